This is an optimization exercise on Yosys and OpenROAD, whose aim is small area, a short achievable clock period and few clock cycles per item, not a production implementation.
Where RTL was checked, it was by simulation tests only, not by an equivalence proof against the original.
Runs are listed by start time; runs that overlapped did not see each other's results, and the first one shown may already differ from the original design.
Some runs may be left out. An edit can pass the tests and still lose a function that they never use.
Only the layout flow was run in runs 2 and 5; the RTL was not checked for function there.

### design/flow/run.sh
#!/bin/bash
# synth_recipe.tcl (not shown) runs the flow's synth.tcl, then flattens the netlist and writes it again
# the make line also repeats each setting of config.mk as NAME=value (left out here)
make -C /OpenROAD-flow-scripts/flow DESIGN_CONFIG=/design/flow/config.mk WORK_HOME=/design/flow/orfs CLKGATE_MAP_FILE= SYNTH_SCRIPT=/design/flow/synth_recipe.tcl finish
### design/flow/design.v
package sri_pkg;
  localparam int unsigned COORD_WIDTH_DEFAULT = 16;
  localparam int unsigned COORD_WIDTH_MIN = 8;
  localparam int unsigned COORD_WIDTH_MAX = 32;
endpackage
module sri_edge_chk #(
  parameter int unsigned DEPTH = 6
) (
  input  logic clk_i,
  input  logic rst_ni,
  input  logic push_i,
  input  logic data_i,
  input  logic pop_i,
  output logic valid_o,
  output logic data_o
);
  logic [DEPTH-1:0] vld_q;
  logic [DEPTH-1:0] dat_q;
  logic [DEPTH:0]   vld_s;
  logic [DEPTH:0]   dat_s;
  assign vld_s = pop_i ? {1'b0, vld_q} >> 1 : {1'b0, vld_q};
  assign dat_s = pop_i ? {1'b0, dat_q} >> 1 : {1'b0, dat_q};
  always_ff @(posedge clk_i or negedge rst_ni) begin
    if (!rst_ni) begin
      vld_q <= '0;
    end else begin
      for (int i = 0; i < DEPTH; i++) begin
        vld_q[i] <= vld_s[i] | (push_i & (i == 0 ? 1'b1 : vld_s[i-1]));
      end
    end
  end
  always_ff @(posedge clk_i) begin
    for (int i = 0; i < DEPTH; i++) begin
      if (!vld_s[i] && (i == 0 || vld_s[i-1])) dat_q[i] <= data_i;
      else dat_q[i] <= dat_s[i];
    end
  end
  assign valid_o = vld_q[0];
  assign data_o  = dat_q[0];
endmodule
module segment_rect_intersect #(
  parameter int unsigned COORD_WIDTH = sri_pkg::COORD_WIDTH_DEFAULT
) (
  input  logic                 clk_i,
  input  logic                 rst_ni,
  input  logic                 in_valid_i,
  output logic                 in_ready_o,
  input  logic signed [COORD_WIDTH-1:0] seg_x1_i,
  input  logic signed [COORD_WIDTH-1:0] seg_y1_i,
  input  logic signed [COORD_WIDTH-1:0] seg_x2_i,
  input  logic signed [COORD_WIDTH-1:0] seg_y2_i,
  input  logic signed [COORD_WIDTH-1:0] rect_left_i,
  input  logic signed [COORD_WIDTH-1:0] rect_top_i,
  input  logic        [COORD_WIDTH-2:0] rect_width_i,
  input  logic        [COORD_WIDTH-2:0] rect_height_i,
  output logic                 out_valid_o,
  input  logic                 out_ready_i,
  output logic                 hit_o
);
  localparam int unsigned CW = COORD_WIDTH;
  localparam int unsigned DW = CW + 1;       
  localparam int unsigned PW = 2 * CW + 3;   
  localparam int unsigned NSTAGE = 2;        
  localparam int unsigned CAP = NSTAGE + 2;  
  logic fire_in, fire_out, hit_d;
  logic [CAP-1:0] cnt_q;                     
  logic [NSTAGE-1:0] v_q;
  assign in_ready_o = ~cnt_q[CAP-1];
  assign fire_in    = in_valid_i & ~cnt_q[CAP-1];
  assign fire_out   = out_valid_o & out_ready_i;
  always_ff @(posedge clk_i or negedge rst_ni) begin
    if (!rst_ni) begin
      cnt_q <= '0;
      v_q   <= '0;
    end else begin
      if (fire_in & ~fire_out) cnt_q <= {cnt_q[CAP-2:0], 1'b1};
      else if (~fire_in & fire_out) cnt_q <= {1'b0, cnt_q[CAP-1:1]};
      v_q <= {v_q[NSTAGE-2:0], fire_in};
    end
  end
  logic signed [DW-1:0] dx_d, dy_d, a_d, c_d;
  logic signed [DW-1:0] dx_q, dy_q, a_q, c_q;
  logic signed [DW:0]   w_q, h_q;
  assign dx_d = DW'(seg_x1_i) - DW'(seg_x2_i);
  assign dy_d = DW'(seg_y1_i) - DW'(seg_y2_i);
  assign a_d  = DW'(seg_x1_i) - DW'(rect_left_i);
  assign c_d  = DW'(seg_y1_i) - DW'(rect_top_i);
  always_ff @(posedge clk_i) begin
    dx_q <= dx_d;
    dy_q <= dy_d;
    a_q  <= a_d;
    c_q  <= c_d;
    w_q  <= {3'b000, rect_width_i};
    h_q  <= {3'b000, rect_height_i};
  end
  logic signed [DW+1:0] x2l, x1r, x2r, y2t, y1b, y2b;
  logic top_en, bot_en, lft_en, rgt_en;
  logic signed [PW-1:0] pa, pb, pw, ph;
  logic signed [PW-1:0] pa_q, pb_q, pw_q, ph_q;
  logic top_en_q, bot_en_q, lft_en_q, rgt_en_q;
  assign x2l = a_q - dx_q;
  assign x1r = a_q - w_q;
  assign x2r = a_q - dx_q - w_q;
  assign y2t = c_q - dy_q;
  assign y1b = c_q - h_q;
  assign y2b = c_q - dy_q - h_q;
  function automatic logic straddle(input logic signed [DW+1:0] p, input logic signed [DW+1:0] q);
    straddle = !((p > 0) && (q > 0)) && !((p < 0) && (q < 0));
  endfunction
  assign top_en = (dy_q != 0) && (w_q != 0) && straddle(DW'(c_q), y2t);
  assign bot_en = (dy_q != 0) && (w_q != 0) && straddle(y1b, y2b);
  assign lft_en = (dx_q != 0) && (h_q != 0) && straddle(DW'(a_q), x2l);
  assign rgt_en = (dx_q != 0) && (h_q != 0) && straddle(x1r, x2r);
  assign pa = a_q * dy_q;
  assign pb = c_q * dx_q;
  assign pw = w_q * dy_q;
  assign ph = h_q * dx_q;
  always_ff @(posedge clk_i) begin
    pa_q <= pa;
    pb_q <= pb;
    pw_q <= pw;
    ph_q <= ph;
    top_en_q <= top_en;
    bot_en_q <= bot_en;
    lft_en_q <= lft_en;
    rgt_en_q <= rgt_en;
  end
  logic signed [PW-1:0] o_tl, o_tr, o_bl, o_br;
  assign o_tl = pa_q - pb_q;
  assign o_tr = o_tl - pw_q;
  assign o_bl = o_tl + ph_q;
  assign o_br = o_tr + ph_q;
  function automatic logic apart(input logic signed [PW-1:0] p, input logic signed [PW-1:0] q);
    apart = !((p > 0) && (q > 0)) && !((p < 0) && (q < 0));
  endfunction
  assign hit_d = (top_en_q && apart(o_tl, o_tr)) ||
                 (bot_en_q && apart(o_bl, o_br)) ||
                 (lft_en_q && apart(o_tl, o_bl)) ||
                 (rgt_en_q && apart(o_tr, o_br));
  sri_edge_chk #(.DEPTH(CAP)) u_queue (
    .clk_i   (clk_i),
    .rst_ni  (rst_ni),
    .push_i  (v_q[NSTAGE-1]),
    .data_i  (hit_d),
    .pop_i   (fire_out),
    .valid_o (out_valid_o),
    .data_o  (hit_o)
  );
endmodule
### design/flow/config.mk
export PLATFORM = sky130hd
export DESIGN_NAME = segment_rect_intersect
export DESIGN_NICKNAME = segment_rect_intersect
export VERILOG_FILES = /design/flow/design.v
export SDC_FILE = /design/flow/constraint.sdc
export NUM_CORES = 4
export LEC_CHECK = 0
export CAP_MARGIN = 20
export CORE_MARGIN = 2
export CORE_UTILIZATION = 40
export SLEW_MARGIN = 20
### design/flow/constraint.sdc
create_clock -name core_clock -period 8.0 [get_ports {clk_i}]
set_input_delay 1.6000 -clock core_clock [delete_from_list [all_inputs] [get_ports {clk_i}]]
set_output_delay 1.6000 -clock core_clock [all_outputs]
set_load 0.01 [all_outputs]
==> summary.md, run 1 <==
| Metric | Value |
|---|---|
| Global route overflow | 0 |
| Filler Cells Inserted | 15,200 |
| Slew @ Worst Pin | 1200 ps |
| Via Count | 51,400 |
| Mapped Avg Cell Area | 8.46 sq um |
| Top-area cell type share of the netlist area | 36.1% |
| Slowest Stage Delay on Critical Path | 460 ps |
| # DRC | 0 |
| Most frequent cells in the layout | 1,528 x inv_1, 1,123 x fa_1, 796 x nand2_1 |
| Final period utilization | 96.3% |
| Fin crit period | 7700 ps |
| Worst hold slack | 349 ps |
| Die area | 159,000 sq um |
| First-pass GRT wire length | 311,000 microns |
| Pre-Repair DR Iteration Count | 6 |
| DP Wirelength | 170,000 microns |
| Area delta synth->final | 10.5% |
| Top_reg_cell synth | dfxtp_1 |
| IO Count | 133 |
| WL/cell | 20.8 microns |
| Die Span Y | 399 microns |
| Worst skew pair latency | 650 ps |
| Share of cells above drive strength 1 | 5.95% |
| Final Hold Fails | 0 |
| CP arrival | 8020 ps |
| Nets | 9,453 |
| Total Neg Setup Slack | 0 ps |
| Routed Antenna Nets | 0 |
| Synth warn | 3 |
| Tot GR Track Use | 25.6% |
| Post-Layout Inst Area | 68,800 sq um |
| Number of library cell types mapped by synthesis | 119 |
| Initial Utilization | 40.3% |
| Largest net degree at the start of global routing | 27 |
| Die W | 399 microns |
| Leading cell type in the layout, fill and taps excluded | inv_1 |
| RSZ-0062 raised after global routing | yes |
| Crit end category | flop |
| Vias in the first global route | 53,500 |
| EDFF count, synth | 4 |
| Average vias per placed instance | 5.33 |
| F_max | 0.130 GHz |
| Crit path kind | reg -> reg |
| Post-DP Area | 67,200 sq um |
| Req. time, crit path | 8320 ps |
| Register area share after synthesis | 8.18% |
| Root buffer cell | clkbuf_16 |
| Max-cap violations | 0 |
| Cell area after synthesis | 62,300 sq um |
| Hold Crit Start | v_q[0] |
| Critical Path Slowest Stage Cell | or4b_1 |
| Ranking of synthesized cells by area | fa_1 36%, ha_1 13%, inv_1 9.2% |
| 1st-iter DRT viols | 3,387 |
| Placer Congestion | 0.977 |
| Initial antenna violation count | 9 |
| CP startpoint | pa_q[0] |
| Reg-to-reg startpoint | pa_q[0] |
| CTS tree | done |
| Post-synth top area cell | fa_1 |
| Critical Path Start Type | flop |
| Routed WL | 201,000 microns |
| Cells after Synth | 7,365 |
| CTS buffer count | 38 |
| Tightest Hold Check Type | reg -> reg |
| Ys async rst share | 4.00% |
| Core Region | 154,000 sq um |
| Clk sinks | 250 |
| Row count | 144 |
| # setup viols final | 0 |
| Outcome | no timing/DRC/antenna violations |
| Clock Skew | 56.5 ps |
| Final core utilization | 44.6% |
| Clock transition at the registers of the reported paths | 60 ps |
| CTS max path bufs | 3 |
| Worst Path Max Fanout | 7 |
| Fin. max-slew vios | 0 |
| Cts hold-fix bufs | 0 |
| H-tree Lvls | 2 |
| Slew margin rel. | 19.6% |
| Register bit total from synthesis | 250 |
| PortBufs | 132 |
==> synthesized netlist by cell type, types with 22 or more instances <==
library cell	n
xnor2_1	195
a21oi_1	270
nor4_1	46
fa_1	1124
dfxtp_1	236
ha_1	633
nor3_1	83
or3_1	28
a21boi_0	59
nand3_1	95
o2111ai_1	23
o211ai_1	22
inv_1	1529
nor2_1	594
and2_1	243
a31oi_1	39
nand2_1	796
o21bai_1	37
a211oi_1	31
xor2_1	65
mux2i_1	24
nand4_1	41
and3_1	32
a21o_1	80
o21ai_0	231
clkbuf_1	215
nor2b_1	71
nand2b_1	76
o21a_1	55
==> cell type report <==
cell class                      instances  area, sq um  share of cell area, %
Antenna cell                            3         7.51                 0.0109
Clock buffer                           45          987                   1.43
Clock inverter                         25          334                  0.486
Inverter                             1553         5830                   8.47
Multi-Input combinational cell       5323        50600                   73.6
Sequential cell                       250         5100                   7.41
Tap cell                             2044         2560                   3.72
Timing Repair Buffer                  400         3350                   4.86
==> metal layers <==
| layer | up-vias | part of all wire, % | track usage (%) |
|---|---|---|---|
| li1 | 23600 | - | - |
| met1 | 25700 | 43 | 33.7 |
| met2 | 1725 | 46 | 42.1 |
| met3 | 392 | 7.0 | 4.48 |
| met4 | 8 | 4.4 | 9.58 |
| met5 | - | 0.026 | 0 |
==> kinds of logic after synthesis <==
family	count (synthesis)	synth area share (%)
AOI/OAI and AO/OA	1074	11.5
adders and majority gates	1758	48.9
DFF	250	8.18
muxes	26	0.422
xor gates and xnor gates	260	3.66
and+or+nand+nor	2205	16.5
buffers and inverters	1792	10.8
==> flip-flops by register name (all words and copies together) (netlist names), 17 cells and up <==
signal / flops
pa_q: 34
pb_q: 34
ph_q: 33
pw_q: 33
a_q: 17
c_q: 17
dx_q: 17
dy_q: 17
==> per-stage QoR <==
step | std cells | setup slack (ps)
6_report | 9643 | 299
5_1_grt | 9640 | -173
4_1_cts | 9633 | 29.9
3_5_place_dp | 9561 | -315
3_3_place_gp | 9561 | -202
2_1_floorplan | 7365 | 755
==> worst max-delay path: cells and delay by family, from the launching register on <==
family	cells	cell delay (ps)
flops	1	300
xor+xnor	2	480
simple gates	6	1510
compound gates	15	3410
fa+ha+maj	4	1300
buf+inv	4	400
==> repair_timing <==
action | CTS | global route
endpoints found under the hold margin | 0 | 0
setup buffers | 2 | 8
endpoints found under the setup margin | 4 | 5
resized for setup | 12 | 27
pin swaps | 2 | 27
==> path summary, 6_finish.rpt <==
path                       cells after the start               end  slack, ps
min in group asynchronous                      1          cnt_q[3]       1290
hold / removal                                 0            v_q[1]        350
hold reg to reg                                0            v_q[1]        350
setup reg to reg                              31  u_queue.dat_q[2]        300
setup / recovery                              31  u_queue.dat_q[2]        300
max in group asynchronous                      1  u_queue.vld_q[0]       6380
Testbench counts, summed over its fixed seeds: cycles 16,024, items 16,000.
Power of run 1 is left out: the tool's default activity adds up to more than one toggle a clock period on the data nets, which glitch-free logic cannot reach.
--- run 2: outline of the changes from run 1 ---
design/flow/design.v: 149 -> 10528 lines; modules unchanged: 1
  segment_rect_intersect: edited, 109 -> 10488 lines, shown in part
==> module segment_rect_intersect, changes in run 2, first 75 of 10517 lines <==
@@ -18,12 +18,11 @@
   output logic                 hit_o
 );
   localparam int unsigned CW = COORD_WIDTH;
-  localparam int unsigned DW = CW + 1;       
-  localparam int unsigned PW = 2 * CW + 3;   
-  localparam int unsigned NSTAGE = 2;        
-  localparam int unsigned CAP = NSTAGE + 2;  
+  localparam int unsigned DW = CW + 1;           
+  localparam int unsigned NSTAGE = 2;     
+  localparam int unsigned CAP = NSTAGE + 2;      
   logic fire_in, fire_out, hit_d;
-  logic [CAP-1:0] cnt_q;                     
+  logic [CAP-1:0] cnt_q;                         
   logic [NSTAGE-1:0] v_q;
   assign in_ready_o = ~cnt_q[CAP-1];
   assign fire_in    = in_valid_i & ~cnt_q[CAP-1];
@@ -38,65 +37,10445 @@
       v_q <= {v_q[NSTAGE-2:0], fire_in};
     end
   end
-  logic signed [DW-1:0] dx_d, dy_d, a_d, c_d;
-  logic signed [DW-1:0] dx_q, dy_q, a_q, c_q;
-  logic signed [DW:0]   w_q, h_q;
-  assign dx_d = DW'(seg_x1_i) - DW'(seg_x2_i);
-  assign dy_d = DW'(seg_y1_i) - DW'(seg_y2_i);
-  assign a_d  = DW'(seg_x1_i) - DW'(rect_left_i);
-  assign c_d  = DW'(seg_y1_i) - DW'(rect_top_i);
+  logic [DW-1:0] dx_q, dy_q, a_q, cn_q;
+  logic [CW-2:0] w_q, h_q;
+  logic g0;
+  logic g1;
+  logic g2;
+  logic g3;
+  logic g4;
+  logic g5;
+  logic g6;
+  logic g7;
+  logic g8;
+  logic g9;
+  logic g10;
+  logic g11;
+  logic g12;
+  logic g13;
+  logic g14;
+  logic g15;
+  logic g16;
+  logic p17;
+  logic p18;
+  logic p19;
+  logic p20;
+  logic p21;
+  logic p22;
+  logic p23;
+  logic p24;
+  logic p25;
+  logic p26;
+  logic p27;
+  logic p28;
+  logic p29;
+  logic p30;
+  logic p31;
+  logic p32;
+  logic p33;
+  logic g34;
+  logic g35;
+  logic p36;
+  logic g37;
+  logic p38;
+  logic g39;
+  logic p40;
+  logic g41;
+  logic p42;
+  logic g43;
+  logic p44;
--- a/design/flow/config.mk
+++ b/design/flow/config.mk
@@ -8,4 +8,5 @@
 export CAP_MARGIN = 20
 export CORE_MARGIN = 2
 export CORE_UTILIZATION = 40
+export SETUP_SLACK_MARGIN = 3.0
 export SLEW_MARGIN = 20
==> summary.md, run 2 <==
| Metric | Value |
|---|---|
| Xor/xnor cell area share of the yosys netlist | 4.97% (+1.3 points) |
| Fin. max-slew vios | 0 (unchanged) |
| CTS max path bufs | 3 (unchanged) |
| Commonest cells post-synth | 1,158 x inv_1, 703 x fa_1, 660 x ha_1 |
| Total Neg Setup Slack | 0 ps (unchanged) |
| Crit end category | flop |
| # setup viols final | 0 (unchanged) |
| Tot GR Track Use | 33.0% (+7.4 points) |
| Synth warn | 3 (unchanged) |
| Largest net degree at the start of global routing | 75 (+180%) |
| CP arrival | 5930 ps (-2090 ps) |
| Fin crit period | 5560 ps (-2140 ps) |
| Initial antenna violation count | 11 (+2) |
| Core Region | 137,000 sq um (-11%) |
| Outcome | no timing/DRC/antenna violations |
| Cells after Synth | 6,685 (-9.2%) |
| DP Wirelength | 180,000 microns (+5.9%) |
| Clock Skew | 48.8 ps (-7.71 ps) |
| Slew @ Worst Pin | 1250 ps (+47.7 ps) |
| Worst hold slack | 347 ps (-1.73 ps) |
| Pre-Repair DR Iteration Count | 10 (+4) |
| F_max | 0.180 GHz (+38%) |
| Post-synthesis simple-gate area fraction | 8.01% (-8.5 points) |
| Final cell count without fillers | 8,428 (-13%) |
| Most frequent cells in the layout | 1,114 x inv_1, 692 x fa_1, 652 x ha_1 |
| Leading cell type in the layout, fill and taps excluded | inv_1 |
| Max-cap violations | 0 (unchanged) |
| CTS buffer count | 41 (+7.9%) |
| Final Hold Fails | 0 (unchanged) |
| Root buffer cell | clkbuf_16 |
| Routed WL | 238,000 microns (+19%) |
| PortBufs | 132 (unchanged) |
| Row count | 136 (-5.6%) |
| Ys async rst share | 3.18% (-0.82 points) |
| Final period utilization | 69.5% (-27 points) |
| Post-synth top area cell | fa_1 |
| Top_reg_cell synth | dfxtp_1 |
| # DRC | 0 (unchanged) |
| Cell area after synthesis | 55,500 sq um (-11%) |
| Via Count | 51,100 (-0.62%) |
| Mux cell area share after synthesis | 1.35% (+0.92 points) |
| Most common cell in the synthesized netlist | inv_1 |
| Worst skew pair latency | 640 ps (about the same) |
| Die area | 142,000 sq um (-11%) |
| Register area share after synthesis | 11.5% (+3.3 points) |
| IO Count | 133 (unchanged) |
| Routed Antenna Nets | 0 (unchanged) |
| CTS tree | done |
| Tightest Hold Check Type | reg -> reg |
| Area delta synth->final | 11.0% |
| Placer Congestion | 1.00 (+2.4%) |
| WL/cell | 28.2 microns (+36%) |
| Adder-Cell Fraction of Synth Area | 40.2% (-8.6 points) |
| RSZ-0062 raised after global routing | yes |
| Placed cell count | 8,230 (-14%) |
| Nets | 8,090 (-14%) |
| H-tree Lvls | 2 (unchanged) |
| Req. time, crit path | 8370 ps (+50 ps) |
| Die W | 376 microns (-5.6%) |
| EDFF count, synth | 4 (unchanged) |
| Initial Utilization | 40.4% (about the same) |
| Main combinational cell family by area after synthesis | adder cells |
| Crit path kind | reg -> reg |
| Average vias per placed instance | 6.06 (+14%) |
| Ranking of synthesized cells by area | fa_1 25%, ha_1 15%, dfxtp_1 11% |
| Clock transition at the registers of the reported paths | 70 ps (about the same) |
| Worst Path Max Fanout | 3 (-4) |
| Vias in the first global route | 49,800 (-6.9%) |
| Clk sinks | 314 (+26%) |
| Share of cells above drive strength 1 | 8.31% (+2.4 points) |
| Top-area cell type share of the netlist area | 25.4% (-11 points) |
| Critical Path Start Type | flop |
| Slew margin rel. | 15.7% (-4.0 points) |
| Final core utilization | 44.8% (+0.23 points) |
| First-pass GRT wire length | 344,000 microns (+11%) |
| 1st-iter DRT viols | 6,983 (+110%) |
| Die Span Y | 376 microns (-5.6%) |
| Number of library cell types mapped by synthesis | 66 (-45%) |
| Mapped Avg Cell Area | 8.30 sq um (-1.9%) |
| Cts hold-fix bufs | 0 (unchanged) |
| Register bit total from synthesis | 314 (+26%) |
| Compound-gate portion of the synthesized area | 22.1% (+11 points) |
| Global route overflow | 0 (unchanged) |
[run 2: cell count changes after synthesis, moves of 224 or more]
cell	previous run	this run
a211oi_1	31	255
nand2_1	796	206
fa_1	1124	703
inv_1	1529	1158
a22oi_1	7	310
o21ai_0	231	459
[run 2: final timing paths]
path | start | end | slack, ps | cells after the start
setup reg to reg | r45_q | u_queue.dat_q[2] | 2440 | 19
hold / removal | v_q[0] | v_q[1] | 350 | 0
setup / recovery | r45_q | u_queue.dat_q[2] | 2440 | 19
hold reg to reg | v_q[0] | v_q[1] | 350 | 0
max in group asynchronous | rst_ni | cnt_q[2] | 6390 | 1
min in group asynchronous | rst_ni | u_queue.vld_q[0] | 1300 | 1
[run 2: final cells by class]
class,count,area [sq um]
Clock buffer,50,1120
Timing Repair Buffer,414,3790
Timing Repair inverter,3,17.5
Tap cell,1794,2240
Fill cell,13500,75900
Clock inverter,24,283
Antenna cell,6,15.0
Multi-Input combinational cell,4627,43000
Inverter,1196,4640
Sequential cell,314,6460
[run 2: per-stage QoR]
step,area (sq um),setup slack [ps]
3_5_place_dp,58400,2000
6_report,61600,2440
4_1_cts,60700,2420
5_1_grt,61600,2260
2_1_floorplan,55500,2780
3_3_place_gp,58400,1940
[run 2: logic make-up after synthesis]
logic type / Yosys count
AOI/OAI and AO/OA: 1863
buffers and inverters: 1747
adders and majority gates: 1363
and+or+nand+nor: 1009
xor gates and xnor gates: 315
DFF: 314
muxes: 74
[run 2: timing repair]
item	in CTS	in global routing
gates cloned	4	3
gates resized for setup	122	133
endpoints found under the setup margin	48	39
pin swaps	13	15
setup buffers	67	44
[run 2: metal layers]
layer | share of wire [%] | global-route usage (%)
met1 | 37 | 40.9
met2 | 42 | 50.1
met3 | 12 | 9.68
met4 | 8.4 | 21.3
met5 | 0.040 | 0
[run 2: critical path, stage by stage, from the launching register on]
cell	delay (ps)
dfxtp_1	370
inv_2	90
fa_1	530
inv_1	50
fa_2	360
inv_1	100
fa_1	430
fa_1	480
ha_2	220
or4_4	450
or4b_1	520
a221o_1	420
buf_6	140
nand3_2	70
a211oi_2	70
a211o_1	310
a2111oi_4	280
buf_4	190
o21bai_1	110
o311ai_1	110
Power of run 2 is left out for the same reason.
--- run 3: outline of the changes from run 2 ---
design/flow/design.v: 10528 -> 11056 lines; modules unchanged: 1
  segment_rect_intersect: edited, 10488 -> 11016 lines, shown in part
==> module segment_rect_intersect, changes in run 3, first 91 of 13597 lines <==
@@ -19,7 +19,7 @@
 );
   localparam int unsigned CW = COORD_WIDTH;
   localparam int unsigned DW = CW + 1;           
-  localparam int unsigned NSTAGE = 2;     
+  localparam int unsigned NSTAGE = 4;     
   localparam int unsigned CAP = NSTAGE + 2;      
   logic fire_in, fire_out, hit_d;
   logic [CAP-1:0] cnt_q;                         
@@ -1383,6 +1383,33 @@
   logic bt1337;
   logic bo1338;
   logic bt1339;
+  logic qb_0_q;
+  logic qb_1_q;
+  logic qb_2_q;
+  logic qb_3_q;
+  logic qb_4_q;
+  logic qb_5_q;
+  logic qb_6_q;
+  logic qb_7_q;
+  logic qb_8_q;
+  logic qb_9_q;
+  logic qb_10_q;
+  logic qb_11_q;
+  logic qb_12_q;
+  logic qb_13_q;
+  logic qb_14_q;
+  logic qb_15_q;
+  logic qb_16_q;
+  logic qb_17_q;
+  logic qb_18_q;
+  logic qb_19_q;
+  logic qb_20_q;
+  logic qb_21_q;
+  logic qb_22_q;
+  logic qb_23_q;
+  logic qb_24_q;
+  logic qb_25_q;
+  logic qb_26_q;
   logic bo1340;
   logic bt1341;
   logic bo1342;
@@ -1401,6 +1428,33 @@
   logic bt1355;
   logic bo1356;
   logic bt1357;
+  logic qb_27_q;
+  logic qb_28_q;
+  logic qb_29_q;
+  logic qb_30_q;
+  logic qb_31_q;
+  logic qb_32_q;
+  logic qb_33_q;
+  logic qb_34_q;
+  logic qb_35_q;
+  logic qb_36_q;
+  logic qb_37_q;
+  logic qb_38_q;
+  logic qb_39_q;
+  logic qb_40_q;
+  logic qb_41_q;
+  logic qb_42_q;
+  logic qb_43_q;
+  logic qb_44_q;
+  logic qb_45_q;
+  logic qb_46_q;
+  logic qb_47_q;
+  logic qb_48_q;
+  logic qb_49_q;
+  logic qb_50_q;
+  logic qb_51_q;
+  logic qb_52_q;
+  logic qb_53_q;
   logic pp1358;
   logic pp1359;
   logic pp1360;
@@ -2031,40 +2085,40 @@
   logic pp1985;
   logic pp1986;
   logic pp1987;
-  logic s1988;
-  logic c1989;
-  logic s1990;
-  logic c1991;
-  logic x1992;
-  logic s1993;
-  logic c1994;
+  logic x1988;
+  logic s1989;
+  logic c1990;
--- a/design/flow/config.mk
+++ b/design/flow/config.mk
@@ -5,8 +5,8 @@
 export SDC_FILE = /design/flow/constraint.sdc
 export NUM_CORES = 4
 export LEC_CHECK = 0
-export CAP_MARGIN = 20
+export CAP_MARGIN = 50
 export CORE_MARGIN = 2
 export CORE_UTILIZATION = 40
-export SETUP_SLACK_MARGIN = 3.0
-export SLEW_MARGIN = 20
+export PLACE_DENSITY = 0.45
+export SLEW_MARGIN = 70
==> summary.md, run 3 <==
| Metric | Value |
|---|---|
| Clock Skew | 41.2 ps (-7.58 ps) |
| FF-to-FF setup slack | 4160 ps (+1720 ps) |
| WL/cell | 26.6 microns (-5.7%) |
| Area delta synth->final | 13.3% |
| Core Region | 142,000 sq um (+3.2%) |
| CTS max path bufs | 3 (unchanged) |
| Clock transition at the registers of the reported paths | 60 ps (about the same) |
| Ranking of synthesized cells by area | fa_1 23%, dfxtp_1 20%, ha_1 15% |
| Critical Path Start Type | primary input |
| Clk sinks | 597 (+90%) |
| FF+latch area | 12,100 sq um (+88%) |
| Root buffer cell | clkbuf_16 |
| Initial antenna violation count | 5 (-6) |
| Req. time, crit path | 8580 ps (+210 ps) |
| DP Wirelength | 156,000 microns (-13%) |
| Crit end category | flop |
| Register area share after synthesis | 21.1% (+9.6 points) |
| IO Count | 133 (unchanged) |
| CTS tree | done |
| Mapped Avg Cell Area | 9.64 sq um (+16%) |
| Register-to-Register Path Depth | 11 (-8) |
| Crit path kind | in -> reg |
| Die Span Y | 383 microns (+1.7%) |
| CP startpoint | seg_y1_i[0] |
| Most common cell in the synthesized netlist | inv_1 |
| R2r endpoint | qtw4_113_q |
| EDFF count, synth | 6 (+2) |
| RSZ-0062 raised after global routing | no |
| Tightest Hold Check Type | reg -> reg |
| Total Neg Setup Slack | 0 ps (unchanged) |
| # setup viols final | 0 (unchanged) |
| CTS resizes | 0 (-100%) |
| Register bit total from synthesis | 597 (+90%) |
| CP arrival | 4670 ps (-1260 ps) |
| Place WS | 3090 ps (+1090 ps) |
| Synth warn | 3 (unchanged) |
| Most frequent cells in the layout | 1,317 x inv_1, 790 x xnor2_1, 683 x ha_1 |
| F_max | 0.244 GHz (+36%) |
| Slew margin rel. | 67.0% (+51 points) |
| H-tree Lvls | 3 (+1) |
| Leading cell type in the layout, fill and taps excluded | inv_1 |
| Initial Utilization | 40.4% (+0.073 points) |
| Filler Cells Inserted | 13,700 (+1.7%) |
| Final period utilization | 51.1% (-18 points) |
| Cts hold-fix bufs | 0 (unchanged) |
| # DRC | 0 (unchanged) |
| Largest net degree at the start of global routing | 38 (-49%) |
| Outcome | no timing/DRC/antenna violations |
| Worst Path Max Fanout | 5 (+2) |
| Average vias per placed instance | 5.23 (-14%) |
| Commonest cells post-synth | 1,319 x inv_1, 817 x xnor2_1, 684 x ha_1 |
| Max-cap violations | 0 (unchanged) |
| Area of the multi-input gates | 39,600 sq um (-8.0%) |
| Row count | 138 (+1.5%) |
| Post-synth top area cell | fa_1 |
| PortBufs | 132 (unchanged) |
| First-pass GRT wire length | 307,000 microns (-11%) |
| Post CTS Setup Buffer Count | 0 (-100%) |
| Global route overflow | 0 (unchanged) |
| Fin crit period | 4090 ps (-1470 ps) |
| Top-area cell type share of the netlist area | 23.2% (-2.1 points) |
| Worst skew pair latency | 690 ps (+50 ps) |
| Setup WS post-layout | 3910 ps (+1470 ps) |
| Fin. max-slew vios | 0 (unchanged) |
| Die area | 146,000 sq um (+3.4%) |
| Tot GR Track Use | 29.0% (-4.1 points) |
| 1st-iter DRT viols | 3,638 (-48%) |
| Routed WL | 211,000 microns (-11%) |
| Placer Congestion | 0.927 (-7.4%) |
| Share of cells above drive strength 1 | 6.89% (-1.4 points) |
| CTS buffer count | 76 (+85%) |
| Cells after Synth | 5,950 (-11%) |
| Reg-to-reg startpoint | dx_q[5] |
| Vias in the first global route | 43,800 (-12%) |
| Routed Antenna Nets | 0 (unchanged) |
| Hold Crit Start | qm2_348_q |
| Ys async rst share | 2.68% (-0.50 points) |
| Slew @ Worst Pin | 495 ps (-757 ps) |
| Die W | 383 microns (+1.7%) |
| Top_reg_cell synth | dfxtp_1 |
| Nets | 7,476 (-7.6%) |
| Cell area after synthesis | 57,400 sq um (+3.4%) |
| Final Hold Fails | 0 (unchanged) |
| Critical path destination | qb_44_q |
| Via Count | 41,600 (-19%) |
| Number of library cell types mapped by synthesis | 82 (+24%) |
| Pre-Repair DR Iteration Count | 8 (-2) |
==> run 3: cell count changes after synthesis, sizes merged, moves of 49 or more <==
cell and change:
a211oi -247, a21oi -284, a221oi -218, a22oi +172
clkbuf -198, dfxtp +275, inv +165, nor2 -435
o21ai -381, xnor2 +629, xor2 -49
==> run 3: metrics by stage <==
stage	std cells	utilization, %	hold WS, ps	area, sq um
2_1_floorplan	5950	-	310	57400
3_3_place_gp	7772	42.8	312	60800
3_5_place_dp	7796	43.7	312	62000
4_1_cts	7932	45.5	327	64600
5_1_grt	7945	45.8	333	65000
6_report	7945	45.8	326	65000
==> run 3: worst min-delay path by stage <==
stage | depth (start not counted) | end | slack [ps]
2_1_floorplan | 0 | qm2_343_q | 310
4_1_cts | 0 | qz_489_q | 330
3_5_place_dp | 0 | qz_494_q | 310
3_3_place_gp | 0 | qz_494_q | 310
5_1_grt | 0 | qz_490_q | 330
6_report | 0 | qz_494_q | 330
==> run 3: critical path: stages <==
cell	delay (ps)
clkdlybuf4s50_1	420
inv_1	70
ha_1	130
inv_1	40
fa_1	430
a211oi_1	270
o21bai_2	180
o21ai_4	210
fa_1	240
xor2_2	250
inv_1	150
nand3_1	110
nor2_1	40
or4_1	400
o31a_1	110
==> run 3: area by class of cell <==
| class | instances | share of cell area (%) |
|---|---|---|
| well taps | 1890 | 3.64 |
| clock inverters | 35 | 0.820 |
| multi-input cells | 3700 | 60.9 |
| repair buffers | 286 | 4.94 |
| diodes | 1 | 0.00385 |
| flip-flops and latches | 597 | 18.7 |
| inverters | 1335 | 7.78 |
| clock buffers | 101 | 3.29 |
==> run 3: routing by layer <==
layer | routed length (microns) | part of all wire (%) | track usage [%]
met2 | 93200 | 44 | 45.7
met3 | 15700 | 7.4 | 6.05
met5 | 94 | 0.044 | 0
met1 | 91100 | 43 | 38.3
met4 | 11300 | 5.3 | 12.8
==> run 3: cells by family (layout without fill, tap and decap cells) <==
family	count (synthesis)	after routing	synth area share, %
buf+inv	1653	1757	10.8
fa+ha+maj	1350	1350	38.2
xor+xnor	895	895	13.7
compound gates	821	821	10.2
flops	597	597	21.1
simple gates	588	588	5.21
mux	46	46	0.829
other cells	0	1	0
Testbench counts for the RTL of run 3, summed over its fixed seeds: cycles 16,040, items 16,000.
Power of run 3 is left out for the same reason.
==> run 4, diff against run 3 <==
--- a/design/flow/config.mk
+++ b/design/flow/config.mk
@@ -9,4 +9,5 @@
 export CORE_MARGIN = 2
 export CORE_UTILIZATION = 40
 export PLACE_DENSITY = 0.45
+export SETUP_SLACK_MARGIN = 4.0
 export SLEW_MARGIN = 70
==> summary.md, run 4 <==
| Metric | Value |
|---|---|
| Top-area cell type share of the netlist area | 23.2% (unchanged) |
| Ys async rst share | 2.68% (unchanged) |
| Mapped Avg Cell Area | 9.64 sq um (unchanged) |
| CTS buffer count | 77 (+1.3%) |
| Most common cell in the synthesized netlist | inv_1 |
| Fin. max-slew vios | 0 (unchanged) |
| Initial Utilization | 40.4% (unchanged) |
| Clock transition at the registers of the reported paths | 60 ps (about the same) |
| Crit end category | flop |
| Total Neg Setup Slack | 0 ps (unchanged) |
| Routed Antenna Nets | 0 (unchanged) |
| Register bit total from synthesis | 597 (unchanged) |
| Share of cells above drive strength 1 | 6.88% (about the same) |
| Cts hold-fix bufs | 0 (unchanged) |
| Worst path bufs/invs | 4 (unchanged) |
| Hold Crit Depth | 0 (unchanged) |
| Worst hold slack | 326 ps (-0.519 ps) |
| RSZ-0062 raised after global routing | yes |
| H-tree Lvls | 3 (unchanged) |
| CP top delay family | adder cells |
| Clock Skew | 29.2 ps (-12.0 ps) |
| # setup viols final | 0 (unchanged) |
| CP arrival | 4460 ps (-210 ps) |
| Cell area after synthesis | 57,400 sq um (unchanged) |
| # DRC | 0 (unchanged) |
| Slowest Stage Delay on Critical Path | 420 ps (about the same) |
| Filler Cells Inserted | 13,700 (-0.46%) |
| Largest net degree at the start of global routing | 34 (-11%) |
| Register area share after synthesis | 21.1% (unchanged) |
| Routed WL | 212,000 microns (+0.44%) |
| CTS tree | done |
| Final Hold Fails | 0 (unchanged) |
| Placer Congestion | 0.929 (+0.28%) |
| Leading cell type in the layout, fill and taps excluded | inv_1 |
| FF+latch area | 12,100 sq um (about the same) |
| Ranking of synthesized cells by area | fa_1 23%, dfxtp_1 20%, ha_1 15% |
| 1st-iter DRT viols | 3,249 (-11%) |
| IO Count | 133 (unchanged) |
| Pre-Repair DR Iteration Count | 6 (-2) |
| EDFF count, synth | 6 (unchanged) |
| Setup WS post-layout | 4100 ps (+195 ps) |
| R2r endpoint | qtw4_113_q |
| Reg-to-reg startpoint | dx_q[5] |
| Post-synth top area cell | fa_1 |
| DP Wirelength | 157,000 microns (+0.51%) |
| Die area | 146,000 sq um (unchanged) |
| Fin crit period | 3900 ps (-195 ps) |
| Root buffer cell | clkbuf_16 |
| Row count | 138 (unchanged) |
| Req. time, crit path | 8570 ps (about the same) |
| F_max | 0.257 GHz (+5.0%) |
| Most frequent cells in the layout | 1,316 x inv_1, 792 x xnor2_1, 684 x ha_1 |
| Tot GR Track Use | 29.0% (+0.038 points) |
| Number of library cell types mapped by synthesis | 82 (unchanged) |
| Vias in the first global route | 43,500 (-0.48%) |
| Tightest Hold Check Type | reg -> reg |
| CTS max path bufs | 3 (unchanged) |
| Nets | 7,479 (+0.040%) |
| FF-to-FF setup slack | 4150 ps (about the same) |
| Register-to-Register Path Depth | 11 (unchanged) |
| Outcome | no timing/DRC/antenna violations |
| Initial antenna violation count | 6 (+1) |
| Worst skew pair latency | 690 ps (about the same) |
| Core Region | 142,000 sq um (unchanged) |
| Area delta synth->final | 13.2% (about the same) |
| Average vias per placed instance | 5.24 (+0.22%) |
| Clk sinks | 597 (unchanged) |
| Min-Delay Endpoint | qz_494_q |
| PortBufs | 132 (unchanged) |
| Place WS | 3260 ps (+169 ps) |
| Post-Layout Inst Area | 65,000 sq um (about the same) |
| Crit path kind | in -> reg |
| Critical Path Start Type | primary input |
| First-pass GRT wire length | 307,000 microns (about the same) |
| Synth warn | 3 (unchanged) |
| Slew margin rel. | 65.7% (-1.3 points) |
| Commonest cells post-synth | 1,319 x inv_1, 817 x xnor2_1, 684 x ha_1 |
| Max-cap violations | 0 (unchanged) |
| Area of the multi-input gates | 39,600 sq um (unchanged) |
| Top_reg_cell synth | dfxtp_1 |
| Post-DP Area | 61,900 sq um (about the same) |
| Die W | 383 microns (unchanged) |
| Global route overflow | 0 (unchanged) |
| WL/cell | 26.7 microns (+0.30%) |
| Die Span Y | 383 microns (unchanged) |
| Critical-path cell list | clkdlybuf4s50_1 -> inv_1 -> ha_1 -> inv_1 -> fa_2 -> a211oi_4 -> o21bai_4 -> o21ai_4 -> fa_2 -> xor2_2 -> inv_1 -> nand3_1 -> nor2_1 -> or4_1 -> o31a_1 |
| Hold Crit Start | qm2_348_q |
| CP dominant cell by count | inv_1 |
| Critical Path Slowest Stage Cell | clkdlybuf4s50_1 |
| Final period utilization | 48.7% (-2.4 points) |
| Slew @ Worst Pin | 510 ps (+15.0 ps) |
| Worst Path Max Fanout | 5 (unchanged) |
| Cells after Synth | 5,950 (unchanged) |
| Via Count | 41,700 (+0.36%) |
## run 4: per-layer routing
layer | vias up | track usage [%] | share of wire (%)
li1 | 18800 | - | -
met1 | 20700 | 38.7 | 43
met2 | 1751 | 45.8 | 45
met3 | 443 | 5.43 | 7.1
met4 | 4 | 12.7 | 4.8
met5 | - | 0 | 0.011
## run 4: worst max-delay path by stage
stage	startpoint	endpoint	depth (start not counted)
final	seg_y1_i[0]	qb_44_q	15
after global routing	seg_y1_i[0]	qb_44_q	15
after CTS	seg_y1_i[0]	qb_44_q	15
after detailed placement	seg_y1_i[0]	qb_44_q	15
after global placement	seg_y1_i[0]	qb_44_q	15
after floorplan	seg_y1_i[0]	qb_44_q	14
## run 4: through the flow
step	instances	utilization (%)
6_report	7956	45.8
5_1_grt	7950	45.8
4_1_cts	7938	45.5
3_5_place_dp	7797	43.6
3_3_place_gp	7772	42.8
2_1_floorplan	5950	-
## run 4: cell families after synthesis
logic type               Yosys count  synth area share, %
adder cells (fa/ha/maj)         1350                 38.2
XOR/XNOR                         895                 13.7
AND/OR/NAND/NOR                  588                 5.21
AO/OA/AOI/OAI                    821                 10.2
buffers and inverters           1653                 10.8
flip-flops                       597                 21.1
multiplexers                      46                0.829
## run 4: timing repair
action / in CTS / in global routing
resized for setup: 2 / 10
pin swaps: 1 / 3
endpoints found under the hold margin: 0 / 0
cloned: 0 / 0
setup endpoints to repair: 2 / 9
setup buffers: 1 / 5
## run 4: cell type report
class	count	share of cell area, %
Antenna cell	6	0.0231
Sequential cell	597	18.7
Multi-Input combinational cell	3700	60.9
Tap cell	1890	3.64
Clock buffer	107	3.44
Timing Repair Buffer	288	4.85
Clock inverter	33	0.647
Inverter	1335	7.80
Power of run 4 is left out for the same reason.
## Run 5: large edit since run 4, in outline
design/flow/design.v: 11056 -> 11392 lines; modules unchanged: 1
  segment_rect_intersect: edited, 11016 -> 11352 lines, shown in part
==> module segment_rect_intersect, changes in run 5, first 104 of 18951 lines <==
@@ -19,7 +19,7 @@
 );
   localparam int unsigned CW = COORD_WIDTH;
   localparam int unsigned DW = CW + 1;           
-  localparam int unsigned NSTAGE = 4;     
+  localparam int unsigned NSTAGE = 5;     
   localparam int unsigned CAP = NSTAGE + 2;      
   logic fire_in, fire_out, hit_d;
   logic [CAP-1:0] cnt_q;                         
@@ -140,100 +140,100 @@
   logic p98;
   logic g99;
   logic p100;
-  logic sm101;
-  logic sm102;
-  logic sm103;
-  logic sm104;
-  logic sm105;
-  logic sm106;
-  logic sm107;
-  logic sm108;
-  logic sm109;
-  logic sm110;
-  logic sm111;
-  logic sm112;
-  logic sm113;
-  logic sm114;
-  logic sm115;
-  logic sm116;
-  logic sm117;
-  logic g118;
+  logic g101;
+  logic p102;
+  logic g103;
+  logic p104;
+  logic g105;
+  logic p106;
+  logic g107;
+  logic p108;
+  logic g109;
+  logic p110;
+  logic g111;
+  logic p112;
+  logic g113;
+  logic p114;
+  logic g115;
+  logic p116;
+  logic g117;
+  logic p118;
   logic g119;
-  logic g120;
+  logic p120;
   logic g121;
-  logic g122;
+  logic p122;
   logic g123;
-  logic g124;
+  logic p124;
   logic g125;
-  logic g126;
+  logic p126;
   logic g127;
-  logic g128;
+  logic p128;
   logic g129;
-  logic g130;
+  logic p130;
   logic g131;
-  logic g132;
+  logic p132;
   logic g133;
-  logic g134;
-  logic p135;
+  logic p134;
+  logic g135;
   logic p136;
-  logic p137;
+  logic g137;
   logic p138;
-  logic p139;
+  logic g139;
   logic p140;
-  logic p141;
+  logic g141;
   logic p142;
-  logic p143;
-  logic p144;
-  logic p145;
-  logic p146;
-  logic p147;
-  logic p148;
-  logic p149;
-  logic p150;
-  logic p151;
-  logic g152;
-  logic g153;
-  logic p154;
-  logic g155;
-  logic p156;
-  logic g157;
-  logic p158;
-  logic g159;
-  logic p160;
+  logic sm143;
--- a/design/flow/config.mk
+++ b/design/flow/config.mk
@@ -9,5 +9,5 @@
 export CORE_MARGIN = 2
 export CORE_UTILIZATION = 40
 export PLACE_DENSITY = 0.45
-export SETUP_SLACK_MARGIN = 4.0
+export SETUP_SLACK_MARGIN = 4.6
 export SLEW_MARGIN = 70
==> summary.md, run 5 <==
| Metric | Value |
|---|---|
| Final Hold Fails | 0 (unchanged) |
| Main combinational cell family by area after synthesis | adder cells |
| Final core utilization | 46.4% (+0.59 points) |
| Slowest Stage Delay on Critical Path | 610 ps (+190 ps) |
| # setup viols final | 0 (unchanged) |
| Die W | 392 microns (+2.4%) |
| Post-synth top area cell | dfxtp_1 |
| Worst path bufs/invs | 3 (-1) |
| Reg-to-reg startpoint | qtw4_159_q |
| Slew @ Worst Pin | 451 ps (-59.5 ps) |
| EDFF count, synth | 7 (+1) |
| Die area | 154,000 sq um (+4.9%) |
| Top-area cell type share of the netlist area | 24.0% (+0.74 points) |
| Outcome | no timing/DRC/antenna violations |
| Routed WL | 221,000 microns (+4.0%) |
| Compound-gate portion of the synthesized area | 10.8% (+0.59 points) |
| Critical Path Start Type | flop |
| Clock transition at the registers of the reported paths | 70 ps (about the same) |
| Average vias per placed instance | 5.16 (-1.5%) |
| Area of the multi-input gates | 39,700 sq um (+0.26%) |
| CTS max path bufs | 3 (unchanged) |
| Crit end category | flop |
| Fin crit period | 3410 ps (-486 ps) |
| Hold Crit Start | qm2_384_q |
| Commonest cells post-synth | 1,270 x inv_1, 803 x xnor2_1, 721 x dfxtp_1 |
| Initial antenna violation count | 5 (-1) |
| Slew margin rel. | 69.4% (+3.7 points) |
| Leading cell type in the layout, fill and taps excluded | inv_1 |
| CP top delay family | adder cells |
| Final period utilization | 42.6% (-6.1 points) |
| Register-to-Register Path Depth | 13 (+2) |
| Placer Congestion | 0.908 (-2.3%) |
| Most common cell in the synthesized netlist | inv_1 |
| Tightest Hold Check Type | reg -> reg |
| H-tree Lvls | 3 (unchanged) |
| FF-to-FF setup slack | 4590 ps (+440 ps) |
| Hold Crit Depth | 0 (unchanged) |
| CP arrival | 4010 ps (-450 ps) |
| Min-Delay Endpoint | qz_530_q |
| Mux cell area share after synthesis | 0.723% (-0.11 points) |
| Most frequent cells in the layout | 1,260 x inv_1, 760 x xnor2_1, 686 x ha_1 |
| Crit path kind | reg -> reg |
| Root buffer cell | clkbuf_16 |
| PortBufs | 132 (unchanged) |
| Cell area after synthesis | 60,200 sq um (+4.9%) |
| Req. time, crit path | 8600 ps (+30 ps) |
| Share of cells above drive strength 1 | 9.15% (+2.3 points) |
| R2r endpoint | qm2_385_q |
| Ys async rst share | 2.54% (-0.14 points) |
| Tot GR Track Use | 28.2% (-0.78 points) |
| Register bit total from synthesis | 747 (+25%) |
| Total Neg Setup Slack | 0 ps (unchanged) |
| Nets | 7,647 (+2.2%) |
| Initial Utilization | 40.2% (-0.18 points) |
| Number of library cell types mapped by synthesis | 80 (-2.4%) |
| Vias in the first global route | 44,500 (+2.2%) |
| Mapped Avg Cell Area | 9.84 sq um (+2.0%) |
| Pre-Repair DR Iteration Count | 6 (unchanged) |
| IO Count | 133 (unchanged) |
| Critical Path Slowest Stage Cell | fa_2 |
| Core Region | 150,000 sq um (+5.4%) |
| Fin. max-slew vios | 0 (unchanged) |
| Cells after Synth | 6,121 (+2.9%) |
| Worst Path Max Fanout | 3 (-2) |
| DP Wirelength | 165,000 microns (+4.7%) |
| CTS buffer count | 92 (+19%) |
| Ranking of synthesized cells by area | dfxtp_1 24%, fa_1 21%, ha_1 14% |
| First-pass GRT wire length | 312,000 microns (+1.6%) |
| Xor/xnor cell area share of the yosys netlist | 12.9% (-0.75 points) |
| Routed Antenna Nets | 0 (unchanged) |
| Clock Skew | 51.4 ps (+22.2 ps) |
| 1st-iter DRT viols | 3,455 (+6.3%) |
| Area delta synth->final | 15.2% |
| Top_reg_cell synth | dfxtp_1 |
| Worst skew pair latency | 720 ps (+30 ps) |
| Post-synthesis simple-gate area fraction | 4.89% (-0.33 points) |
| Register area share after synthesis | 25.1% (+4.0 points) |
| CTS tree | done |
| Via Count | 42,800 (+2.6%) |
| Row count | 142 (+2.9%) |
| Filler Cells Inserted | 14,300 (+5.0%) |
| Adder-Cell Fraction of Synth Area | 35.4% (-2.7 points) |
| FF+latch area | 15,300 sq um (+26%) |
| Largest net degree at the start of global routing | 39 (+15%) |
| F_max | 0.293 GHz (+14%) |
| Synth warn | 3 (unchanged) |
| RSZ-0062 raised after global routing | yes |
| # DRC | 0 (unchanged) |
| Max-cap violations | 0 (unchanged) |
| Die Span Y | 392 microns (+2.4%) |
| WL/cell | 26.6 microns (-0.21%) |
| Global route overflow | 0 (unchanged) |
| Critical-path cell list | inv_1 -> fa_1 -> inv_1 -> fa_2 -> fa_2 -> clkinvlp_4 -> ha_4 -> nor3_2 -> nand3_1 -> a21oi_2 -> o2111ai_1 -> a41oi_1 -> xnor2_1 |
| Clk sinks | 747 (+25%) |
run 5: changes by cell type in the layout (fill, tap and decap cells not counted), sizes merged, moves of 14 or more:
cell / previous run / this run
a21oi: 90 / 122
inv: 1335 / 1294
clkinv: 22 / 40
nand2b: 36 / 52
clkbuf: 111 / 134
nand2: 179 / 139
xnor2: 817 / 803
fa: 666 / 634
a22o: 0 / 16
a22oi: 482 / 497
o21ai: 78 / 118
dfxtp: 575 / 721
run 5: cell type report:
class	instances	area share, %
antenna	2	0.00722
clock buffer	120	3.72
clock inverter	52	0.671
inverter	1298	7.33
multi-input combinational	3752	57.2
sequential	747	22.1
tap	2016	3.64
timing repair buffer	302	5.30
run 5: worst register-to-register path, delay by kind of cell (launching register included):
kind	cells	cell delay (ps)
buf+inv	3	250
flops	1	340
fa+ha+maj	4	1780
xor+xnor	1	180
compound gates	3	520
simple gates	2	220
run 5: worst max-delay path by stage:
stage | from | to | cells after the start
floorplan | cn_q[1] | qtw4_117_q | 11
global placement | dx_q[13] | qtw4_170_q | 10
detailed placement | dy_q[3] | qtw4_123_q | 9
CTS | qtw4_159_q | qm2_385_q | 13
global route | qtw4_159_q | qm2_385_q | 13
finish | qtw4_159_q | qm2_385_q | 13
run 5: what timing repair did:
item                                    4_1_cts  5_1_grt
setup buffers                                 8       33
gates cloned                                  2        9
hold buffers                                  0        0
endpoints found under the setup margin       67       47
gates resized for setup                      78      177
pin swaps                                     2       17
run 5: cell families after synthesis:
group / count (synthesis)
buffers and inverters: 1622
adders and majority gates: 1324
AOI/OAI and AO/OA: 932
xor gates and xnor gates: 887
DFF: 747
and+or+nand+nor: 567
muxes: 42
run 5: metrics by stage:
| step | cell area (sq um) | setup slack (ps) | hold slack (ps) | std cells |
|---|---|---|---|---|
| after floorplan | 60300 | 4560 | 310 | 6121 |
| after global placement | 63600 | 3510 | 314 | 8049 |
| after detailed placement | 64500 | 4110 | 314 | 8062 |
| after CTS | 68000 | 4560 | 329 | 8244 |
| after global routing | 69300 | 4490 | 334 | 8288 |
| final | 69300 | 4590 | 328 | 8289 |
run 5: metal layers:
layer	track usage [%]	wire length (microns)
met1	35.7	91300
met2	46.6	103000
met3	5.18	15400
met4	12.9	10800
met5	0.893	215
Power of run 5 is left out for the same reason.
==> run 6: too many edits to list; what changed since run 5 <==
design/flow/design.v: 11392 -> 8743 lines; modules unchanged: 0
  sri_edge_chk: edited, 35 -> 10 lines
  segment_rect_intersect: edited, 11352 -> 8728 lines, shown in part
==> module sri_edge_chk as of run 6 <==
module sri_edge_chk (
  input  logic a_i,
  input  logic b_i,
  input  logic c_i,
  output logic s_o,
  output logic c_o
);
  assign s_o = a_i ^ b_i ^ c_i;
  assign c_o = (a_i & b_i) | (a_i & c_i) | (b_i & c_i);
endmodule
==> module segment_rect_intersect, changes in run 6, first 113 of 14554 lines <==
@@ -884,673 +884,605 @@
   logic z838;
   logic s839;
   logic c840;
-  logic x841;
-  logic s842;
-  logic c843;
-  logic x844;
-  logic s845;
-  logic c846;
-  logic x847;
-  logic s848;
-  logic c849;
-  logic x850;
-  logic s851;
-  logic c852;
-  logic x853;
-  logic s854;
-  logic c855;
-  logic x856;
+  logic s841, c841;
+  logic s842, c842;
+  logic s843, c843;
+  logic s844, c844;
+  logic s845, c845;
+  logic s846, c846;
+  logic s847, c847;
+  logic s848, c848;
+  logic s849, c849;
+  logic s850, c850;
+  logic s851, c851;
+  logic s852, c852;
+  logic s853, c853;
+  logic s854, c854;
+  logic s855;
+  logic c856;
   logic s857;
   logic c858;
-  logic x859;
-  logic s860;
-  logic c861;
-  logic x862;
-  logic s863;
-  logic c864;
-  logic x865;
-  logic s866;
-  logic c867;
-  logic x868;
-  logic s869;
-  logic c870;
-  logic x871;
-  logic s872;
-  logic c873;
-  logic x874;
-  logic s875;
-  logic c876;
-  logic x877;
-  logic s878;
-  logic c879;
-  logic x880;
-  logic s881;
-  logic c882;
-  logic x883;
-  logic s884;
-  logic c885;
-  logic x886;
-  logic s887;
-  logic c888;
-  logic x889;
-  logic s890;
-  logic c891;
-  logic x892;
-  logic s893;
-  logic c894;
-  logic t895;
-  logic t896;
-  logic t897;
-  logic t898;
-  logic t899;
-  logic t900;
-  logic t901;
-  logic t902;
-  logic t903;
-  logic t904;
-  logic t905;
-  logic t906;
-  logic t907;
-  logic t908;
-  logic t909;
-  logic t910;
-  logic t911;
-  logic t912;
-  logic t913;
-  logic o914;
-  logic o915;
-  logic o916;
-  logic o917;
-  logic o918;
-  logic o919;
-  logic o920;
-  logic o921;
-  logic o922;
-  logic o923;
-  logic o924;
-  logic o925;
-  logic o926;
-  logic o927;
-  logic o928;
-  logic o929;
-  logic o930;
-  logic o931;
-  logic o932;
+  logic s859;
--- a/design/flow/config.mk
+++ b/design/flow/config.mk
@@ -9,5 +9,6 @@
 export CORE_MARGIN = 2
 export CORE_UTILIZATION = 40
 export PLACE_DENSITY = 0.45
-export SETUP_SLACK_MARGIN = 4.6
+export SETUP_SLACK_MARGIN = 4.8
 export SLEW_MARGIN = 70
+export SYNTH_HIERARCHICAL = 1
==> summary.md, run 6 <==
| Metric | Value |
|---|---|
| CP dominant cell by count | fa_1 |
| DP Wirelength | 160,000 microns (-2.9%) |
| Share of cells above drive strength 1 | 13.3% (+4.2 points) |
| EDFF count, synth | 7 (unchanged) |
| Synth warn | 8 (+5) |
| Row count | 142 (unchanged) |
| Slowest Stage Delay on Critical Path | 560 ps (-50 ps) |
| 1st-iter DRT viols | 3,241 (-6.2%) |
| CP arrival | 3790 ps (-220 ps) |
| Fin. max-slew vios | 0 (unchanged) |
| Final period utilization | 39.9% (-2.7 points) |
| Global route overflow | 0 (unchanged) |
| Pre-Repair DR Iteration Count | 8 (+2) |
| Tightest Hold Check Type | reg -> reg |
| Clock transition at the registers of the reported paths | 60 ps (about the same) |
| Total Neg Setup Slack | 0 ps (unchanged) |
| Max-cap violations | 0 (unchanged) |
| Final Hold Fails | 0 (unchanged) |
| Clk sinks | 814 (+9.0%) |
| Worst Path Max Fanout | 17 (+14) |
| Die W | 392 microns (about the same) |
| Routed WL | 220,000 microns (-0.18%) |
| Register area share after synthesis | 27.4% (+2.3 points) |
| Fin crit period | 3190 ps (-218 ps) |
| Mapped Avg Cell Area | 10.7 sq um (+8.6%) |
| Worst skew pair latency | 730 ps (about the same) |
| Routed Antenna Nets | 0 (unchanged) |
| CTS max path bufs | 3 (unchanged) |
| Commonest cells post-synth | 800 x xnor2_1, 788 x dfxtp_1, 693 x fa_1 |
| PortBufs | 132 (unchanged) |
| Placed cell count | 7,583 (-5.9%) |
| Register-to-Register Path Depth | 6 (-7) |
| Clock Skew | 37.1 ps (-14.4 ps) |
| Average vias per placed instance | 5.38 (+4.1%) |
| Critical-path cell list | o21ai_0 -> xnor2_2 -> fa_1 -> fa_1 -> fa_1 -> fa_1 |
| Nets | 7,328 (-4.2%) |
| Ranking of synthesized cells by area | dfxtp_1 26%, fa_1 23%, ha_1 14% |
| F_max | 0.313 GHz (+6.8%) |
| Outcome | no timing/DRC/antenna violations |
| Top-area cell type share of the netlist area | 26.3% (+2.3 points) |
| # DRC | 0 (unchanged) |
| Ys async rst share | 2.33% (-0.21 points) |
| Cell area after synthesis | 60,100 sq um (-0.20%) |
| Number of library cell types mapped by synthesis | 71 (-11%) |
| Area delta synth->final | 20.0% |
| Die area | 153,000 sq um (-0.19%) |
| Hold Crit Depth | 0 (unchanged) |
| Via Count | 42,700 (-0.18%) |
| Crit path kind | reg -> reg |
| WL/cell | 27.7 microns (+4.1%) |
| Tot GR Track Use | 27.9% (-0.33 points) |
| CTS buffer count | 98 (+6.5%) |
| Most common cell in the synthesized netlist | xnor2_1 |
| Critical Path Slowest Stage Cell | fa_1 |
| # setup viols final | 0 (unchanged) |
| Largest net degree at the start of global routing | 39 (unchanged) |
| Die Span Y | 392 microns (about the same) |
| Core Region | 149,000 sq um (-0.12%) |
| RSZ-0062 raised after global routing | yes |
| IO Count | 133 (unchanged) |
| Most frequent cells in the layout | 731 x xnor2_1, 692 x dfxtp_1, 681 x fa_1 |
| Placer Congestion | 1.02 (+12%) |
| Req. time, crit path | 8600 ps (about the same) |
| Leading cell type in the layout, fill and taps excluded | xnor2_1 |
| Register bit total from synthesis | 814 (+9.0%) |
| Initial Utilization | 40.2% (about the same) |
| CTS tree | done |
| Critical Path Start Type | flop |
| Root buffer cell | clkbuf_16 |
| Post-synth top area cell | dfxtp_1 |
| Final cell count without fillers | 7,945 (-4.2%) |
| H-tree Lvls | 3 (unchanged) |
| First-pass GRT wire length | 307,000 microns (-1.3%) |
| Top_reg_cell synth | dfxtp_1 |
| Vias in the first global route | 44,100 (-0.87%) |
| Crit end category | flop |
| Cells after Synth | 5,623 (-8.1%) |
| Initial antenna violation count | 7 (+2) |
==> run 6: area by class of cell <==
cell class / count / area [sq um]
Tap cell: 2016 / 2520
Inverter: 660 / 2560
Timing Repair Buffer: 425 / 5420
Antenna cell: 6 / 15.0
Clock inverter: 43 / 572
Clock buffer: 139 / 2940
Timing Repair inverter: 3 / 26.3
Multi-Input combinational cell: 3839 / 41300
Fill cell: 13800 / 77300
Sequential cell: 814 / 16800
==> run 6: cells by family (layout without fill, tap and decap cells) <==
family,count (synthesis),count (layout),synth area share (%)
other cells,1,32,0.00624
flops,814,814,27.4
buf+inv,995,1270,6.24
simple gates,625,625,5.47
compound gates,941,941,11.0
fa+ha+maj,1357,1357,36.9
mux,10,10,0.169
xor+xnor,880,880,12.9
==> run 6: final timing paths <==
| path | startpoint | endpoint | slack [ps] |
|---|---|---|---|
| setup / recovery | qb_5_q | qtw4_155_q | 4810 |
| hold reg to reg | qm2_448_q | qz_592_q | 320 |
| setup reg to reg | qb_5_q | qtw4_155_q | 4810 |
| hold / removal | qm2_448_q | qz_592_q | 320 |
| min in group asynchronous | rst_ni | qv_q[1] | 740 |
| max in group asynchronous | rst_ni | qv_q[0] | 7040 |
==> run 6: worst max-delay path, delay by kind of cell, from the launching register on <==
kind | cells | cell delay, ps
xor+xnor | 1 | 280
fa+ha+maj | 4 | 2010
flops | 1 | 540
compound gates | 1 | 210
==> run 6: Yosys stat by module, one instance, submodules excluded <==
| module | flip-flops and latches | times used | cells inside |
|---|---|---|---|
| segment_rect_intersect | 814 | 1 | 4934 |
| sri_edge_chk | 0 | 689 | 1 |
==> run 6: what timing repair did <==
item,4_1_cts,5_1_grt
gates resized for setup,85,191
setup buffers,44,105
hold buffers,0,0
gates cloned,9,16
pin swaps,21,109
setup endpoints to repair,90,74
==> run 6: layer usage <==
metal	part of all wire [%]	track usage, %
met5	0.0077	0
met4	5.1	12.4
met3	7.3	5.04
met2	46	45.8
met1	42	35.8
==> run 6: stage by stage <==
| step | util (%) | worst slack, ps | cell area (sq um) | hold slack, ps |
|---|---|---|---|---|
| floorplan | - | 4740 | 60400 | 310 |
| global placement | 42.4 | 4110 | 63400 | 312 |
| detailed placement | 43.6 | 4320 | 65200 | 312 |
| CTS | 46.7 | 4660 | 69700 | 326 |
| global route | 48.3 | 4730 | 72100 | 334 |
| finish | 48.3 | 4810 | 72100 | 325 |
Testbench counts for the RTL of run 6, summed over its fixed seeds: cycles 16,048, items 16,000.
Power of run 6 is left out for the same reason.
--- run 7: outline of the changes from run 6 ---
design/flow/design.v: 8743 -> 8775 lines; modules unchanged: 1
  segment_rect_intersect: edited, 8728 -> 8760 lines, shown in part
==> module segment_rect_intersect, changes in run 7, first 102 of 6412 lines <==
@@ -1457,14 +1457,14 @@
   logic nz1411;
   logic nz1412;
   logic nz1413;
-  logic st1414;
-  logic en1415;
-  logic st1416;
-  logic en1417;
-  logic st1418;
-  logic en1419;
-  logic st1420;
-  logic en1421;
+  logic nz1414;
+  logic nz1415;
+  logic bo1416;
+  logic bt1417;
+  logic bo1418;
+  logic bt1419;
+  logic bo1420;
+  logic bt1421;
   logic bo1422;
   logic bt1423;
   logic bo1424;
@@ -1477,12 +1477,6 @@
   logic bt1431;
   logic bo1432;
   logic bt1433;
-  logic bo1434;
-  logic bt1435;
-  logic bo1436;
-  logic bt1437;
-  logic bo1438;
-  logic bt1439;
   logic qb_0_q;
   logic qb_1_q;
   logic qb_2_q;
@@ -1510,6 +1504,12 @@
   logic qb_24_q;
   logic qb_25_q;
   logic qb_26_q;
+  logic bo1434;
+  logic bt1435;
+  logic bo1436;
+  logic bt1437;
+  logic bo1438;
+  logic bt1439;
   logic bo1440;
   logic bt1441;
   logic bo1442;
@@ -1522,12 +1522,6 @@
   logic bt1449;
   logic bo1450;
   logic bt1451;
-  logic bo1452;
-  logic bt1453;
-  logic bo1454;
-  logic bt1455;
-  logic bo1456;
-  logic bt1457;
   logic qb_27_q;
   logic qb_28_q;
   logic qb_29_q;
@@ -1555,6 +1549,12 @@
   logic qb_51_q;
   logic qb_52_q;
   logic qb_53_q;
+  logic pp1452;
+  logic pp1453;
+  logic pp1454;
+  logic pp1455;
+  logic pp1456;
+  logic pp1457;
   logic pp1458;
   logic pp1459;
   logic pp1460;
@@ -1873,12 +1873,12 @@
   logic pp1773;
   logic pp1774;
   logic pp1775;
-  logic pp1776;
-  logic pp1777;
-  logic pp1778;
-  logic pp1779;
-  logic pp1780;
-  logic pp1781;
+  logic bo1776;
+  logic bt1777;
+  logic bo1778;
+  logic bt1779;
+  logic bo1780;
+  logic bt1781;
   logic bo1782;
   logic bt1783;
   logic bo1784;
@@ -1889,12 +1889,6 @@
   logic bt1789;
   logic bo1790;
   logic bt1791;
-  logic bo1792;
-  logic bt1793;
-  logic bo1794;
-  logic bt1795;
==> summary.md, run 7 <==
| Metric | Value |
|---|---|
| Outcome | no timing/DRC/antenna violations |
| Stages on worst setup path | 8 (+2) |
| Top_reg_cell synth | dfxtp_1 |
| Root buffer cell | clkbuf_16 |
| Die W | 391 microns (about the same) |
| Worst skew pair latency | 730 ps (about the same) |
| Top-area cell type share of the netlist area | 26.7% (+0.48 points) |
| Crit path kind | reg -> reg |
| Placer Congestion | 0.901 (-11%) |
| Routed WL | 212,000 microns (-3.6%) |
| Row count | 142 (unchanged) |
| Via Count | 41,400 (-3.2%) |
| Commonest cells post-synth | 808 x xnor2_1, 802 x dfxtp_1, 693 x fa_1 |
| Register area share after synthesis | 27.9% (+0.48 points) |
| Register bit total from synthesis | 828 (+1.7%) |
| Nets | 7,248 (-1.1%) |
| CP arrival | 3770 ps (-20 ps) |
| Share of cells above drive strength 1 | 11.9% (-1.4 points) |
| Most frequent cells in the layout | 750 x xnor2_1, 705 x dfxtp_1, 682 x fa_1 |
| Tot GR Track Use | 27.6% (-0.32 points) |
| EDFF count, synth | 7 (unchanged) |
| Core Region | 149,000 sq um (unchanged) |
| Critical-path cell list | buf_12 -> buf_4 -> a22oi_1 -> xnor2_1 -> fa_1 -> fa_1 -> fa_1 -> fa_1 |
| Pre-Repair DR Iteration Count | 5 (-3) |
| Cts hold-fix bufs | 0 (unchanged) |
| CP dominant cell by count | fa_1 |
| Largest net degree at the start of global routing | 38 (-2.6%) |
| Ranking of synthesized cells by area | dfxtp_1 27%, fa_1 23%, ha_1 14% |
| Critical Path Slowest Stage Cell | fa_1 |
| Fin. max-slew vios | 0 (unchanged) |
| Average vias per placed instance | 5.26 (-2.2%) |
| Filler Cells Inserted | 13,800 (+0.54%) |
| CTS max path bufs | 3 (unchanged) |
| Max-cap violations | 0 (unchanged) |
| Worst Path Max Fanout | 12 (-5) |
| CTS tree | done |
| Post-synth top area cell | dfxtp_1 |
| 1st-iter DRT viols | 2,897 (-11%) |
| RSZ-0062 raised after global routing | yes |
| IO Count | 133 (unchanged) |
| Global route overflow | 0 (unchanged) |
| Final Hold Fails | 0 (unchanged) |
| Area delta synth->final | 18.4% |
| Register-to-Register Path Depth | 8 (+2) |
| Ys async rst share | 2.29% (-0.039 points) |
| Initial Utilization | 40.2% (about the same) |
| # DRC | 0 (unchanged) |
| PortBufs | 132 (unchanged) |
| Fin crit period | 3180 ps (-10.7 ps) |
| DP Wirelength | 157,000 microns (-1.9%) |
| Leading cell type in the layout, fill and taps excluded | xnor2_1 |
| Routed Antenna Nets | 0 (unchanged) |
| Die area | 153,000 sq um (about the same) |
| Number of library cell types mapped by synthesis | 73 (+2.8%) |
| Clk sinks | 828 (+1.7%) |
| Total Neg Setup Slack | 0 ps (unchanged) |
| Mapped Avg Cell Area | 10.7 sq um (+0.51%) |
| Synth warn | 8 (unchanged) |
| Clock Skew | 40.4 ps (+3.38 ps) |
| CTS buffer count | 100 (+2.0%) |
| First-pass GRT wire length | 304,000 microns (-1.2%) |
| Hold Crit Depth | 0 (unchanged) |
| Critical Path Start Type | flop |
| Crit end category | flop |
| Tightest Hold Check Type | reg -> reg |
| Cell area after synthesis | 60,100 sq um (about the same) |
| Most common cell in the synthesized netlist | xnor2_1 |
| Clock transition at the registers of the reported paths | 60 ps (about the same) |
| Final period utilization | 39.8% (-0.13 points) |
| Worst path bufs/invs | 2 (+2) |
| Slowest Stage Delay on Critical Path | 590 ps (+30 ps) |
| WL/cell | 27.0 microns (-2.6%) |
| Die Span Y | 391 microns (about the same) |
| F_max | 0.314 GHz (+0.34%) |
| CP top delay family | adder cells |
| Cells after Synth | 5,591 (-0.57%) |
| # setup viols final | 0 (unchanged) |
| H-tree Lvls | 3 (unchanged) |
| Initial antenna violation count | 11 (+4) |
| Vias in the first global route | 43,800 (-0.84%) |
| Req. time, crit path | 8580 ps (-20 ps) |
-- run 7: cell types whose count changed in the layout (fill, tap and decap cells not counted), moves of 13 or more --
cell     change
buf_4       -37
dfxtp_1     +13
a21oi_1     +15
dfxtp_2     +20
dfxtp_4     -19
nand2_1     -14
xnor2_1     +19
nand3_1     -16
-- run 7: worst register-to-register path, stage by stage, from the launching register on --
cell and delay [ps]:
dfxtp_2 440, buf_12 180, buf_4 180, a22oi_1 110
xnor2_1 170, fa_1 590, fa_1 440, fa_1 510
fa_1 420
-- run 7: final timing paths --
kind                           start         end  slack [ps]
max in group asynchronous     rst_ni    cnt_q[6]        7050
min in group asynchronous     rst_ni     qv_q[2]         750
hold / removal             qm2_462_q    qz_606_q         340
setup / recovery             dx_q[1]  qtw4_282_q        4820
hold reg to reg            qm2_462_q    qz_606_q         340
setup reg to reg             dx_q[1]  qtw4_282_q        4820
-- run 7: area by class of cell --
type,instances,area [sq um],area share (%)
inverter,669,2570,3.62
tap,2016,2520,3.55
antenna,8,20.0,0.0282
clock buffer,135,2830,3.97
clock inverter,51,598,0.841
multi-input combinational,3784,40600,57.1
timing repair buffer,378,4940,6.94
sequential,828,17000,23.9
-- run 7: cell families after synthesis --
logic type | count (synthesis) | synth area share [%]
fa+ha+maj | 1357 | 36.9
flops | 828 | 27.9
other cells | 1 | 0.00624
compound gates | 940 | 10.9
simple gates | 557 | 4.78
buf+inv | 1004 | 6.28
mux | 19 | 0.325
xor+xnor | 885 | 12.9
-- run 7: repair_timing --
action	in CTS	in global routing
cloned	8	8
pin swaps	13	79
endpoints found under the setup margin	98	71
gates resized for setup	102	171
setup buffers	33	86
-- run 7: per-layer routing --
metal	wire length [microns]	share of wire [%]	track usage, %
met4	11700	5.5	13.2
met2	97800	46	44.8
met1	88900	42	35.6
met5	20	0.0094	0
met3	14000	6.6	4.66
-- run 7: stage by stage --
stage	std cells	instance area (sq um)	setup slack (ps)	hold slack, ps	utilization, %
5_1_grt	7864	71100	4740	353	47.6
3_5_place_dp	7539	64800	4400	323	43.3
4_1_cts	7766	69200	4680	337	46.3
3_3_place_gp	7518	63400	3990	314	42.5
6_report	7869	71100	4820	340	47.6
2_1_floorplan	5616	60300	4750	310	-
-- run 7: modules after synthesis (local to each module, per instance) --
module                  cell area, sq um  times used  flops+latches
segment_rect_intersect             46300           1            828
sri_edge_chk                        20.0         689              0
Testbench counts for the RTL of run 7, summed over its fixed seeds: cycles 16,048, items 16,000.
Power of run 7 is left out for the same reason.
==> run 8, diff against run 7 <==
--- a/design/flow/config.mk
+++ b/design/flow/config.mk
@@ -7,8 +7,8 @@
 export LEC_CHECK = 0
 export CAP_MARGIN = 50
 export CORE_MARGIN = 2
-export CORE_UTILIZATION = 40
-export PLACE_DENSITY = 0.45
+export CORE_UTILIZATION = 50
+export PLACE_DENSITY = 0.55
 export SETUP_SLACK_MARGIN = 4.8
 export SLEW_MARGIN = 70
 export SYNTH_HIERARCHICAL = 1
==> summary.md, run 8 <==
| Metric | Value |
|---|---|
| Outcome | no timing/DRC/antenna violations |
| H-tree Lvls | 3 (unchanged) |
| Vias in the first global route | 42,700 (-2.4%) |
| GR peak layer | met2 |
| Top-area cell type share of the netlist area | 26.7% (unchanged) |
| Post-DP Area | 63,800 sq um (-1.4%) |
| Critical Path Start Type | flop |
| # setup viols final | 0 (unchanged) |
| Final core utilization | 58.0% (+10 points) |
| Leading cell type in the layout, fill and taps excluded | xnor2_1 |
| DP Wirelength | 148,000 microns (-5.8%) |
| Most common cell in the synthesized netlist | xnor2_1 |
| Synth warn | 8 (unchanged) |
| Nets | 7,216 (-0.44%) |
| Routed WL | 205,000 microns (-3.7%) |
| First-pass GRT wire length | 286,000 microns (-5.9%) |
| Req. time, crit path | 8580 ps (about the same) |
| Share of cells above drive strength 1 | 10.6% (-1.3 points) |
| Worst skew pair latency | 720 ps (about the same) |
| Initial Utilization | 50.3% (+10 points) |
| Core Region | 119,000 sq um (-20%) |
| Post-synth top area cell | dfxtp_1 |
| CP arrival | 3770 ps (about the same) |
| F_max | 0.313 GHz (-0.23%) |
| Average vias per placed instance | 5.69 (+8.2%) |
| Met1 usage | 40.7% (+5.2 points) |
| Final cell count without fillers | 7,418 (-5.7%) |
| Placer Congestion | 0.968 (+7.4%) |
| Clock transition at the registers of the reported paths | 60 ps (about the same) |
| # DRC | 0 (unchanged) |
| WL/cell | 27.6 microns (+2.2%) |
| CTS buffer count | 91 (-9.0%) |
| Die W | 351 microns (-10%) |
| Slew margin rel. | 65.9% |
| Tot GR Track Use | 32.1% (+4.6 points) |
| Cells after Synth | 5,591 (unchanged) |
| Crit end category | flop |
| Number of library cell types mapped by synthesis | 73 (unchanged) |
| Fin crit period | 3190 ps (+7.41 ps) |
| Routed Antenna Nets | 0 (unchanged) |
| Commonest cells post-synth | 808 x xnor2_1, 802 x dfxtp_1, 693 x fa_1 |
| Root buffer cell | clkbuf_16 |
| CTS tree | done |
| Post-Layout Inst Area | 69,300 sq um (-2.5%) |
| Mapped Avg Cell Area | 10.7 sq um (unchanged) |
| Slew @ Worst Pin | 508 ps |
| Crit path kind | reg -> reg |
| Via Count | 42,200 (+2.0%) |
| IO Count | 133 (unchanged) |
| Row count | 127 (-11%) |
| Register bit total from synthesis | 828 (unchanged) |
| Ys async rst share | 2.29% (unchanged) |
| Cell area after synthesis | 60,100 sq um (unchanged) |
| Area delta synth->final | 15.5% |
| Total Neg Setup Slack | 0 ps (unchanged) |
| Fin. max-slew vios | 0 (unchanged) |
| Global route overflow | 0 (unchanged) |
| CTS max path bufs | 3 (unchanged) |
| Filler Cells Inserted | 10,200 (-27%) |
| Die area | 123,000 sq um (-20%) |
| Tightest Hold Check Type | reg -> reg |
| Most frequent cells in the layout | 763 x xnor2_1, 695 x dfxtp_1, 689 x fa_1 |
| Ranking of synthesized cells by area | dfxtp_1 27%, fa_1 23%, ha_1 14% |
| 1st-iter DRT viols | 4,322 (+49%) |
| M2 GR Usage | 51.9% (+7.0 points) |
| Register area share after synthesis | 27.9% (unchanged) |
| Pre-Repair DR Iteration Count | 6 (+1) |
| Final Hold Fails | 0 (unchanged) |
| Max-cap violations | 0 (unchanged) |
| RSZ-0062 raised after global routing | yes |
| Clock Skew | 27.2 ps (-13.2 ps) |
| Initial antenna violation count | 14 (+3) |
| Final period utilization | 39.9% (+0.093 points) |
| PortBufs | 132 (unchanged) |
| Clk sinks | 828 (unchanged) |
| Placed cell count | 7,107 (-5.7%) |
| Met3 usage | 7.20% (+2.5 points) |
| Top_reg_cell synth | dfxtp_1 |
| Die Span Y | 351 microns (-10%) |
| EDFF count, synth | 7 (unchanged) |
| Largest net degree at the start of global routing | 39 (+2.6%) |
| Worst Path Max Fanout | 9 (-3) |
run 8: cell counts after synthesis:
Identical to the previous run, type by type.
run 8: area by class of cell:
cell class	count	area, sq um	area share, %
well taps	1612	2020	2.91
clock inverters	36	350	0.505
diodes	2	5.00	0.00722
clock buffers	132	2660	3.84
flip-flops and latches	828	17100	24.6
repair buffers	355	4310	6.22
multi-input cells	3784	40400	58.2
inverters	669	2550	3.68
run 8: stage by stage:
stage | setup slack (ps) | hold WS, ps
after floorplan | 4750 | 310
after detailed placement | 4400 | 320
after global placement | 4220 | 312
after global routing | 4750 | 335
after CTS | 4770 | 332
final | 4810 | 332
run 8: final timing paths:
kind	startpoint	endpoint	slack, ps	depth (start not counted)
min in group asynchronous	rst_ni	qv_q[0]	760	1
setup reg to reg	qb_43_q	qtw4_159_q	4810	7
max in group asynchronous	rst_ni	qv_q[6]	7040	1
hold / removal	qm2_462_q	qz_606_q	330	0
hold reg to reg	qm2_462_q	qz_606_q	330	0
setup / recovery	qb_43_q	qtw4_159_q	4810	7
run 8: cells by family after synthesis:
kind of cell / Yosys count / share of synthesized area, %
adders and majority gates: 1357 / 36.9
buffers and inverters: 1004 / 6.28
AOI/OAI and AO/OA: 940 / 10.9
xor gates and xnor gates: 885 / 12.9
DFF: 828 / 27.9
and+or+nand+nor: 557 / 4.78
muxes: 19 / 0.325
other: 1 / 0.00624
run 8: Yosys stat by module, one instance, submodules excluded:
module / flops+latches / cells / times used
segment_rect_intersect: 828 / 4902 / 1
sri_edge_chk: 0 / 1 / 689
run 8: what timing repair did:
action,in CTS,in global routing
hold buffers,0,0
setup buffers,22,99
resized for setup,59,131
pin swaps,4,49
cloned,5,15
endpoints found under the setup margin,76,76
run 8: routing by layer:
layer  up-vias  share of wire [%]
li1      18700                  -
met1     20700                 39
met2      2288                 45
met3       578                9.2
met4         6                6.2
met5         -              0.020
run 8: worst max-delay path, cell delays in order (launching register included):
cell and delay (ps):
dfxtp_4 480, clkbuf_8 250, a22oi_1 110, xnor2_1 230, fa_1 480, fa_1 580
fa_1 470, fa_1 470
Power of run 8 is left out for the same reason.
--- run 9: outline of the changes from run 8 ---
design/flow/design.v: 8775 -> 8775 lines; modules unchanged: 1
  segment_rect_intersect: edited, 8760 -> 8760 lines, shown in part
==> module segment_rect_intersect, changes in run 9, first 25 of 1459 lines <==
@@ -5833,330 +5833,330 @@
   assign bt1449 = (dy_d[15] & ~dy_d[14] & ~dy_d[13]) | (~dy_d[15] & dy_d[14] & dy_d[13]);
   assign bo1450 = dy_d[16] ^ dy_d[15];
   assign bt1451 = (dy_d[16] & ~dy_d[16] & ~dy_d[15]) | (~dy_d[16] & dy_d[16] & dy_d[15]);
-  assign pp1452 = ((qb_28_q & a_q[0]) | (qb_29_q & 1'b0)) ^ qb_27_q;
-  assign pp1453 = ((qb_28_q & a_q[1]) | (qb_29_q & a_q[0])) ^ qb_27_q;
-  assign pp1454 = ((qb_28_q & a_q[2]) | (qb_29_q & a_q[1])) ^ qb_27_q;
-  assign pp1455 = ((qb_28_q & a_q[3]) | (qb_29_q & a_q[2])) ^ qb_27_q;
-  assign pp1456 = ((qb_28_q & a_q[4]) | (qb_29_q & a_q[3])) ^ qb_27_q;
-  assign pp1457 = ((qb_28_q & a_q[5]) | (qb_29_q & a_q[4])) ^ qb_27_q;
-  assign pp1458 = ((qb_28_q & a_q[6]) | (qb_29_q & a_q[5])) ^ qb_27_q;
-  assign pp1459 = ((qb_28_q & a_q[7]) | (qb_29_q & a_q[6])) ^ qb_27_q;
-  assign pp1460 = ((qb_28_q & a_q[8]) | (qb_29_q & a_q[7])) ^ qb_27_q;
-  assign pp1461 = ((qb_28_q & a_q[9]) | (qb_29_q & a_q[8])) ^ qb_27_q;
-  assign pp1462 = ((qb_28_q & a_q[10]) | (qb_29_q & a_q[9])) ^ qb_27_q;
-  assign pp1463 = ((qb_28_q & a_q[11]) | (qb_29_q & a_q[10])) ^ qb_27_q;
-  assign pp1464 = ((qb_28_q & a_q[12]) | (qb_29_q & a_q[11])) ^ qb_27_q;
-  assign pp1465 = ((qb_28_q & a_q[13]) | (qb_29_q & a_q[12])) ^ qb_27_q;
-  assign pp1466 = ((qb_28_q & a_q[14]) | (qb_29_q & a_q[13])) ^ qb_27_q;
-  assign pp1467 = ((qb_28_q & a_q[15]) | (qb_29_q & a_q[14])) ^ qb_27_q;
-  assign pp1468 = ((qb_28_q & a_q[16]) | (qb_29_q & a_q[15])) ^ qb_27_q;
-  assign pp1469 = ~(((qb_28_q & a_q[16]) | (qb_29_q & a_q[16])) ^ qb_27_q);
-  assign pp1470 = ((qb_31_q & a_q[0]) | (qb_32_q & 1'b0)) ^ qb_30_q;
-  assign pp1471 = ((qb_31_q & a_q[1]) | (qb_32_q & a_q[0])) ^ qb_30_q;
-  assign pp1472 = ((qb_31_q & a_q[2]) | (qb_32_q & a_q[1])) ^ qb_30_q;
==> summary.md, run 9 <==
| Metric | Value |
|---|---|
| Vias in the first global route | 42,900 (+0.51%) |
| Ranking of synthesized cells by area | dfxtp_1 28%, fa_1 23%, ha_1 14% |
| RSZ-0062 raised after global routing | yes |
| Placer Congestion | 0.919 (-5.1%) |
| Initial Utilization | 50.5% (+0.21 points) |
| Hold Crit Depth | 0 (unchanged) |
| CTS max path bufs | 3 (unchanged) |
| Initial antenna violation count | 4 (-10) |
| Mux cell area share after synthesis | 0.235% (-0.090 points) |
| Clock Skew | 38.5 ps (+11.3 ps) |
| Clock transition at the registers of the reported paths | 60 ps (about the same) |
| R2r endpoint | qtw4_145_q |
| 1st-iter DRT viols | 3,748 (-13%) |
| Clk sinks | 860 (+3.9%) |
| Crit end category | flop |
| Req. time, crit path | 8570 ps (about the same) |
| Commonest cells post-synth | 834 x dfxtp_1, 802 x xnor2_1, 693 x fa_1 |
| Pre-Repair DR Iteration Count | 6 (unchanged) |
| Routed WL | 189,000 microns (-7.5%) |
| Mapped Avg Cell Area | 10.8 sq um (+0.30%) |
| F_max | 0.316 GHz (+0.74%) |
| CTS buffer count | 98 (+7.7%) |
| # setup viols final | 0 (unchanged) |
| Routed Antenna Nets | 0 (unchanged) |
| WL/cell | 25.6 microns (-7.1%) |
| Total Neg Setup Slack | 0 ps (unchanged) |
| DP Wirelength | 145,000 microns (-1.7%) |
| Most common cell in the synthesized netlist | dfxtp_1 |
| Fin crit period | 3170 ps (-23.3 ps) |
| Compound-gate portion of the synthesized area | 10.7% (-0.15 points) |
| Worst skew pair latency | 740 ps (+20 ps) |
| Via Count | 41,100 (-2.6%) |
| Ys async rst share | 2.21% (-0.085 points) |
| # DRC | 0 (unchanged) |
| Row count | 127 (unchanged) |
| Met2 WL | 85,900 microns (-7.3%) |
| Worst Path Max Fanout | 17 (+8) |
| Average vias per placed instance | 5.56 (-2.2%) |
| Main combinational cell family by area after synthesis | adder cells |
| Number of library cell types mapped by synthesis | 74 (+1.4%) |
| Critical Path Start Type | flop |
| Die Span Y | 352 microns (+0.47%) |
| Leading cell type in the layout, fill and taps excluded | xnor2_1 |
| Register area share after synthesis | 28.7% (+0.80 points) |
| Register bit total from synthesis | 860 (+3.9%) |
| Crit path kind | reg -> reg |
| Global route overflow | 0 (unchanged) |
| Met3 routed WL | 13,200 microns (-30%) |
| Hold Crit Start | qm2_462_q |
| Fin. max-slew vios | 0 (unchanged) |
| Core Region | 120,000 sq um (+0.53%) |
| H-tree Lvls | 3 (unchanged) |
| Root buffer cell | clkbuf_16 |
| IO Count | 133 (unchanged) |
| Die W | 352 microns (+0.47%) |
| CTS tree | done |
| Post-synth top area cell | dfxtp_1 |
| Most frequent cells in the layout | 774 x xnor2_1, 741 x dfxtp_1, 690 x fa_1 |
| Cts hold-fix bufs | 0 (unchanged) |
| Xor/xnor cell area share of the yosys netlist | 12.8% (-0.065 points) |
| FF-to-FF setup slack | 4830 ps (+20 ps) |
| Ant. Diodes | 0 (-2) |
| Max-cap violations | 0 (unchanged) |
| Final Hold Fails | 0 (unchanged) |
| Min-Delay Endpoint | qz_606_q |
| PortBufs | 132 (unchanged) |
| Tightest Hold Check Type | reg -> reg |
| Outcome | no timing/DRC/antenna violations |
| Register-to-Register Path Depth | 8 (+1) |
| Post-synthesis simple-gate area fraction | 4.55% (-0.23 points) |
| Area delta synth->final | 13.7% |
| Top-area cell type share of the netlist area | 27.5% (+0.81 points) |
| Synth warn | 8 (unchanged) |
| CP arrival | 3740 ps (-30 ps) |
| Nets | 7,183 (-0.46%) |
| Largest net degree at the start of global routing | 39 (unchanged) |
| Cells after Synth | 5,627 (+0.64%) |
| EDFF count, synth | 7 (unchanged) |
| Share of cells above drive strength 1 | 8.84% (-1.8 points) |
| Top sig layer | met5 |
| Top_reg_cell synth | dfxtp_1 |
| Die area | 124,000 sq um (+0.93%) |
| Final period utilization | 39.6% (-0.29 points) |
| Cell area after synthesis | 60,600 sq um (+0.95%) |
| Adder-Cell Fraction of Synth Area | 36.6% (-0.35 points) |
| Reg-to-reg startpoint | a_q[15] |
| Met1 Wirelength | 79,500 microns (-1.1%) |
| Tot GR Track Use | 30.1% (-2.1 points) |
| First-pass GRT wire length | 276,000 microns (-3.2%) |
==> run 9: cell count changes after synthesis, moves of 15 or more <==
cell	before	now
nand3b_1	20	5
inv_1	662	688
inv_2	7	25
nand3_1	22	42
clkbuf_1	257	232
dfxtp_1	802	834
==> run 9: per-layer routing <==
layer | GRT usage (%) | up-vias
met3 | 5.79 | 452
met2 | 48.1 | 1736
li1 | - | 18600
met5 | 0 | -
met4 | 14.8 | 4
met1 | 39.1 | 20400
==> run 9: Yosys stat by module, one instance, submodules excluded <==
module | cells inside | flops+latches
segment_rect_intersect | 4938 | 860
sri_edge_chk | 1 | 0
==> run 9: repair_timing <==
action | CTS | global route
resized for setup | 41 | 119
setup buffers | 2 | 20
setup endpoints to repair | 59 | 62
gates cloned | 0 | 7
pin swaps | 3 | 37
==> run 9: cell type report <==
| cell class | count | area, sq um |
|---|---|---|
| Fill cell | 10400 | 51200 |
| Inverter | 714 | 2740 |
| Sequential cell | 860 | 17700 |
| Clock inverter | 53 | 749 |
| Tap cell | 1612 | 2020 |
| Timing Repair Buffer | 258 | 2900 |
| Multi-Input combinational cell | 3764 | 40100 |
| Clock buffer | 130 | 2720 |
==> run 9: critical path: stages (launching register included) <==
cell	delay (ps)
dfxtp_1	310
buf_8	120
buf_16	150
a22oi_1	210
xnor2_1	170
fa_1	500
fa_1	540
fa_1	580
fa_1	440
==> run 9: worst max-delay path by stage <==
| stage | startpoint | to | slack (ps) |
|---|---|---|---|
| 6_report | a_q[15] | qtw4_145_q | 4830 |
| 5_1_grt | qm2_525_q | qz_616_q | 4760 |
| 4_1_cts | a_q[10] | qtw4_133_q | 4770 |
| 3_5_place_dp | out_ready_i | cnt_q[4] | 4380 |
| 3_3_place_gp | cn_q[16] | qtw4_170_q | 4240 |
| 2_1_floorplan | dy_q[3] | qtw4_229_q | 4790 |
==> run 9: cells by family (layout without fill, tap and decap cells) <==
family,count (synthesis),count (layout)
AO/OA/AOI/OAI,933,933
multiplexers,14,14
flip-flops,860,860
adder cells (fa/ha/maj),1357,1357
XOR/XNOR,888,888
other,1,26
buffers and inverters,1028,1155
AND/OR/NAND/NOR,546,546
==> run 9: through the flow <==
step	std cells	utilization, %	hold slack, ps	area, sq um	worst slack (ps)
final	7391	57.4	327	68900	4830
after global routing	7391	57.4	332	68900	4760
after CTS	7360	56.6	329	67900	4770
after detailed placement	7175	53.5	315	64300	4380
after global placement	7156	52.8	313	63400	4240
after floorplan	5652	-	310	60800	4790
Testbench counts for the RTL of run 9, summed over its fixed seeds: cycles 16,048, items 16,000.
Power of run 9 is left out for the same reason.
## Run 10: large edit since run 9, in outline
design/flow/design.v: 8775 -> 9157 lines; modules unchanged: 1
  segment_rect_intersect: edited, 8760 -> 9142 lines, shown in part
==> module segment_rect_intersect, changes in run 10, first 76 of 6604 lines <==
@@ -19,7 +19,7 @@
 );
   localparam int unsigned CW = COORD_WIDTH;
   localparam int unsigned DW = CW + 1;           
-  localparam int unsigned NSTAGE = 5;     
+  localparam int unsigned NSTAGE = 6;     
   localparam int unsigned CAP = NSTAGE + 2;      
   logic fire_in, fire_out, hit_d;
   logic [CAP-1:0] cnt_q;                         
@@ -2671,36 +2671,326 @@
   logic s2525, c2525;
   logic iv2526;
   logic s2527, c2527;
-  logic s2528, c2528;
-  logic s2529, c2529;
-  logic s2530, c2530;
-  logic s2531, c2531;
-  logic s2532, c2532;
-  logic s2533, c2533;
-  logic s2534, c2534;
-  logic s2535, c2535;
-  logic s2536, c2536;
-  logic s2537, c2537;
-  logic s2538, c2538;
-  logic s2539, c2539;
-  logic s2540, c2540;
-  logic s2541, c2541;
-  logic s2542, c2542;
-  logic s2543, c2543;
-  logic s2544, c2544;
-  logic s2545, c2545;
+  logic qtw3_100_q;
+  logic qtw3_101_q;
+  logic qtw3_102_q;
+  logic qtw3_103_q;
+  logic qtw3_104_q;
+  logic qtw3_105_q;
+  logic qtw3_106_q;
+  logic qtw3_107_q;
+  logic qtw3_108_q;
+  logic qtw3_109_q;
+  logic qtw3_110_q;
+  logic qtw3_111_q;
+  logic qtw3_112_q;
+  logic qtw3_113_q;
+  logic qtw3_114_q;
+  logic qtw3_115_q;
+  logic qtw3_116_q;
+  logic qtw3_117_q;
+  logic qtw3_118_q;
+  logic qtw3_119_q;
+  logic qtw3_120_q;
+  logic qtw3_121_q;
+  logic qtw3_122_q;
+  logic qtw3_123_q;
+  logic qtw3_124_q;
+  logic qtw3_125_q;
+  logic qtw3_126_q;
+  logic qtw3_127_q;
+  logic qtw3_128_q;
+  logic qtw3_129_q;
+  logic qtw3_130_q;
+  logic qtw3_131_q;
+  logic qtw3_132_q;
+  logic qtw3_133_q;
+  logic qtw3_134_q;
+  logic qtw3_135_q;
+  logic qtw3_136_q;
+  logic qtw3_137_q;
+  logic qtw3_138_q;
+  logic qtw3_139_q;
+  logic qtw3_140_q;
+  logic qtw3_141_q;
+  logic qtw3_142_q;
+  logic qtw3_143_q;
+  logic qtw3_144_q;
--- a/design/flow/config.mk
+++ b/design/flow/config.mk
@@ -9,6 +9,6 @@
 export CORE_MARGIN = 2
 export CORE_UTILIZATION = 50
 export PLACE_DENSITY = 0.55
-export SETUP_SLACK_MARGIN = 4.8
+export SETUP_SLACK_MARGIN = 5.0
 export SLEW_MARGIN = 70
 export SYNTH_HIERARCHICAL = 1
==> summary.md, run 10 <==
| Metric | Value |
|---|---|
| Outcome | no timing/DRC/antenna violations |
| CTS tree | done |
| Top_reg_cell synth | dfxtp_1 |
| Cells after Synth | 5,889 (+4.7%) |
| Setup WS post-layout | 5060 ps (+224 ps) |
| CP top delay family | flip-flops |
| Critical-path cell list | clkdlybuf4s15_1 |
| Tightest Hold Check Type | reg -> reg |
| Post-synth top area cell | dfxtp_1 |
| Total Neg Setup Slack | 0 ps (unchanged) |
| Post-Layout Inst Area | 73,400 sq um (+6.6%) |
| Fin crit period | 2940 ps (-224 ps) |
| Worst path bufs/invs | 1 (-1) |
| RSZ-0062 raised after global routing | yes |
| Area delta synth->final | 13.0% |
| CP arrival | 1340 ps (-2400 ps) |
| Average vias per placed instance | 5.48 (-1.5%) |
| Root buffer cell | clkbuf_16 |
| Crit path kind | reg -> out |
| Routed Antenna Nets | 0 (unchanged) |
| F_max | 0.340 GHz (+7.6%) |
| DP Wirelength | 154,000 microns (+5.9%) |
| Hold Crit Start | qtw3_293_q |
| Routed WL | 199,000 microns (+5.3%) |
| Clock Skew | 42.0 ps (+3.44 ps) |
| EDFF count, synth | 8 (+1) |
| Final period utilization | 36.8% (-2.8 points) |
| 1st-iter DRT viols | 4,064 (+8.4%) |
| CTS buffer count | 114 (+16%) |
| Min-Delay Endpoint | qt4_510_q |
| Worst skew pair latency | 760 ps (+20 ps) |
| Final Hold Fails | 0 (unchanged) |
| Register-to-Register Path Depth | 11 (+3) |
| Global route overflow | 0 (unchanged) |
| R2r endpoint | qtw3_386_q |
| Die W | 365 microns (+3.5%) |
| Worst Path Max Fanout | 1 (-16) |
| Die Span Y | 365 microns (+3.5%) |
| Final core utilization | 56.8% (-0.56 points) |
| Critical Path Slowest Stage Cell | edfxtp_1 |
| IO Count | 133 (unchanged) |
| # setup viols final | 0 (unchanged) |
| Largest net degree at the start of global routing | 39 (unchanged) |
| Vias in the first global route | 44,700 (+4.1%) |
| Ranking of synthesized cells by area | dfxtp_1 32%, fa_1 21%, ha_1 13% |
| Slowest Stage Delay on Critical Path | 360 ps (-220 ps) |
| Mapped Avg Cell Area | 11.0 sq um (+2.4%) |
| Critical Path Start Type | flop |
| # DRC | 0 (unchanged) |
| Clk sinks | 1,054 (+23%) |
| Core Region | 129,000 sq um (+7.6%) |
| Most frequent cells in the layout | 921 x dfxtp_1, 754 x xnor2_1, 713 x inv_1 |
| Post-DP Area | 68,800 sq um (+7.0%) |
| Top-area cell type share of the netlist area | 31.5% (+4.0 points) |
| Clock transition at the registers of the reported paths | 60 ps (about the same) |
| Via Count | 42,700 (+3.8%) |
| Row count | 132 (+3.9%) |
| WL/cell | 25.6 microns (-0.12%) |
| H-tree Lvls | 3 (unchanged) |
| Filler Cells Inserted | 11,000 (+6.3%) |
| Initial Utilization | 50.2% (-0.21 points) |
| Die area | 133,000 sq um (+7.1%) |
| Register bit total from synthesis | 1,054 (+23%) |
| Number of library cell types mapped by synthesis | 78 (+5.4%) |
| Place WS | 4350 ps (-30.6 ps) |
| Reg-to-reg startpoint | dx_q[2] |
| Crit end category | primary output |
| Max-cap violations | 0 (unchanged) |
| Fin. max-slew vios | 0 (unchanged) |
| Cts hold-fix bufs | 0 (unchanged) |
| Pre-Repair DR Iteration Count | 7 (+1) |
| Register area share after synthesis | 32.8% (+4.1 points) |
| Ys async rst share | 2.09% (-0.12 points) |
| Tot GR Track Use | 30.2% (+0.17 points) |
| Hold Crit Depth | 0 (unchanged) |
| First-pass GRT wire length | 293,000 microns (+5.9%) |
| Share of cells above drive strength 1 | 9.16% (+0.32 points) |
| FF-to-FF setup slack | 5080 ps (+250 ps) |
| PortBufs | 132 (unchanged) |
| Nets | 7,439 (+3.6%) |
| Initial antenna violation count | 5 (+1) |
| Cell area after synthesis | 65,000 sq um (+7.2%) |
| Leading cell type in the layout, fill and taps excluded | dfxtp_1 |
| Placer Congestion | 0.928 (+1.1%) |
| Most common cell in the synthesized netlist | dfxtp_1 |
| Req. time, crit path | 6400 ps (-2170 ps) |
| CTS max path bufs | 3 (unchanged) |
| Synth warn | 8 (unchanged) |
| Commonest cells post-synth | 1,024 x dfxtp_1, 800 x xnor2_1, 714 x inv_1 |
-- run 10: through the flow --
step	hold WS, ps	instances
2_1_floorplan	310	5914
3_3_place_gp	311	7535
3_5_place_dp	312	7555
4_1_cts	325	7776
5_1_grt	328	7790
6_report	326	7791
-- run 10: routing by layer --
| metal | GRT usage (%) | vias to the layer above | share of wire (%) |
|---|---|---|---|
| li1 | - | 19400 | - |
| met1 | 38.8 | 21100 | 41 |
| met2 | 49.4 | 1825 | 46 |
| met3 | 5.78 | 436 | 7.4 |
| met4 | 14.3 | 0 | 4.8 |
| met5 | 0 | - | 0 |
-- run 10: how the worst max path moves through the flow --
| stage | start | end | cells past startpoint |
|---|---|---|---|
| floorplan | dx_q[8] | qtw3_386_q | 15 |
| global placement | out_ready_i | cnt_q[0] | 5 |
| detailed placement | out_ready_i | cnt_q[5] | 6 |
| CTS | cnt_q[7] | in_ready_o | 2 |
| global route | dx_q[2] | qtw3_386_q | 11 |
| finish | qd_q[0] | hit_o | 1 |
-- run 10: cells by family (layout without fill, tap and decap cells) --
logic type / Yosys count / after routing / share of synthesized area [%]
flip-flops: 1054 / 1054 / 32.8
other: 1 / 27 / 0.00577
XOR/XNOR: 893 / 893 / 12.1
multiplexers: 13 / 13 / 0.204
AND/OR/NAND/NOR: 567 / 567 / 4.47
adder cells (fa/ha/maj): 1360 / 1360 / 34.2
AO/OA/AOI/OAI: 945 / 945 / 10.2
buffers and inverters: 1056 / 1190 / 6.11
-- run 10: area by class of cell --
cell class,instances,area [sq um],area share (%)
Sequential cell,1054,21600,29.4
Tap cell,1742,2180,2.97
Timing Repair Buffer,235,2240,3.05
Antenna cell,1,2.50,0.00341
Clock buffer,153,3290,4.48
Clock inverter,62,787,1.07
Multi-Input combinational cell,3804,40500,55.2
Inverter,740,2840,3.87
-- run 10: timing repair --
item	CTS	global route
setup endpoints to repair	5	10
pin swaps	0	1
resized for setup	17	6
setup buffers	6	8
-- run 10: Yosys stat by module (local to each module, per instance) --
| module | flops+latches | copies in the design |
|---|---|---|
| segment_rect_intersect | 1054 | 1 |
| sri_edge_chk | 0 | 692 |
Testbench counts for the RTL of run 10, summed over its fixed seeds: cycles 16,056, items 16,000.
Power of run 10 is not shown: the default activity estimate is doubtful for this run.

re-timing with driven ports:
How much do the figures lean on ideal ports? The routed layouts below were timed once more, with nothing changed but the port constraints.
Step 1: set_driving_cell puts a clkbuf_16 on clk_i and a buf_2 on each other input, an assumption about the parent block.
Step 2 moves the port delays by t, midway between the first and last clock arrival at a register: inputs arrive t later, outputs are due t later. That takes back most of the time a late clock gives input paths.
Three values: ideal ports, drivers, drivers and shift; two values: the first two.
run	t (ns)	slack for setup (ns)	latest minus earliest clock arrival (ns)
run 1	0.692	0.299 / 0.299 / 0.299	0.057 / 0.057
run 2	0.700	2.438 / 2.438 / 2.438	0.049 / 0.050
run 3	0.752	3.908 / 3.966 / 3.214	0.044 / 0.044
run 4	0.749	4.103 / 4.147 / 3.413	0.034 / 0.034
run 5	0.772	4.589 / 4.589 / 4.378	0.053 / 0.053
run 6	0.797	4.807 / 4.807 / 4.485	0.039 / 0.039
run 7	0.794	4.817 / 4.817 / 4.378	0.043 / 0.042
run 8	0.779	4.810 / 4.810 / 4.399	0.032 / 0.032
run 9	0.784	4.833 / 4.833 / 4.393	0.041 / 0.041
run 10	0.818	5.057 / 4.977 / 4.447	0.043 / 0.043
After both steps every run listed still meets setup and hold. For run 3, which loses most, drivers alone change the setup slack by +0.058 ns; drivers and shift together by -0.694 ns.
